This is an optimization exercise on Yosys and OpenROAD, whose aim is small area, not a production implementation.
Function was checked by simulation only, so behaviour that the tests miss may differ from the original.
The runs stand in the order in which they began. Some may have run side by side, so a run need not build on the results above it, and the first need not be the original design.
Some runs may be left out. An edit can pass the tests and still lose a function that they never use.
No activity file was given, so power comes from the tool's default toggle rates.

**flow/config.mk**
```make
export PLATFORM = sky130hd
export DESIGN_NAME = uart_mem_bridge
export DESIGN_NICKNAME = uart_mem_bridge
export VERILOG_FILES = /design/flow/design.v
export SDC_FILE = /design/flow/constraint.sdc
export NUM_CORES = 4
export LEC_CHECK = 0
export CAP_MARGIN = 20
export CORE_MARGIN = 2
export CORE_UTILIZATION = 40
export SLEW_MARGIN = 20
```
**flow/constraint.sdc**
```tcl
create_clock -name core_clock -period 6.2 [get_ports {w_clk_div}]
set_input_delay 1.2400 -clock core_clock [delete_from_list [all_inputs] [get_ports {w_clk_div}]]
set_output_delay 1.2400 -clock core_clock [all_outputs]
set_load 0.01 [all_outputs]
```
**flow/design.v**
```verilog
package ub_pkg;
	typedef logic [7:0] byte_t;
	typedef logic [127:0] mem_word_t;
	typedef logic [26:0] mem_addr_t;
	typedef logic [2:0] bank_t;  
	typedef logic [13:0] row_t;  
	typedef logic [9:0] col_t;  
	typedef enum logic [2:0] {
		st_idle,  
		st_write_issue,  
		st_write_advance,  
		st_read_setup,  
		st_read_req,  
		st_read_wait,  
		st_read_send  
	} seq_state_t;
endpackage
`timescale 1ns/1ps
module uart_mem_bridge (
	input  logic         w_clk_div,
	input  logic         i_reset,
	input  logic         i_uart_rx,
	output logic         o_uart_tx,
	output logic         o_mem_cmd_en,
	output logic         o_mem_cmd_rd,
	output logic [2:0]   o_mem_bank,
	output logic [13:0]  o_mem_row,
	output logic [9:0]   o_mem_col,
	output logic [127:0] o_mem_wrdata,
	input  logic [127:0] i_mem_rddata,
	input  logic         i_mem_rddata_valid
);
	logic [1:0] r_sync;
	logic [3:0] r_rx_ph;
	logic [5:0] r_rx_cnt;
	logic [7:0] r_rx_sh;
	logic r_rx_valid;
	logic w_line;
	logic w_rx_tick;
	assign w_line = r_sync[1];
	assign w_rx_tick = (r_rx_cnt == 6'd53);
	always_ff @(posedge w_clk_div) begin
		if (i_reset) begin
			r_sync <= 2'b11;
			r_rx_ph <= 4'd1;
			r_rx_valid <= 1'b0;
		end else begin
			r_sync <= {r_sync[0], i_uart_rx};
			r_rx_valid <= 1'b0;
			if (r_rx_ph == 4'd1) begin
				if (!w_line)
					r_rx_ph <= 4'd7;  
			end else if (w_rx_tick) begin
				if (r_rx_ph == 4'd7 && w_line)
					r_rx_ph <= 4'd1;  
				else
					r_rx_ph <= r_rx_ph + 4'd1;  
				if (r_rx_ph == 4'd0)
					r_rx_valid <= w_line;  
			end
		end
	end
	always_ff @(posedge w_clk_div) begin
		if (r_rx_ph == 4'd1)
			r_rx_cnt <= 6'd27;  
		else if (w_rx_tick)
			r_rx_cnt <= 6'd0;
		else
			r_rx_cnt <= r_rx_cnt + 6'd1;
		if (r_rx_ph[3] && w_rx_tick)
			r_rx_sh <= {w_line, r_rx_sh[7:1]};
	end
	logic [3:0] r_fidx;  
	logic r_fv;
	logic [119:0] r_fbuf;  
	logic [127:0] w_frame;
	logic r_f_clr, r_f_rd, r_f_sa, r_ne_hi, r_ne_lo;
	logic [7:0] w_diff;
	assign w_frame = {r_fbuf, r_rx_sh};
	assign w_diff = r_rx_sh ^ r_fbuf[31:24];  
	always_ff @(posedge w_clk_div) begin
		if (i_reset) begin
			r_fidx <= 4'd0;
			r_fv <= 1'b0;
		end else begin
			r_fv <= r_rx_valid && (r_fidx == 4'd15);
			if (r_rx_valid)
				r_fidx <= r_fidx + 4'd1;
		end
	end
	always_ff @(posedge w_clk_div) begin
		if (r_rx_valid) begin
			if (r_fidx != 4'd15)
				r_fbuf <= {r_fbuf[111:0], r_rx_sh};
			r_f_clr <= (r_rx_sh == 8'h66) && (r_fidx == 4'd0 || r_f_clr);
			if (!r_fidx[3]) begin
				r_f_rd <= (r_rx_sh == 8'h77) && (r_fidx == 4'd0 || r_f_rd);
				r_f_sa <= (r_rx_sh == 8'h61) && (r_fidx == 4'd0 || r_f_sa);
			end
			r_ne_lo <= |w_diff[2:0];
			if (r_fidx == 4'd12)
				r_ne_hi <= |w_diff[2:0];
			else
				r_ne_hi <= r_ne_hi || (|w_diff[7:3]) || (r_fidx != 4'd15 && |w_diff[2:0]);
		end
	end
	localparam logic [2:0] S_IDLE = 3'b000;
	localparam logic [2:0] S_W1   = 3'b001;
	localparam logic [2:0] S_W2   = 3'b010;  
	localparam logic [2:0] S_R1   = 3'b101;
	localparam logic [2:0] S_RC   = 3'b110;  
	localparam logic [2:0] S_RW   = 3'b111;  
	localparam logic [2:0] S_RS   = 3'b100;  
	logic [2:0] r_st;
	logic [26:0] r_addr;  
	logic [26:0] r_save;  
	logic [23:0] r_end;  
	logic r_lo_eq;  
	logic w_dec, w_is_read, w_go_word, w_go_ack, w_rd_step;
	logic [23:0] w_addr_inc;
	logic [3:0] r_tph;  
	logic [5:0] r_tcnt;
	logic [3:0] r_tidx;
	logic w_ttick;
	logic [127:0] r_word;
	assign w_dec = r_fv && (r_st == S_IDLE);
	assign w_is_read = r_f_rd && (r_ne_hi || r_ne_lo);
	assign w_go_ack = w_dec && r_f_clr;
	assign w_go_word = r_st[2] && r_st[1] && i_mem_rddata_valid;
	assign w_ttick = (r_tcnt == 6'd53);
	assign w_rd_step = (r_st == S_RS) && (r_tph == 4'd1) && w_ttick;
	assign w_addr_inc = r_addr[26:3] + 24'd1;
	assign o_mem_cmd_en = r_st[1] && !r_st[0];
	assign o_mem_cmd_rd = r_st[2];
	assign {o_mem_bank, o_mem_row, o_mem_col} = r_addr;
	assign o_mem_wrdata = w_frame;
	always_ff @(posedge w_clk_div) begin
		if (i_reset) begin
			r_st <= S_IDLE;
			r_addr <= '0;
		end else begin
			case (r_st)
				S_IDLE: begin
					if (r_fv) begin
						if (r_f_clr)
							r_addr <= '0;
						else if (w_is_read) begin
							r_addr <= w_frame[58:32];
							r_st <= S_R1;
						end else if (r_f_sa)
							r_addr <= w_frame[26:0];
						else
							r_st <= S_W1;
					end
				end
				S_W1: r_st <= S_W2;
				S_W2: begin
					r_addr[26:3] <= w_addr_inc;
					r_st <= S_IDLE;
				end
				S_R1: r_st <= S_RC;
				S_RC, S_RW: begin
					if (i_mem_rddata_valid)
						r_st <= S_RS;
					else
						r_st <= S_RW;
				end
				S_RS: begin
					if (w_rd_step) begin
						if (r_addr[26:3] == r_end && r_lo_eq) begin
							r_addr <= r_save;
							r_st <= S_IDLE;
						end else begin
							r_addr[26:3] <= w_addr_inc;
							r_st <= S_R1;
						end
					end
				end
				default: r_st <= S_IDLE;
			endcase
		end
	end
	always_ff @(posedge w_clk_div) begin
		if (w_dec && !r_f_clr && w_is_read) begin
			r_save <= r_addr;
			r_end <= w_frame[26:3];
			r_lo_eq <= !r_ne_lo;
		end
	end
	always_ff @(posedge w_clk_div) begin
		if (w_go_word)
			r_word <= i_mem_rddata;
		else if (w_go_ack)
			r_word[7:0] <= 8'h8a;  
	end
	always_ff @(posedge w_clk_div) begin
		if (i_reset)
			r_tph <= 4'd2;
		else if (w_go_word || w_go_ack)
			r_tph <= 4'd6;
		else if (r_tph != 4'd2 && w_ttick) begin
			if (r_tph == 4'd0 && r_tidx != 4'd0)
				r_tph <= 4'd6;  
			else
				r_tph <= r_tph + 4'd1;
		end
	end
	always_ff @(posedge w_clk_div) begin
		if (w_go_word || w_go_ack) begin
			r_tcnt <= 6'd51;  
			r_tidx <= w_go_ack ? 4'd0 : 4'd15;
		end else if (w_ttick) begin
			if (r_tph == 4'd0) begin
				if (r_tidx != 4'd0) begin
					r_tcnt <= 6'd51;
					r_tidx <= r_tidx - 4'd1;
				end else
					r_tcnt <= 6'd52;  
			end else
				r_tcnt <= 6'd0;
		end else
			r_tcnt <= r_tcnt + 6'd1;
	end
	assign o_uart_tx = (r_tph != 4'd7) && !(r_tph[3] && !r_word[{r_tidx, r_tph[2:0]}]);
endmodule
```
**flow/run.sh**
```bash
#!/bin/bash
# synth_recipe.tcl (not shown) runs the flow's synth.tcl, then flattens the netlist and writes it again
# the make line also repeats each setting of config.mk as NAME=value (left out here)
make -C /OpenROAD-flow-scripts/flow DESIGN_CONFIG=/design/flow/config.mk WORK_HOME=/design/flow/orfs CLKGATE_MAP_FILE= SYNTH_SCRIPT=/design/flow/synth_recipe.tcl finish
```
==> metrics.yaml, run 1 <==
outcome:
  outcome: "finished clean"
logic_synthesis:
  synth_fp_nets: 1123
  synth-edff-count: 317
  ys_async_sr_fraction: 0
  yosysTopAreaCell: "edfxtp_1"
  ys.warnings.count: 1
  yosys.area.top_type_share: 0.643
  ys_ff_latch: 375
  synthCells: 976
  seq_area_frac_synth: 0.722
  synth_area_leaders: "edfxtp_1, dfxtp_1, mux4_2"
  synth_area_um2: 14800
  synth_area_per_cell_um2: 15.2
  synthFlopType: "edfxtp_1"
  ys_types: 59
drt:
  drtIter0Drc: 710
  vias: 9426
  via_per_inst: 5.29
  routed_wl_um: 37200
  drcViolationCount: 0
  ant_nets: 0
  wire_per_inst_um: 20.9
  dr.pass1.iters: 5
hold_path:
  whs_path_depth: 1
  holdCritStartpoint: "r_sync[0]"
  hold_path.class: "reg2reg"
sta:
  maxSlewViolCount: 0
  post-route-period-util: 0.753
  fmax_ghz: 0.214
  tightest_slew_ns: 1.00
  hold_viol: 0
  rsz0062_at_grt: "false"
  max_slew_margin: 0.332
  whs_ns: 0.419
  fin_worst_skew_ns: 0.0101
  setup_viol: 0
  tns_ns: 0
  period_needed_ns: 4.67
power:
  leakage_nw: 6.48
  p_seq_frac: 0.518
  power_density_nw_per_um2: 277
  p_sw_mw: 1.15
  p_sw_frac: 0.212
  clockPowerShare: 0.429
  combinationalPowerShare: 0.052
  vdd_drop_max_mv: 0.170
  internal-power_mw: 4.26
floorplanning:
  dieArea_um2: 38600
  rows: 70
  core_um2: 36500
  die_h_um: 196
  initial_core_util: 0.405
  die_w_um: 196
  io_pins: 290
setup_path:
  end_kind: "primary output"
  rr_startpoint: "r_addr[7]"
  rr_worst_depth: 7
  path_class: "reg2out"
  cp-startpoint: "r_tph[1]"
  crit_arrival_ns: 3.43
  worstPathMaxFanout: 28
  start_kind: "flip-flop"
  cp_data_required_time_ns: 4.96
place:
  dp_hpwl_um: 25600
  place_inst: 1707
  gp_congestion: 0.805
  place.port_buffers: 289
cts:
  cts_setup_buffers: 0
  clk_pin_slew_ns: 0.06
  cts.sinks: 375
  ctsHoldBuffers: 0
  cts-root-buf: "clkbuf_16"
  clk_path_buf_depth: 3
  cts-htree-levels: 2
  post_cts_resized: 0
  insertion_delay_ns: 0.54
  cts_buffers: 42
  tritoncts: "done"
cells_and_area:
  final_cell_mix: "edfxtp_1, clkdlybuf4s50_1, nor2_1, nand2_1, dfxtp_1"
  fin_nets: 1430
  area_delta_synth_final_pct: 31.8
  n_fill_cell: 3021
  drive_gt1_frac: 0.0806
  n_antenna_cell: 0
  layout_commonest_cell: "edfxtp_1"
  instances_no_fill: 1783
global_routing:
  grt_pass1_wl_um: 56100
  track_usage: 0.191
  first_global_vias: 9349
  overflow: 0
  grt_max_degree: 74
  antenna_found_initial: 0
job:
  maxCapViolations: 0
## critical path: stages, from the launching register on
cell             delay (ns)
dfxtp_1                0.31
buf_4                  0.35
nand2b_1               0.45
o221ai_1               0.23
a2111oi_0              0.67
o21ai_0                0.18
o21ai_0                0.10
nor3_1                 0.09
clkdlybuf4s50_1        0.50
## power by group through the flow
stage	Combinational (mW)	Sequential, mW	Clock [mW]
6_report	0.283	2.80	2.32
2_1_floorplan	0.129	2.85	0
5_1_grt	0.313	2.81	2.49
3_3_place_gp	0.280	2.85	0
4_1_cts	0.286	2.80	2.40
3_5_place_dp	0.284	2.86	0
## sequential cells by signal, summed over array words and instances (netlist names), 3 cells and up
signal    count
r_fidx        4
r_rx_cnt      6
r_word      128
r_end        24
r_rx_sh       8
r_fbuf      120
r_rx_ph       4
r_save       27
r_tidx        4
r_tph         4
r_tcnt        6
r_addr       27
r_st          3
## routing by layer
metal	routed length, µm	GRT usage
met1	16600	0.273
met2	17500	0.303
met3	2380	0.0339
met4	725	0.0508
met5	0	0
## Yosys cell counts (3+ instances only)
cell type and number:
a311oi_1 4, a211oi_1 8, o21ai_0 35, a211o_1 3
nand2b_1 11, nor4_1 7, xor2_1 21, nand2_1 57
edfxtp_1 317, and2_1 9, mux2i_1 46, and3_1 7
inv_1 19, dfxtp_1 58, buf_2 18, nor2_1 58
nor3b_1 3, clkbuf_1 16, o221ai_1 7, mux4_2 22
o22ai_1 7, ha_1 15, o21ai_1 8, a21oi_1 50
a31oi_1 4, a221oi_1 9, nor3_1 40, nor4b_1 3
and4_1 5, nand3_1 19, xnor2_1 31, o2bb2ai_1 11
or2_2 5, nand4_1 12
## through the flow
step	util	setup WS, ns	area [µm²]	power (mW)
global placement	0.499	2.17	18200	3.13
detailed placement	0.499	2.17	18200	3.14
global route	0.534	1.26	19500	5.62
CTS	0.534	1.54	19500	5.49
floorplan	-	1.27	14800	2.98
finish	0.534	1.53	19500	5.41
## path summary, 6_finish.rpt
path,slack (ns),end
max,1.53,o_uart_tx
min,0.42,r_sync[1]
max reg2reg,2.84,r_addr[15]
min reg2reg,0.42,r_sync[1]
## logic make-up after synthesis
family	after synthesis	synth area share
DFF	375	0.722
muxes	69	0.0653
xor gates and xnor gates	52	0.0308
buffers and inverters	58	0.0173
adders and majority gates	15	0.0127
AOI/OAI and AO/OA	162	0.0702
and+or+nand+nor	245	0.0821
## area by class of cell
cell class                      count  area (µm²)  area share
Clock buffer                       55        1120      0.0575
Clock inverter                     21         158     0.00808
Inverter                           21        81.3     0.00417
Multi-Input combinational cell    543        3900       0.200
Sequential cell                   375       10700       0.548
Tap cell                          468         586      0.0300
Timing Repair Buffer              300        2980       0.153
==> run 2: changes to the inputs <==
--- a/flow/config.mk
+++ b/flow/config.mk
@@ -8,4 +8,5 @@
 export CAP_MARGIN = 20
 export CORE_MARGIN = 2
 export CORE_UTILIZATION = 40
+export CTS_BUF_LIST = sky130_fd_sc_hd__clkbuf_4
 export SLEW_MARGIN = 20
==> metrics.yaml, run 2 <==
outcome:
  outcome: "finished clean"
global_routing:
  grt_pass1_wl_um: 57400  # +2.3%
  grt_max_degree: 74  # unchanged
  overflow: 0  # unchanged
  first_global_vias: 9907  # +6.0%
  antenna_found_initial: 1  # +1
  track_usage: 0.196  # +0.00510
setup_path:
  r2r-end: "r_addr[15]"
  cp_data_required_time_ns: 4.96  # about the same
  rr_startpoint: "r_addr[7]"
  cpPeakStageDelay_ns: 0.66  # about the same
  crit_chain: "buf_4, nand2b_1, o221ai_1, a2111oi_0, o21ai_0, o21ai_0, nor3_1, clkdlybuf4s50_1"
  path_class: "reg2out"
  r2r_slack_ns: 2.93  # +0.09 ns
  crit_arrival_ns: 3.65  # +0.22 ns
  cp_common_cell: "o21ai_0"
  end_kind: "primary output"
  worstPathMaxFanout: 28  # unchanged
  rr_worst_depth: 7  # unchanged
  start_kind: "flip-flop"
  cp_slowest_cell: "a2111oi_0"
drt:
  dr.pass1.iters: 6  # +1
  routed_wl_um: 37800  # +1.5%
  drtIter0Drc: 597  # -16%
  wire_per_inst_um: 20.0  # -4.2%
  ant_nets: 0  # unchanged
  via_per_inst: 5.19  # -1.9%
  vias: 9798  # +3.9%
  drcViolationCount: 0  # unchanged
logic_synthesis:
  synthFlopType: "edfxtp_1"
  yosysTopAreaCell: "edfxtp_1"
  ys_types: 59  # unchanged
  synth_area_um2: 14800  # unchanged
  synth_area_per_cell_um2: 15.2  # unchanged
  synth_commonest_cells: "edfxtp_1, dfxtp_1, nor2_1"
  synth_fp_nets: 1123  # unchanged
  synth-edff-count: 317  # unchanged
  ys_async_sr_fraction: 0  # unchanged
  ys.warnings.count: 1  # unchanged
  synth_area_leaders: "edfxtp_1, dfxtp_1, mux4_2"
  yosysMostFrequentCell: "edfxtp_1"
  synthCells: 976  # unchanged
  yosys.area.top_type_share: 0.643  # unchanged
  seq_area_frac_synth: 0.722  # unchanged
  ys_ff_latch: 375  # unchanged
cells_and_area:
  drive_gt1_frac: 0.148  # +0.0674
  final_cell_mix: "edfxtp_1, clkdlybuf4s50_1, clkbuf_4"
  fin_nets: 1488  # +4.1%
  largest_reg_flops: 128  # unchanged
  n_fill_cell: 3111  # +3.0%
  area_delta_synth_final_pct: 32.0
  top_register: "r_word"
  layout_commonest_cell: "edfxtp_1"
  largestRegisters: "r_word x128, r_fbuf x120"
sta:
  maxSlewViolCount: 0  # unchanged
  fmax_ghz: 0.205  # -4.6%
  tns_ns: 0  # unchanged
  max_slew_margin: 0.331  # -0.00151
  rsz0062_at_grt: "false"
  setup_viol: 0  # unchanged
  post-route-period-util: 0.789  # +0.0361
  fin_worst_skew_ns: 0.0384  # +0.0283 ns
  period_needed_ns: 4.89  # +0.224 ns
  whs_ns: 0.415  # -0.00325 ns
  tightest_slew_ns: 1.00  # +0.00226 ns
  hold_viol: 0  # unchanged
floorplanning:
  dieArea_um2: 38600  # unchanged
  core_um2: 36500  # unchanged
  initial_core_util: 0.405  # unchanged
  die_w_um: 196  # unchanged
  io_pins: 290  # unchanged
  die_h_um: 196  # unchanged
  rows: 70  # unchanged
cts:
  clk_path_buf_depth: 3  # unchanged
  cts_buffers: 100  # +140%
  cts_setup_buffers: 0  # unchanged
  clk_pin_slew_ns: 0.07  # about the same
  cts.sinks: 375  # unchanged
  cts-root-buf: "clkbuf_4"
  post_cts_resized: 0  # unchanged
  cts-htree-levels: 3  # +1
  ctsHoldBuffers: 0  # unchanged
  insertion_delay_ns: 0.78  # +0.24 ns
  tritoncts: "done"
place:
  dp_hpwl_um: 25600  # unchanged
  place.port_buffers: 289  # unchanged
  gp_congestion: 0.805  # unchanged
power:
  clockPowerShare: 0.417  # -0.012
  vdd_drop_max_mv: 0.141  # -17%
  p_sw_mw: 1.18  # +3.1%
  p_sw_frac: 0.223  # +0.0113
  p_seq_frac: 0.529  # +0.011
  power_density_nw_per_um2: 271  # -2.3%
  leakage_nw: 6.64  # +2.5%
  combinationalPowerShare: 0.053  # about the same
  internal-power_mw: 4.11  # -3.6%
hold_path:
  min_to: "r_sync[1]"
  hold_path.class: "reg2reg"
  whs_path_depth: 1  # unchanged
  holdCritStartpoint: "r_sync[0]"
job:
  maxCapViolations: 0  # unchanged
## run 2: cell counts after synthesis
No cell type changed its count.
## run 2: stage by stage
stage                     instances  power [mW]  worst slack, ns   util  cell area [µm²]
after floorplan                 976        2.98             1.27      -            14800
after global placement         1706        3.13             2.17  0.499            18200
after detailed placement       1707        3.14             2.17  0.499            18200
after CTS                      1887        5.38             1.26  0.535            19500
after global routing           1888        5.55            0.976  0.535            19500
final                          1889        5.29             1.31  0.535            19500
## run 2: worst max-delay path, delay by kind of cell, from the launching register on
family                 cells  cell delay [ns]
AO/OA/AOI/OAI              4             1.16
buffers and inverters      2             0.86
AND/OR/NAND/NOR            2             0.55
flip-flops                 1             0.31
## run 2: layer usage
layer  wire length, µm  GRT usage  vias up  share of wire
met3              2470     0.0488       56          0.065
met1             17000      0.273     4807           0.45
met4               663     0.0626        0          0.018
met2             17700      0.303      362           0.47
li1                  -          -     4573              -
met5                 0          0        -              0
## run 2: kinds of logic after synthesis
group | share of synthesized area
multiplexers | 0.0653
flip-flops | 0.722
adder cells (fa/ha/maj) | 0.0127
AND/OR/NAND/NOR | 0.0821
AO/OA/AOI/OAI | 0.0702
buffers and inverters | 0.0173
XOR/XNOR | 0.0308
## run 2: final cells by class
type / instances / area (µm²) / area share
timing repair buffer: 300 / 2980 / 0.152
tap: 468 / 586 / 0.0300
inverter: 21 / 81.3 / 0.00416
clock buffer: 154 / 1160 / 0.0592
sequential: 375 / 10700 / 0.547
multi-input combinational: 543 / 3900 / 0.200
antenna: 2 / 5.00 / 0.000256
clock inverter: 26 / 151 / 0.00775
## run 2: how the worst max path moves through the flow
| stage | to | slack [ns] | cells past startpoint | start |
|---|---|---|---|---|
| finish | o_uart_tx | 1.31 | 8 | r_tph[1] |
| global route | o_uart_tx | 0.98 | 8 | r_tph[1] |
| CTS | o_uart_tx | 1.26 | 8 | r_tph[1] |
| detailed placement | o_uart_tx | 2.17 | 7 | r_tidx[0] |
| global placement | o_uart_tx | 2.17 | 6 | r_tidx[0] |
| floorplan | r_tidx[0] | 1.27 | 6 | i_mem_rddata_valid |
## run 2: power groups by stage
stage | sequential, mW | clock [mW] | combinational [mW]
after floorplan | 2.85 | 0 | 0.129
after global placement | 2.85 | 0 | 0.280
after detailed placement | 2.86 | 0 | 0.284
after CTS | 2.80 | 2.30 | 0.286
after global routing | 2.81 | 2.43 | 0.313
final | 2.80 | 2.21 | 0.283
==> run 3: changes to the inputs <==
==> flow/flow/run.sh (new file) <==
#!/bin/bash
# Standard ORFS layout (standard.sh, unchanged synthesis, floorplan,
# power grid and routing) with two knobs the flow scripts read from the
# environment: the smallest buffer for the port buffers, and a clock tree
# without dummy loads built from small clock buffers.
set -euo pipefail
export BUFFER_PORTS_ARGS="-buffer_cell sky130_fd_sc_hd__buf_1"
export CTS_ARGS="-sink_clustering_enable -repair_clock_nets -dont_use_dummy_load -buf_list {sky130_fd_sc_hd__clkbuf_4 sky130_fd_sc_hd__clkbuf_8}"
bash standard.sh finish > make_finish.log 2>&1
==> flow/standard.sh (new file) <==
#!/bin/bash
# synth_recipe.tcl (not shown) runs the flow's synth.tcl, then flattens the netlist and writes it again
# the make line also repeats each setting of config.mk as NAME=value (left out here)
make -C /OpenROAD-flow-scripts/flow DESIGN_CONFIG=/design/flow/config.mk WORK_HOME=/design/flow/orfs CLKGATE_MAP_FILE= SYNTH_SCRIPT=/design/flow/synth_recipe.tcl "${@:-finish}"
--- a/flow/config.mk
+++ b/flow/config.mk
@@ -8,5 +8,4 @@
 export CAP_MARGIN = 20
 export CORE_MARGIN = 2
 export CORE_UTILIZATION = 40
-export CTS_BUF_LIST = sky130_fd_sc_hd__clkbuf_4
 export SLEW_MARGIN = 20
removed: flow/run.sh
==> metrics.yaml, run 3 <==
floorplanning:
  rows: 70  # unchanged
  core_um2: 36500  # unchanged
  die_w_um: 196  # unchanged
  die_h_um: 196  # unchanged
  io_pins: 290  # unchanged
  initial_core_util: 0.405  # unchanged
  dieArea_um2: 38600  # unchanged
setup_path:
  end_kind: "primary output"
  path_class: "reg2out"
  cp_top_family: "compound AO/OA/AOI/OAI gates"
  crit_arrival_ns: 3.44  # -0.21 ns
  cpPeakStageDelay_ns: 0.72  # +0.06 ns
  path_buf_inv: 2  # unchanged
  worstPathMaxFanout: 29  # +3.6%
  cp_slowest_cell: "dfxtp_2"
  crit_chain: "buf_4, mux2i_1, o221ai_1, a2111oi_0, o21ai_0, o21ai_0, nor3_1, buf_1"
  r2r_slack_ns: 2.96  # +0.03 ns
  start_kind: "flip-flop"
  cp_data_required_time_ns: 4.96  # about the same
  cp_common_cell: "o21ai_0"
logic_synthesis:
  ys.warnings.count: 1  # unchanged
  yosysTopAreaCell: "edfxtp_1"
  ys_async_sr_fraction: 0  # unchanged
  seq_area_frac_synth: 0.722  # unchanged
  yosysMostFrequentCell: "edfxtp_1"
  ys_types: 59  # unchanged
  yosys.area.top_type_share: 0.643  # unchanged
  synth_area_leaders: "edfxtp_1, dfxtp_1, mux4_2"
  ys_ff_latch: 375  # unchanged
  synthCells: 976  # unchanged
  synth_commonest_cells: "edfxtp_1, dfxtp_1, nor2_1"
  synth-edff-count: 317  # unchanged
  synth_area_um2: 14800  # unchanged
  synth_fp_nets: 1123  # unchanged
  synth_area_per_cell_um2: 15.2  # unchanged
  synthFlopType: "edfxtp_1"
sta:
  fmax_ghz: 0.214  # +4.6%
  setup_viol: 0  # unchanged
  maxSlewViolCount: 0  # unchanged
  period_needed_ns: 4.68  # -0.213 ns
  tns_ns: 0  # unchanged
  fin_worst_skew_ns: 0.0462  # +0.00785 ns
  post-route-period-util: 0.754  # -0.0344
  rsz0062_at_grt: "false"
  hold_viol: 0  # unchanged
  max_slew_margin: 0.340  # +0.00957
  tightest_slew_ns: 0.990  # -0.0144 ns
  whs_ns: 0.397  # -0.0188 ns
cts:
  cts-root-buf: "clkbuf_8"
  cts-htree-levels: 3  # unchanged
  cts_buffers: 67  # -33%
  insertion_delay_ns: 0.58  # -0.20 ns
  cts_setup_buffers: 0  # unchanged
  cts.sinks: 375  # unchanged
  clk_pin_slew_ns: 0.05  # -0.02 ns
  ctsHoldBuffers: 0  # unchanged
  clk_path_buf_depth: 3  # unchanged
  tritoncts: "done"
  post_cts_resized: 0  # unchanged
place:
  gp_congestion: 0.833  # +3.6%
  place.port_buffers: 289  # unchanged
  dp_hpwl_um: 24300  # -4.9%
drt:
  via_per_inst: 5.30  # +2.3%
  routed_wl_um: 36200  # -4.2%
  ant_nets: 0  # unchanged
  drtIter0Drc: 742  # +24%
  vias: 9416  # -3.9%
  dr.pass1.iters: 5  # -1
  drcViolationCount: 0  # unchanged
  wire_per_inst_um: 20.4  # +2.0%
power:
  power_density_nw_per_um2: 280  # +3.2%
  leakage_nw: 5.57  # -16%
  vdd_drop_max_mv: 0.117  # -17%
global_routing:
  grt_pass1_wl_um: 54000  # -5.9%
  antenna_found_initial: 0  # -1
  track_usage: 0.185  # -0.0106
  overflow: 0  # unchanged
  grt_max_degree: 91  # +23%
  first_global_vias: 9131  # -7.8%
hold_path:
  hold_path.class: "reg2reg"
outcome:
  outcome: "finished clean"
cells_and_area:
  area_delta_synth_final_pct: 17.3
  fin_nets: 1456  # -2.2%
  largestRegisters: "r_word x128, r_fbuf x120"
  drive_gt1_frac: 0.0895  # -0.0585
  n_antenna_cell: 0  # -2
  layout_commonest_cell: "edfxtp_1"
  largest_reg_flops: 128  # unchanged
  final_cell_mix: "edfxtp_1, buf_1, clkbuf_8"
  top_register: "r_word"
job:
  maxCapViolations: 0  # unchanged
[run 3: cell count changes in the layout (fill, tap and decap cells not counted), sizes merged]
cell	change
diode	-2
clkdlybuf4s50	-288
inv	-2
bufinv	-2
buf	+289
clkbuf	-87
clkinv	-22
[run 3: path summary, 6_finish.rpt]
path | from | to | cells after the start
max | r_tph[0] | o_uart_tx | 8
min | r_sync[0] | r_sync[1] | 1
max reg2reg | r_addr[20] | r_addr[15] | 7
min reg2reg | r_sync[0] | r_sync[1] | 1
[run 3: layout make-up]
cell class / instances / area (µm²)
sequential: 375 / 10700
timing repair buffer: 301 / 1200
inverter: 21 / 81.3
fill: 3251 / 19200
tap: 468 / 586
multi-input combinational: 543 / 3890
clock buffer: 67 / 922
[run 3: kinds of logic after synthesis]
group	synth area share
compound gates	0.0702
xor+xnor	0.0308
fa+ha+maj	0.0127
buf+inv	0.0173
flops	0.722
mux	0.0653
simple gates	0.0821
[run 3: metal layers]
layer	vias up	part of all wire	GRT usage
met4	0	0.029	0.0721
met1	4633	0.45	0.265
met5	-	0	0
met2	327	0.45	0.276
met3	69	0.062	0.0421
li1	4387	-	-
[run 3: stage by stage]
stage	cell area [µm²]	std cells	util	power, mW	setup slack [ns]
3_3_place_gp	16400	1706	0.449	3.06	2.18
5_1_grt	17400	1775	0.475	5.05	1.21
3_5_place_dp	16400	1706	0.449	3.07	2.08
6_report	17400	1775	0.475	4.86	1.52
2_1_floorplan	14800	976	-	2.98	1.27
4_1_cts	17300	1773	0.474	4.92	1.44
[run 3: report_power, final]
part           leakage (nW)  internal [mW]  total (mW)  switching (mW)
clock                 0.482          0.951        1.84           0.887
combinational          1.74         0.0865       0.212           0.126
sequential             3.35           2.76        2.81          0.0509
total                  5.57           3.79        4.86            1.06
==> run 4: changes to the inputs <==
--- a/flow/flow/run.sh
+++ b/flow/flow/run.sh
@@ -5,5 +5,5 @@
 # without dummy loads built from small clock buffers.
 set -euo pipefail
 export BUFFER_PORTS_ARGS="-buffer_cell sky130_fd_sc_hd__buf_1"
-export CTS_ARGS="-sink_clustering_enable -repair_clock_nets -dont_use_dummy_load -buf_list {sky130_fd_sc_hd__clkbuf_4 sky130_fd_sc_hd__clkbuf_8}"
+export CTS_ARGS="-sink_clustering_enable -repair_clock_nets -dont_use_dummy_load -buf_list {sky130_fd_sc_hd__clkbuf_4 sky130_fd_sc_hd__clkbuf_8} -sink_clustering_size 20 -sink_clustering_max_diameter 60"
 bash standard.sh finish > make_finish.log 2>&1
==> metrics.yaml, run 4 <==
outcome:
  outcome: "finished clean"
power:
  combinationalPowerShare: 0.050  # +0.006
  power_density_nw_per_um2: 252  # -9.8%
  vdd_drop_max_mv: 0.154  # +31%
  leakage_nw: 5.35  # -4.0%
  p_sw_uw: 947  # -11%
  p_seq_frac: 0.654  # +0.076
  clockPowerShare: 0.295  # -0.083
  p_sw_frac: 0.222  # +0.00249
  internal-power_mw: 3.33  # -12%
drt:
  via_per_inst: 5.34  # +0.63%
  drtIter0Drc: 651  # -12%
  dr.pass1.iters: 5  # unchanged
  drcViolationCount: 0  # unchanged
  ant_nets: 0  # unchanged
  wire_per_inst_um: 20.5  # +0.64%
  routed_wl_um: 35800  # -1.1%
  vias: 9310  # -1.1%
global_routing:
  overflow: 0  # unchanged
  grt_pass1_wl_um: 53200  # -1.5%
  track_usage: 0.182  # -0.00351
  first_global_vias: 8899  # -2.5%
  antenna_found_initial: 0  # unchanged
  grt_max_degree: 91  # unchanged
setup_path:
  start_kind: "flip-flop"
  endpoint: "o_uart_tx"
  worstPathMaxFanout: 29  # unchanged
  crit_arrival_ns: 3.46  # +0.02 ns
  rr_worst_depth: 7  # unchanged
  r2r_slack_ns: 2.94  # -0.02 ns
  path_class: "reg2out"
  end_kind: "primary output"
  rr_startpoint: "r_addr[12]"
  r2r-end: "r_addr[15]"
  cp_data_required_time_ns: 4.96  # about the same
  cp-startpoint: "r_tph[0]"
cts:
  cts_setup_buffers: 0  # unchanged
  ctsHoldBuffers: 0  # unchanged
  post_cts_resized: 0  # unchanged
  clk_path_buf_depth: 3  # unchanged
  clk_pin_slew_ns: 0.10  # +0.05 ns
  tritoncts: "done"
  cts-root-buf: "clkbuf_8"
  cts_buffers: 34  # -49%
  cts-htree-levels: 2  # -1
  insertion_delay_ns: 0.60  # +0.02 ns
  cts.sinks: 375  # unchanged
cells_and_area:
  area_delta_synth_final_pct: 14.5
  n_fill_cell: 3288  # +1.1%
  final_cell_mix: "edfxtp_1, buf_1, nor2_1, nand2_1, dfxtp_1"
  layout_commonest_cell: "edfxtp_1"
  largest_reg_flops: 128  # unchanged
  largestRegisters: "r_word x128, r_fbuf x120"
  final_area_um2: 16900  # -2.4%
  fin_nets: 1424  # -2.2%
  drive_gt1_frac: 0.0667  # -0.0229
  top_register: "r_word"
floorplanning:
  die_h_um: 196  # unchanged
  die_w_um: 196  # unchanged
  core_um2: 36500  # unchanged
  dieArea_um2: 38600  # unchanged
  initial_core_util: 0.405  # unchanged
  io_pins: 290  # unchanged
  rows: 70  # unchanged
sta:
  period_needed_ns: 4.70  # +0.0266 ns
  hold_viol: 0  # unchanged
  fin_worst_skew_ns: 0.0721  # +0.0258 ns
  setup_viol: 0  # unchanged
  fmax_ghz: 0.213  # -0.57%
  maxSlewViolCount: 0  # unchanged
  max_slew_margin: 0.354  # +0.0142
  tns_ns: 0  # unchanged
  rsz0062_at_grt: "false"
  post-route-period-util: 0.759  # +0.00430
  tightest_slew_ns: 0.968  # -0.0215 ns
logic_synthesis:
  seq_area_frac_synth: 0.722  # unchanged
  synth_area_um2: 14800  # unchanged
  yosysTopAreaCell: "edfxtp_1"
  synth_area_leaders: "edfxtp_1, dfxtp_1, mux4_2"
  synth-edff-count: 317  # unchanged
  synthCells: 976  # unchanged
  ys.warnings.count: 1  # unchanged
  synth_area_per_cell_um2: 15.2  # unchanged
  ys_ff_latch: 375  # unchanged
  ys_async_sr_fraction: 0  # unchanged
  synth_commonest_cells: "edfxtp_1, dfxtp_1, nor2_1"
  yosysMostFrequentCell: "edfxtp_1"
  yosys.area.top_type_share: 0.643  # unchanged
  synth_fp_nets: 1123  # unchanged
  ys_types: 59  # unchanged
  synthFlopType: "edfxtp_1"
hold_path:
  holdCritStartpoint: "r_sync[0]"
  hold_path.class: "reg2reg"
place:
  place.port_buffers: 289  # unchanged
  dp_hpwl_um: 24300  # unchanged
  gp_congestion: 0.833  # unchanged
  placed_cell_area_um2: 16400  # unchanged
job:
  maxCapViolations: 0  # unchanged
-- run 4: metrics by stage --
| stage | hold slack, ns | cells | total power, mW | worst slack [ns] | utilization |
|---|---|---|---|---|---|
| 2_1_floorplan | 0.389 | 976 | 2.98 | 1.27 | - |
| 3_3_place_gp | 0.392 | 1706 | 3.06 | 2.18 | 0.449 |
| 3_5_place_dp | 0.399 | 1706 | 3.07 | 2.08 | 0.449 |
| 4_1_cts | 0.413 | 1740 | 4.34 | 1.41 | 0.462 |
| 5_1_grt | 0.418 | 1743 | 4.45 | 1.19 | 0.464 |
| 6_report | 0.409 | 1744 | 4.28 | 1.50 | 0.464 |
-- run 4: how the worst min path moves through the flow --
stage	to	slack, ns	cells past startpoint
2_1_floorplan	r_sync[1]	0.39	1
3_3_place_gp	r_sync[1]	0.39	1
3_5_place_dp	r_sync[1]	0.40	1
4_1_cts	r_sync[1]	0.41	1
5_1_grt	r_sync[1]	0.42	1
6_report	r_sync[1]	0.41	1
-- run 4: cell families after synthesis --
kind of cell             after synthesis  share of synthesized area
flip-flops                           375                      0.722
AND/OR/NAND/NOR                      245                     0.0821
AO/OA/AOI/OAI                        162                     0.0702
multiplexers                          69                     0.0653
buffers and inverters                 58                     0.0173
XOR/XNOR                              52                     0.0308
adder cells (fa/ha/maj)               15                     0.0127
-- run 4: layer usage --
metal / vias up / GRT usage / routed length, µm
met2: 310 / 0.277 / 16200
met5: - / 0 / 0
met1: 4614 / 0.264 / 16500
li1: 4326 / - / -
met3: 60 / 0.0294 / 2040
met4: 0 / 0.0659 / 990
-- run 4: layout make-up --
type                    instances  area (µm²)  share of cell area
multi-input cells             543        3890               0.230
diodes                          1        2.50            0.000148
repair buffers                302        1230              0.0727
flip-flops and latches        375       10700               0.631
inverters                      21        81.3             0.00480
well taps                     468         586              0.0346
clock buffers                  34         468              0.0276
-- run 4: power by group through the flow --
stage | Combinational (mW) | Clock [mW] | Sequential, mW
after floorplan | 0.129 | 0 | 2.85
after global placement | 0.210 | 0 | 2.85
after detailed placement | 0.214 | 0 | 2.85
after CTS | 0.215 | 1.32 | 2.80
after global routing | 0.243 | 1.40 | 2.80
final | 0.215 | 1.26 | 2.80
-- run 4: worst max-delay path, cell delays in order (launching register included) --
cell and delay (ns):
dfxtp_2 0.74, buf_4 0.53, mux2i_1 0.26, o221ai_1 0.15, a2111oi_0 0.66, o21ai_0 0.17, o21ai_0 0.11, nor3_1 0.09
buf_1 0.14
==> run 5: changes to the inputs <==
==> flow/flow/run.sh (replaced) <==
#!/bin/bash
# Standard ORFS layout (standard.sh, unchanged synthesis, floorplan,
# power grid and routing) with two knobs the flow scripts read from the
# environment: the smallest buffer for the port buffers, and a clock tree
# without dummy loads built from small clock buffers.
set -euo pipefail
export BUFFER_PORTS_ARGS="-buffer_cell sky130_fd_sc_hd__buf_1"
export CTS_ARGS="-sink_clustering_enable -repair_clock_nets -dont_use_dummy_load -buf_list {sky130_fd_sc_hd__clkbuf_8 sky130_fd_sc_hd__clkbuf_16} -sink_clustering_size 24 -sink_clustering_max_diameter 100"
bash standard.sh finish > make_finish.log 2>&1
==> metrics.yaml, run 5 <==
setup_path:
  cp_data_required_time_ns: 4.96  # about the same
  worstPathMaxFanout: 29  # unchanged
  path_buf_inv: 2  # unchanged
  crit_chain: "buf_4, mux2i_1, o221ai_1, a2111oi_0, o21ai_0, o21ai_0, nor3_1, buf_1"
  path_class: "reg2out"
  cp_common_cell: "o21ai_0"
  crit_arrival_ns: 3.39  # -0.07 ns
  end_kind: "primary output"
  cp_top_family: "compound AO/OA/AOI/OAI gates"
  cpPeakStageDelay_ns: 0.73  # about the same
  start_kind: "flip-flop"
  cp_slowest_cell: "dfxtp_2"
drt:
  wire_per_inst_um: 20.6  # +0.18%
  drcViolationCount: 0  # unchanged
  vias: 9170  # -1.5%
  dr.pass1.iters: 5  # unchanged
  drtIter0Drc: 640  # -1.7%
  routed_wl_um: 35500  # -0.80%
  via_per_inst: 5.31  # -0.53%
  ant_nets: 0  # unchanged
logic_synthesis:
  synthFlopType: "edfxtp_1"
  seq_area_frac_synth: 0.722  # unchanged
  synth_area_leaders: "edfxtp_1, dfxtp_1, mux4_2"
  synth_fp_nets: 1123  # unchanged
  synth_comb_area_leader: "simple AND/OR/NAND/NOR gates"
  synth_area_um2: 14800  # unchanged
  synthSimpleGateAreaFrac: 0.0821  # unchanged
  synthMuxAreaShare: 0.0653  # unchanged
  ys_types: 59  # unchanged
  ys_async_sr_fraction: 0  # unchanged
  yosysMostFrequentCell: "edfxtp_1"
  synth_adder_area_share: 0.0127  # unchanged
  ys.warnings.count: 1  # unchanged
  yosysTopAreaCell: "edfxtp_1"
  synth_area_per_cell_um2: 15.2  # unchanged
  synth-edff-count: 317  # unchanged
  synth-compound-area-share: 0.0702  # unchanged
  synthCells: 976  # unchanged
  ys_ff_latch: 375  # unchanged
  synthXorXnorAreaFrac: 0.0308  # unchanged
  yosys.area.top_type_share: 0.643  # unchanged
  synth_commonest_cells: "edfxtp_1, dfxtp_1, nor2_1"
place:
  placed_cell_area_um2: 16400  # unchanged
  gp_congestion: 0.833  # unchanged
  pre_cts_ws_ns: 2.08  # unchanged
  dp_hpwl_um: 24300  # unchanged
  place.port_buffers: 289  # unchanged
sta:
  maxSlewViolCount: 0  # unchanged
  setup_ws_ns: 1.57  # +0.0710 ns
  hold_viol: 0  # unchanged
  whs_ns: 0.417  # +0.00744 ns
  tns_ns: 0  # unchanged
  rsz0062_at_grt: "false"
  fin_worst_skew_ns: 0.0505  # -0.0215 ns
  post-route-period-util: 0.747  # -0.0115
  setup_viol: 0  # unchanged
  max_slew_margin: 0.338  # -0.0161
  fmax_ghz: 0.216  # +1.5%
  tightest_slew_ns: 0.993  # +0.0242 ns
  period_needed_ns: 4.63  # -0.0710 ns
cts:
  cts-root-buf: "clkbuf_16"
  ctsHoldBuffers: 0  # unchanged
  clk_pin_slew_ns: 0.09  # about the same
  cts_setup_buffers: 0  # unchanged
  cts-htree-levels: 1  # -1
  clk_path_buf_depth: 3  # unchanged
  post_cts_resized: 0  # unchanged
  cts.sinks: 375  # unchanged
  tritoncts: "done"
  cts_buffers: 19  # -44%
  insertion_delay_ns: 0.55  # -0.05 ns
cells_and_area:
  fin_nets: 1408  # -1.1%
  final_area_um2: 16900  # -0.13%
  top_register: "r_word"
  area_delta_synth_final_pct: 14.3
  layout_commonest_cell: "edfxtp_1"
  n_antenna_cell: 0  # -1
  final_cell_mix: "edfxtp_1, buf_1, nor2_1, nand2_1, dfxtp_1"
  largest_reg_flops: 128  # unchanged
  largestRegisters: "r_word x128, r_fbuf x120"
  drive_gt1_frac: 0.0548  # -0.0119
job:
  maxCapViolations: 0  # unchanged
global_routing:
  grt_max_degree: 91  # unchanged
  antenna_found_initial: 0  # unchanged
  first_global_vias: 8702  # -2.2%
  track_usage: 0.178  # -0.00348
  grt_pass1_wl_um: 52700  # -0.86%
  overflow: 0  # unchanged
power:
  power_density_nw_per_um2: 255  # +0.91%
  leakage_nw: 5.32  # -0.43%
  vdd_drop_max_mv: 0.173  # +12%
  power_mw: 4.31  # +0.78%
floorplanning:
  io_pins: 290  # unchanged
  die_w_um: 196  # unchanged
  dieArea_um2: 38600  # unchanged
  core_um2: 36500  # unchanged
  initial_core_util: 0.405  # unchanged
  die_h_um: 196  # unchanged
  rows: 70  # unchanged
outcome:
  outcome: "finished clean"
hold_path:
  hold_path.class: "reg2reg"
[run 5: worst register-to-register path, delay by kind of cell, from the launching register on]
| kind | cells | cell delay [ns] |
|---|---|---|
| xor gates and xnor gates | 1 | 0.16 |
| AOI/OAI and AO/OA | 2 | 1.15 |
| DFF | 1 | 0.53 |
| and+or+nand+nor | 4 | 1.25 |
[run 5: kinds of logic after synthesis]
group           after synthesis
flops                       375
xor+xnor                     52
mux                          69
buf+inv                      58
fa+ha+maj                    15
compound gates              162
simple gates                245
[run 5: layer usage]
layer,vias up,track usage,share of wire
li1,4288,-,-
met1,4583,0.265,0.47
met2,260,0.278,0.46
met3,39,0.0267,0.051
met4,0,0.0421,0.021
met5,-,0,0
[run 5: stage by stage]
step,util,std cells
floorplan,-,976
global placement,0.449,1706
detailed placement,0.449,1706
CTS,0.462,1725
global route,0.463,1727
finish,0.463,1727
[run 5: final cells by class]
type                       count  area [µm²]
sequential                   375       10700
multi-input combinational    543        3890
inverter                      21        81.3
tap                          468         586
fill                        3281       19600
timing repair buffer         301        1200
clock buffer                  19         475
[run 5: worst paths after layout]
path / startpoint / end / slack, ns / cells after the start
setup / recovery: r_tph[0] / o_uart_tx / 1.57 / 8
hold / removal: r_fbuf[84] / r_fbuf[92] / 0.42 / 0
setup reg to reg: r_addr[7] / r_addr[15] / 2.95 / 7
hold reg to reg: r_fbuf[84] / r_fbuf[92] / 0.42 / 0
[run 5: power by group]
group / switching, mW / internal, mW
logic: 0.126 / 0.0865
registers: 0.0504 / 2.75
clock network: 0.748 / 0.551
total: 0.925 / 3.38
==> run 6: changes to the inputs <==
--- a/flow/config.mk
+++ b/flow/config.mk
@@ -7,5 +7,5 @@
 export LEC_CHECK = 0
 export CAP_MARGIN = 20
 export CORE_MARGIN = 2
-export CORE_UTILIZATION = 40
+export CORE_UTILIZATION = 65
 export SLEW_MARGIN = 20
==> metrics.yaml, run 6 <==
sta:
  post-route-period-util: 0.737  # -0.00968
  hold_viol: 0  # unchanged
  tns_ns: 0  # unchanged
  setup_viol: 0  # unchanged
  rsz0062_at_grt: "false"
  fin_worst_skew_ns: 0.0247  # -0.0259 ns
  whs_ns: 0.430  # +0.0136 ns
  max_slew_margin: 0.249  # -0.0895
  tightest_slew_ns: 1.12  # +0.131 ns
  fmax_ghz: 0.219  # +1.3%
  maxSlewViolCount: 0  # unchanged
  period_needed_ns: 4.57  # -0.0600 ns
cts:
  cts_buffers: 19  # unchanged
  clk_pin_slew_ns: 0.10  # about the same
  cts_setup_buffers: 0  # unchanged
  cts-htree-levels: 1  # unchanged
  cts.sinks: 375  # unchanged
  clk_path_buf_depth: 3  # unchanged
  ctsHoldBuffers: 0  # unchanged
  tritoncts: "done"
  post_cts_resized: 0  # unchanged
  cts-root-buf: "clkbuf_16"
  insertion_delay_ns: 0.52  # -0.03 ns
setup_path:
  end_kind: "primary output"
  crit_chain: "buf_4, mux4_2, a211o_1, a211oi_1, a21oi_1, o21ai_0, nor3_1, buf_1"
  crit_arrival_ns: 3.33  # -0.06 ns
  start_kind: "flip-flop"
  cpPeakStageDelay_ns: 0.61  # -0.12 ns
  cp_data_required_time_ns: 4.96  # about the same
  path_class: "reg2out"
  worstPathMaxFanout: 40  # +38%
  cp_slowest_cell: "buf_4"
drt:
  m1WireLength_um: 14200  # -14%
  drtIter0Drc: 955  # +49%
  wire_per_inst_um: 22.1  # +7.5%
  vias: 9481  # +3.4%
  ant_nets: 0  # unchanged
  drcViolationCount: 0  # unchanged
  dr.pass1.iters: 5  # unchanged
  top_layer: "met4"
  wl_met2_um: 15500  # -5.0%
  met3WireLength_um: 3310  # +84%
  via_per_inst: 6.14  # +16%
  routed_wl_um: 34100  # -3.9%
power:
  power_mw: 4.28  # -0.73%
  leakage_nw: 5.31  # -0.28%
  vdd_drop_max_mv: 0.232  # +34%
  power_density_nw_per_um2: 257  # +0.85%
cells_and_area:
  top_register: "r_word"
  drive_gt1_frac: 0.0533  # -0.00155
  finalCoreUtilization: 0.740  # +0.277
  fin_nets: 1407  # -0.071%
  final_cell_mix: "edfxtp_1, buf_1, nor2_1, nand2_1, dfxtp_1"
  largestRegisters: "r_word x128, r_fbuf x120"
  area_delta_synth_final_pct: 12.5
  layout_commonest_cell: "edfxtp_1"
  largest_reg_flops: 128  # unchanged
global_routing:
  overflow: 0  # unchanged
  first_global_vias: 9102  # +4.6%
  grt_pass1_wl_um: 51500  # -2.2%
  antenna_found_initial: 2  # +2
  track_usage: 0.281  # +0.102
  grt_max_degree: 81  # -11%
job:
  maxCapViolations: 0  # unchanged
hold_path:
  hold_path.class: "reg2reg"
floorplanning:
  initial_core_util: 0.658  # +0.252
  rows: 55  # -21%
  die_w_um: 155  # -21%
  die_h_um: 155  # -21%
  io_pins: 290  # unchanged
  core_um2: 22500  # -38%
  dieArea_um2: 24000  # -38%
logic_synthesis:
  synth_area_um2: 14800  # unchanged
  synthXorXnorAreaFrac: 0.0308  # unchanged
  yosysMostFrequentCell: "edfxtp_1"
  synthFlopType: "edfxtp_1"
  yosys.area.top_type_share: 0.643  # unchanged
  seq_area_frac_synth: 0.722  # unchanged
  synth-compound-area-share: 0.0702  # unchanged
  ys.warnings.count: 1  # unchanged
  synth_commonest_cells: "edfxtp_1, dfxtp_1, nor2_1"
  synth_adder_area_share: 0.0127  # unchanged
  synth_comb_area_leader: "simple AND/OR/NAND/NOR gates"
  synth_area_per_cell_um2: 15.2  # unchanged
  ys_async_sr_fraction: 0  # unchanged
  ys_types: 59  # unchanged
  synthSimpleGateAreaFrac: 0.0821  # unchanged
  yosysTopAreaCell: "edfxtp_1"
  synth-edff-count: 317  # unchanged
  ys_ff_latch: 375  # unchanged
  synthCells: 976  # unchanged
  synthMuxAreaShare: 0.0653  # unchanged
  synth_area_leaders: "edfxtp_1, dfxtp_1, mux4_2"
  synth_fp_nets: 1123  # unchanged
outcome:
  outcome: "finished clean"
place:
  dp_hpwl_um: 23300  # -4.3%
  gp_congestion: 0.811  # -2.7%
  place.port_buffers: 289  # unchanged
[run 6: stage by stage]
| stage | setup WS [ns] | area (µm²) | instances |
|---|---|---|---|
| 2_1_floorplan | 1.27 | 14800 | 976 |
| 3_3_place_gp | 2.26 | 16200 | 1524 |
| 3_5_place_dp | 2.17 | 16200 | 1524 |
| 4_1_cts | 1.61 | 16700 | 1543 |
| 5_1_grt | 1.44 | 16700 | 1543 |
| 6_report | 1.63 | 16700 | 1544 |
[run 6: cells by family (layout without fill, tap and decap cells)]
| group | count (synthesis) | in the layout |
|---|---|---|
| simple gates | 245 | 245 |
| flops | 375 | 375 |
| xor+xnor | 52 | 52 |
| compound gates | 162 | 162 |
| other cells | 0 | 1 |
| mux | 69 | 69 |
| fa+ha+maj | 15 | 15 |
| buf+inv | 58 | 340 |
[run 6: worst max-delay path, delay by kind of cell (launching register included)]
| family | cells | cell delay, ns |
|---|---|---|
| flip-flops | 1 | 0.54 |
| AND/OR/NAND/NOR | 1 | 0.11 |
| buffers and inverters | 2 | 0.75 |
| multiplexers | 1 | 0.61 |
| AO/OA/AOI/OAI | 4 | 0.80 |
[run 6: path summary, 6_finish.rpt]
check        startpoint         end  slack (ns)  cells past startpoint
min reg2reg   r_sync[0]   r_sync[1]        0.43                      1
min           r_sync[0]   r_sync[1]        0.43                      1
max            r_tph[0]   o_uart_tx        1.63                      8
max reg2reg  r_addr[19]  r_addr[17]        3.01                      6
[run 6: metal layers]
layer / vias up / GRT usage
li1: 4297 / -
met1: 4616 / 0.402
met2: 506 / 0.436
met3: 62 / 0.0663
met4: 0 / 0.0908
met5: - / 0
[run 6: area by class of cell]
| type | instances | area, µm² |
|---|---|---|
| Inverter | 21 | 81.3 |
| Timing Repair Buffer | 300 | 1170 |
| Fill cell | 1476 | 5850 |
| Multi-Input combinational cell | 543 | 3890 |
| Tap cell | 285 | 357 |
| Clock buffer | 19 | 475 |
| Sequential cell | 375 | 10700 |
| Antenna cell | 1 | 2.50 |
[run 6: power breakdown]
part	switching (mW)	internal, mW	leakage [nW]
combinational	0.128	0.0873	1.73
clock	0.712	0.550	0.234
sequential	0.0519	2.75	3.35
==> run 7: changes to the inputs <==
==> flow/flow/run.sh (replaced) <==
#!/bin/bash
# Standard ORFS layout (standard.sh, unchanged synthesis, floorplan,
# power grid and routing) with two knobs the flow scripts read from the
# environment: the smallest buffer for the port buffers, and a clock tree
# without dummy loads built from small clock buffers.
set -euo pipefail
export BUFFER_PORTS_ARGS="-buffer_cell sky130_fd_sc_hd__buf_1"
export CTS_ARGS="-sink_clustering_enable -repair_clock_nets -dont_use_dummy_load -buf_list {sky130_fd_sc_hd__clkbuf_16} -sink_clustering_size 30 -sink_clustering_max_diameter 100"
bash standard.sh finish > make_finish.log 2>&1
--- a/flow/config.mk
+++ b/flow/config.mk
@@ -5,7 +5,7 @@
 export SDC_FILE = /design/flow/constraint.sdc
 export NUM_CORES = 4
 export LEC_CHECK = 0
-export CAP_MARGIN = 20
+export CAP_MARGIN = 0
 export CORE_MARGIN = 2
-export CORE_UTILIZATION = 65
-export SLEW_MARGIN = 20
+export CORE_UTILIZATION = 40
+export SLEW_MARGIN = 0
==> metrics.yaml, run 7 <==
sta:
  rsz0062_at_grt: "false"
  maxSlewViolCount: 0  # unchanged
  fmax_ghz: 0.214  # -2.1%
  tightest_slew_ns: 1.12  # -0.00210 ns
  period_needed_ns: 4.67  # +0.0996 ns
  post-route-period-util: 0.753  # +0.0161
  max_slew_margin: 0.253  # +0.00383
  fin_worst_skew_ns: 0.0396  # +0.0149 ns
  hold_viol: 0  # unchanged
  setup_viol: 0  # unchanged
  tns_ns: 0  # unchanged
job:
  maxCapViolations: 0  # unchanged
place:
  place.port_buffers: 289  # unchanged
  gp_congestion: 0.833  # +2.8%
  place_inst: 1706  # +12%
  placed_cell_area_um2: 16400  # +1.4%
  dp_hpwl_um: 24300  # +4.5%
setup_path:
  path_class: "reg2out"
  crit_arrival_ns: 3.43  # +0.10 ns
  endpoint: "o_uart_tx"
  cp-startpoint: "r_tph[0]"
  start_kind: "flip-flop"
  worstPathMaxFanout: 29  # -28%
  r2r-end: "r_addr[15]"
  r2r_slack_ns: 2.93  # -0.08 ns
  cp_num_cells: 8  # unchanged
  path_buf_inv: 2  # unchanged
  cp_top_family: "compound AO/OA/AOI/OAI gates"
  rr_startpoint: "r_addr[7]"
  cpPeakStageDelay_ns: 0.74  # +0.13 ns
  rr_worst_depth: 7  # +1
  cp_slowest_cell: "dfxtp_2"
  cp_data_required_time_ns: 4.96  # about the same
  crit_chain: "buf_4, mux2i_1, o221ai_1, a2111oi_0, o21ai_0, o21ai_0, nor3_1, buf_1"
  cp_common_cell: "o21ai_0"
  end_kind: "primary output"
power:
  leakage_nw: 5.28  # -0.53%
  vdd_drop_max_mv: 0.171  # -26%
  power_density_nw_per_um2: 252  # -2.0%
global_routing:
  grt_pass1_wl_um: 52500  # +1.9%
  track_usage: 0.177  # -0.104
  overflow: 0  # unchanged
  antenna_found_initial: 0  # -2
  grt_max_degree: 91  # +12%
  first_global_vias: 8704  # -4.4%
logic_synthesis:
  yosysTopAreaCell: "edfxtp_1"
  synth_commonest_cells: "edfxtp_1, dfxtp_1, nor2_1"
  yosysMostFrequentCell: "edfxtp_1"
  synth_fp_nets: 1123  # unchanged
  synthFlopType: "edfxtp_1"
  synth-edff-count: 317  # unchanged
  yosys.area.top_type_share: 0.643  # unchanged
  seq_area_frac_synth: 0.722  # unchanged
  synthCells: 976  # unchanged
  ys_async_sr_fraction: 0  # unchanged
  synth_area_per_cell_um2: 15.2  # unchanged
  ys_ff_latch: 375  # unchanged
  synth_area_leaders: "edfxtp_1, dfxtp_1, mux4_2"
  ys.warnings.count: 1  # unchanged
  synth_area_um2: 14800  # unchanged
  ys_types: 59  # unchanged
cts:
  insertion_delay_ns: 0.54  # +0.02 ns
  ctsHoldBuffers: 0  # unchanged
  post_cts_resized: 0  # unchanged
  clk_path_buf_depth: 3  # unchanged
  cts-htree-levels: 1  # unchanged
  cts.sinks: 375  # unchanged
  cts-root-buf: "clkbuf_16"
  tritoncts: "done"
  cts_setup_buffers: 0  # unchanged
  cts_buffers: 17  # -2
  clk_pin_slew_ns: 0.12  # +0.02 ns
floorplanning:
  core_um2: 36500  # +62%
  rows: 70  # +27%
  die_h_um: 196  # +27%
  dieArea_um2: 38600  # +61%
  die_w_um: 196  # +27%
  io_pins: 290  # unchanged
  initial_core_util: 0.405  # -0.252
cells_and_area:
  largestRegisters: "r_word x128, r_fbuf x120"
  largest_reg_flops: 128  # unchanged
  area_delta_synth_final_pct: 13.7
  n_antenna_cell: 0  # -1
  top_register: "r_word"
  instances_no_fill: 1723  # +12%
  final_area_um2: 16800  # +1.0%
  drive_gt1_frac: 0.0518  # -0.00147
  layout_commonest_cell: "edfxtp_1"
  fin_nets: 1404  # -0.21%
  ff_latch_area_um2: 10700  # unchanged
  n_fill_cell: 3275  # +120%
  multi_input_area_um2: 3890  # about the same
  final_cell_mix: "edfxtp_1, buf_1, nor2_1, nand2_1, dfxtp_1"
drt:
  wire_per_inst_um: 20.5  # -7.2%
  drtIter0Drc: 682  # -29%
  routed_wl_um: 35300  # +3.6%
  ant_nets: 0  # unchanged
  vias: 9180  # -3.2%
  dr.pass1.iters: 5  # unchanged
  via_per_inst: 5.33  # -13%
  drcViolationCount: 0  # unchanged
hold_path:
  hold_path.class: "reg2reg"
outcome:
  outcome: "finished clean"
-- run 7: cell counts after synthesis --
Identical to the previous run, type by type.
-- run 7: cells by family (layout without fill, tap and decap cells) --
logic type | after synthesis | count (layout) | synth area share
AND/OR/NAND/NOR | 245 | 245 | 0.0821
XOR/XNOR | 52 | 52 | 0.0308
multiplexers | 69 | 69 | 0.0653
adder cells (fa/ha/maj) | 15 | 15 | 0.0127
AO/OA/AOI/OAI | 162 | 162 | 0.0702
flip-flops | 375 | 375 | 0.722
buffers and inverters | 58 | 337 | 0.0173
-- run 7: worst min path at each step --
stage / start / endpoint / slack (ns) / cells after the start
4_1_cts: r_sync[0] / r_sync[1] / 0.42 / 1
5_1_grt: r_sync[0] / r_sync[1] / 0.42 / 1
3_5_place_dp: r_sync[0] / r_sync[1] / 0.40 / 1
2_1_floorplan: r_sync[0] / r_sync[1] / 0.39 / 1
3_3_place_gp: r_sync[0] / r_sync[1] / 0.39 / 1
6_report: r_sync[0] / r_sync[1] / 0.41 / 1
-- run 7: worst reg2reg max path: cells and delay by family, from the launching register on --
kind	cells	cell delay [ns]
xor+xnor	1	0.16
flops	1	0.54
compound gates	2	1.14
simple gates	4	1.24
-- run 7: power by group --
group,internal (mW),leakage (nW),switching [mW]
logic,0.0864,1.72,0.126
registers,2.75,3.35,0.0501
clock network,0.496,0.209,0.731
-- run 7: layout make-up --
type,count,area share
timing repair buffer,299,0.0690
inverter,21,0.00483
clock buffer,17,0.0253
sequential,375,0.635
tap,468,0.0348
multi-input combinational,543,0.231
-- run 7: per-stage QoR --
step,power (mW),utilization,hold WS [ns],worst slack [ns]
2_1_floorplan,2.98,-,0.389,1.27
3_3_place_gp,3.06,0.449,0.392,2.18
3_5_place_dp,3.07,0.449,0.399,2.08
4_1_cts,4.30,0.461,0.418,1.47
5_1_grt,4.39,0.461,0.423,1.24
6_report,4.24,0.461,0.414,1.53
-- run 7: metal layers --
metal  routed length (µm)  up-vias  track usage
li1                     -     4285            -
met3                 1680       32       0.0221
met1                16600     4623        0.265
met5                    0        -            0
met2                16400      240        0.277
met4                  707        0       0.0401
==> run 8: changes to the inputs <==
--- a/flow/design.v
+++ b/flow/design.v
@@ -74,10 +74,17 @@
 	logic r_fv;
 	logic [119:0] r_fbuf;  
 	logic [127:0] w_frame;
+	logic [1:0] r_cls;  
+	logic [1:0] w_code;
 	logic r_f_clr, r_f_rd, r_f_sa, r_ne_hi, r_ne_lo;
 	logic [7:0] w_diff;
 	assign w_frame = {r_fbuf, r_rx_sh};
 	assign w_diff = r_rx_sh ^ r_fbuf[31:24];  
+	assign w_code = (r_rx_sh == 8'h77) ? 2'd1 : (r_rx_sh == 8'h61) ? 2'd2 :
+		(r_rx_sh == 8'h66) ? 2'd3 : 2'd0;
+	assign r_f_clr = (r_cls == 2'd3);
+	assign r_f_rd = (r_cls == 2'd1);
+	assign r_f_sa = (r_cls == 2'd2);
 	always_ff @(posedge w_clk_div) begin
 		if (i_reset) begin
 			r_fidx <= 4'd0;
@@ -92,11 +99,10 @@
 		if (r_rx_valid) begin
 			if (r_fidx != 4'd15)
 				r_fbuf <= {r_fbuf[111:0], r_rx_sh};
-			r_f_clr <= (r_rx_sh == 8'h66) && (r_fidx == 4'd0 || r_f_clr);
-			if (!r_fidx[3]) begin
-				r_f_rd <= (r_rx_sh == 8'h77) && (r_fidx == 4'd0 || r_f_rd);
-				r_f_sa <= (r_rx_sh == 8'h61) && (r_fidx == 4'd0 || r_f_sa);
-			end
+			if (r_fidx == 4'd0)
+				r_cls <= w_code;
+			else if (w_code != r_cls && !(r_fidx[3] && r_cls != 2'd3))
+				r_cls <= 2'd0;
 			r_ne_lo <= |w_diff[2:0];
 			if (r_fidx == 4'd12)
 				r_ne_hi <= |w_diff[2:0];
@@ -122,7 +128,10 @@
 	logic [5:0] r_tcnt;
 	logic [3:0] r_tidx;
 	logic w_ttick;
-	logic [127:0] r_word;
+	logic [127:0] r_ring;
+	logic r_txbit;
+	logic [2:0] w_next_k;
+	localparam logic [7:0] lp_ack = 8'h8a;  
 	assign w_dec = r_fv && (r_st == S_IDLE);
 	assign w_is_read = r_f_rd && (r_ne_hi || r_ne_lo);
 	assign w_go_ack = w_dec && r_f_clr;
@@ -188,10 +197,16 @@
 		end
 	end
 	always_ff @(posedge w_clk_div) begin
-		if (w_go_word)
-			r_word <= i_mem_rddata;
-		else if (w_go_ack)
-			r_word[7:0] <= 8'h8a;  
+		for (int k = 0; k < 8; k++)
+			for (int p = 0; p < 16; p++)
+				r_ring[k*16 + p] <= !(w_go_word ?
+					i_mem_rddata[8*(15 - ((p + 8 + 6*k) % 16)) + k] :
+					r_ring[k*16 + (p + 15) % 16]);
+	end
+	assign w_next_k = r_tph[2:0] + 3'd1;
+	always_ff @(posedge w_clk_div) begin
+		if (w_ttick && (r_tph == 4'd7 || (r_tph[3] && r_tph[2:0] != 3'd7)))
+			r_txbit <= (r_st == S_RS) ? r_ring[{w_next_k, 4'd0}] ^ r_tidx[0] : lp_ack[w_next_k];
 	end
 	always_ff @(posedge w_clk_div) begin
 		if (i_reset)
@@ -221,5 +236,5 @@
 		end else
 			r_tcnt <= r_tcnt + 6'd1;
 	end
-	assign o_uart_tx = (r_tph != 4'd7) && !(r_tph[3] && !r_word[{r_tidx, r_tph[2:0]}]);
+	assign o_uart_tx = (r_tph != 4'd7) && !(r_tph[3] && !r_txbit);
 endmodule
--- a/flow/config.mk
+++ b/flow/config.mk
@@ -7,5 +7,5 @@
 export LEC_CHECK = 0
 export CAP_MARGIN = 0
 export CORE_MARGIN = 2
-export CORE_UTILIZATION = 40
+export CORE_UTILIZATION = 65
 export SLEW_MARGIN = 0
==> metrics.yaml, run 8 <==
cts:
  ctsHoldBuffers: 0  # unchanged
  clk_pin_slew_ns: 0.11  # about the same
  cts-htree-levels: 1  # unchanged
  clk_path_buf_depth: 3  # unchanged
  insertion_delay_ns: 0.53  # about the same
  cts_buffers: 16  # -1
  cts.sinks: 375  # unchanged
  cts_setup_buffers: 0  # unchanged
  post_cts_resized: 0  # unchanged
  cts-root-buf: "clkbuf_16"
  tritoncts: "done"
job:
  maxCapViolations: 0  # unchanged
power:
  combinationalPowerShare: 0.034  # -0.016
  p_sw_frac: 0.202  # -0.0125
  p_seq_frac: 0.673  # +0.013
  power_density_nw_per_um2: 251  # -0.48%
  p_sw_uw: 802  # -12%
  leakage_nw: 6.26  # +18%
  internal-power_mw: 3.18  # -4.6%
  clockPowerShare: 0.293  # +0.003
  vdd_drop_max_mv: 0.248  # +45%
logic_synthesis:
  synth_area_um2: 14100  # -4.6%
  yosysTopAreaCell: "edfxtp_1"
  synthCells: 1078  # +10%
  seq_area_frac_synth: 0.666  # -0.0558
  ys.warnings.count: 1  # unchanged
  synth_area_per_cell_um2: 13.1  # -14%
  ys_ff_latch: 375  # unchanged
  ys_async_sr_fraction: 0  # unchanged
  synthFlopType: "edfxtp_1"
  synth_commonest_cells: "edfxtp_1, dfxtp_1, mux2i_1"
  synth_area_leaders: "edfxtp_1, dfxtp_1, mux2i_1"
  synth_fp_nets: 1227  # +9.3%
  yosysMostFrequentCell: "edfxtp_1"
  yosys.area.top_type_share: 0.402  # -0.241
  synth-edff-count: 189  # -40%
  ys_types: 57  # -3.4%
setup_path:
  crit_arrival_ns: 3.69  # +0.26 ns
  r2r-end: "r_addr[11]"
  end_kind: "flip-flop"
  rr_startpoint: "r_tcnt[0]"
  r2r_slack_ns: 2.93  # about the same
  cp-startpoint: "r_tcnt[0]"
  rr_worst_depth: 7  # unchanged
  path_class: "reg2reg"
  cp_data_required_time_ns: 6.62  # +1.66 ns
  worstPathMaxFanout: 24  # -17%
  start_kind: "flip-flop"
place:
  place_inst: 1601  # -6.2%
  place.port_buffers: 289  # unchanged
  gp_congestion: 0.910  # +9.2%
  dp_hpwl_um: 23200  # -4.5%
cells_and_area:
  n_antenna_cell: 0  # unchanged
  final_cell_mix: "buf_1, edfxtp_1, dfxtp_1, mux2i_1, nand2_1"
  layout_commonest_cell: "buf_1"
  largest_reg_flops: 128  # unchanged
  instances_no_fill: 1617  # -6.2%
  drive_gt1_frac: 0.0313  # -0.0205
  area_delta_synth_final_pct: 12.5
  fin_nets: 1493  # +6.3%
  top_register: "r_ring"
  largestRegisters: "r_ring x128, r_fbuf x120"
drt:
  drtIter0Drc: 704  # +3.2%
  wire_per_inst_um: 20.0  # -2.3%
  drcViolationCount: 0  # unchanged
  ant_nets: 0  # unchanged
  vias: 9410  # +2.5%
  via_per_inst: 5.82  # +9.2%
  dr.pass1.iters: 5  # unchanged
  routed_wl_um: 32400  # -8.3%
global_routing:
  grt_max_degree: 98  # +7.7%
  overflow: 0  # unchanged
  first_global_vias: 8776  # +0.83%
  antenna_found_initial: 0  # unchanged
  track_usage: 0.276  # +0.0989
  grt_pass1_wl_um: 48400  # -7.9%
floorplanning:
  die_h_um: 151  # -23%
  dieArea_um2: 22900  # -41%
  initial_core_util: 0.667  # +0.262
  core_um2: 21200  # -42%
  io_pins: 290  # unchanged
  die_w_um: 151  # -23%
  rows: 53  # -24%
hold_path:
  whs_path_depth: 1  # unchanged
  holdCritStartpoint: "r_ring[91]"
  hold_path.class: "reg2reg"
  min_to: "r_ring[92]"
sta:
  setup_viol: 0  # unchanged
  fin_worst_skew_ns: 0.0664  # +0.0268 ns
  tightest_slew_ns: 1.08  # -0.0367 ns
  whs_ns: 0.398  # -0.0165 ns
  fmax_ghz: 0.306  # +43%
  rsz0062_at_grt: "false"
  period_needed_ns: 3.27  # -1.40 ns
  tns_ns: 0  # unchanged
  hold_viol: 0  # unchanged
  maxSlewViolCount: 0  # unchanged
  max_slew_margin: 0.270  # +0.0178
  post-route-period-util: 0.527  # -0.227
outcome:
  outcome: "finished clean"
==> run 8: per-stage QoR <==
stage	cell area (µm²)	utilization	setup WS [ns]	total power [mW]
final	15900	0.751	2.93	3.98
after global routing	15900	0.751	2.79	4.10
after CTS	15900	0.751	2.97	4.00
after detailed placement	15500	0.732	2.88	2.86
after global placement	15500	0.732	2.92	2.85
after floorplan	14100	-	1.49	2.80
==> run 8: power by group through the flow <==
stage	Clock, mW	Combinational, mW	Sequential, mW
4_1_cts	1.19	0.137	2.68
5_1_grt	1.26	0.154	2.68
3_3_place_gp	0	0.125	2.73
6_report	1.17	0.134	2.68
2_1_floorplan	0	0.0826	2.72
3_5_place_dp	0	0.132	2.73
==> run 8: cells by family (layout without fill, tap and decap cells) <==
logic type / count (synthesis) / in the layout / synth area share
mux: 136 / 136 / 0.0982
compound gates: 164 / 164 / 0.0752
xor+xnor: 61 / 61 / 0.0378
flops: 375 / 375 / 0.666
simple gates: 254 / 254 / 0.0888
fa+ha+maj: 17 / 17 / 0.0151
buf+inv: 71 / 335 / 0.0191
==> run 8: critical path: stages, from the launching register on <==
cell,delay [ns]
dfxtp_1,0.41
ha_1,0.19
or4b_4,0.49
nor4_4,0.33
o31a_1,0.82
nor2_1,0.26
a221o_1,0.42
a221o_1,0.25
==> run 8: how the worst max path moves through the flow <==
stage            endpoint  slack (ns)
2_1_floorplan   r_fbuf[0]        1.49
6_report       r_addr[11]        2.93
5_1_grt        r_addr[11]        2.79
3_3_place_gp     r_tph[1]        2.92
3_5_place_dp     r_tph[1]        2.88
4_1_cts        r_addr[11]        2.97
==> run 8: cell type report <==
| type | instances | area [µm²] |
|---|---|---|
| repair buffers | 297 | 1160 |
| multi-input cells | 632 | 4490 |
| inverters | 22 | 82.6 |
| fillers | 1490 | 5280 |
| flip-flops and latches | 375 | 9400 |
| well taps | 275 | 344 |
| clock buffers | 16 | 400 |
==> run 8: per-layer routing <==
metal  part of all wire  global-route usage  vias to the layer above
met5                  0                   0                        -
met4              0.021              0.0673                        0
met3              0.093              0.0527                       46
met2               0.48               0.455                      406
met1               0.41               0.381                     4506
li1                   -                   -                     4452
==> run 9: changes to the inputs <==
--- a/flow/config.mk
+++ b/flow/config.mk
@@ -7,5 +7,6 @@
 export LEC_CHECK = 0
 export CAP_MARGIN = 0
 export CORE_MARGIN = 2
-export CORE_UTILIZATION = 65
+export CORE_UTILIZATION = 72
+export PLACE_DENSITY = 0.8
 export SLEW_MARGIN = 0
==> metrics.yaml, run 9 <==
logic_synthesis:
  synthCells: 1078  # unchanged
  synth-edff-count: 189  # unchanged
  synth_area_leaders: "edfxtp_1, dfxtp_1, mux2i_1"
  yosysTopAreaCell: "edfxtp_1"
  synth_adder_area_share: 0.0151  # unchanged
  synthSimpleGateAreaFrac: 0.0888  # unchanged
  yosysMostFrequentCell: "edfxtp_1"
  synthXorXnorAreaFrac: 0.0378  # unchanged
  synth_area_per_cell_um2: 13.1  # unchanged
  synthMuxAreaShare: 0.0982  # unchanged
  synth_commonest_cells: "edfxtp_1, dfxtp_1, mux2i_1"
  synthFlopType: "edfxtp_1"
  synth_fp_nets: 1227  # unchanged
  seq_area_frac_synth: 0.666  # unchanged
  synth_comb_area_leader: "multiplexers"
  ys_types: 57  # unchanged
  ys_async_sr_fraction: 0  # unchanged
  synth-compound-area-share: 0.0752  # unchanged
  synth_area_um2: 14100  # unchanged
  yosys.area.top_type_share: 0.402  # unchanged
  ys_ff_latch: 375  # unchanged
  ys.warnings.count: 1  # unchanged
drt:
  dr.pass1.iters: 6  # +1
  ant_nets: 0  # unchanged
  vias: 9628  # +2.3%
  wire_per_inst_um: 20.6  # +2.7%
  drcViolationCount: 0  # unchanged
  drtIter0Drc: 817  # +16%
  via_per_inst: 6.00  # +3.0%
  routed_wl_um: 33000  # +2.0%
cells_and_area:
  top_register: "r_ring"
  final_cell_mix: "buf_1, edfxtp_1, dfxtp_1, mux2i_1, nand2_1"
  largest_reg_flops: 128  # unchanged
  finalCoreUtilization: 0.820  # +0.0696
  n_fill_cell: 1124  # -25%
  fin_nets: 1492  # -0.067%
  layout_commonest_cell: "buf_1"
  n_antenna_cell: 0  # unchanged
  instances_no_fill: 1606  # -0.68%
  ff_latch_area_um2: 9400  # unchanged
  largestRegisters: "r_ring x128, r_fbuf x120"
  multi_input_area_um2: 4490  # unchanged
  drive_gt1_frac: 0.0306  # -0.000722
  area_delta_synth_final_pct: 12.3
sta:
  setup_viol: 0  # unchanged
  maxSlewViolCount: 0  # unchanged
  fin_worst_skew_ns: 0.0379  # -0.0284 ns
  post-route-period-util: 0.522  # -0.00493
  fmax_ghz: 0.309  # +0.94%
  tightest_slew_ns: 1.19  # +0.101 ns
  tns_ns: 0  # unchanged
  hold_viol: 0  # unchanged
  period_needed_ns: 3.24  # -0.0306 ns
  rsz0062_at_grt: "false"
  max_slew_margin: 0.206  # -0.0646
place:
  place.port_buffers: 289  # unchanged
  dp_hpwl_um: 23600  # +1.4%
  gp_congestion: 0.945  # +3.8%
  place_inst: 1590  # -0.69%
global_routing:
  overflow: 0  # unchanged
  gr-usage-met2: 0.524  # +0.0693
  antenna_found_initial: 1  # +1
  first_global_vias: 9127  # +4.0%
  grt_max_degree: 97  # -1.0%
  grt_busiest_layer: "met2"
  gr-usage-met1: 0.410  # +0.0291
  grt_pass1_wl_um: 49400  # +2.1%
  track_usage: 0.310  # +0.0339
  grt_use_met3: 0.0546  # +0.00192
cts:
  clk_pin_slew_ns: 0.11  # about the same
  cts_buffers: 16  # unchanged
  ctsHoldBuffers: 0  # unchanged
  clk_path_buf_depth: 3  # unchanged
  post_cts_resized: 0  # unchanged
  tritoncts: "done"
  insertion_delay_ns: 0.51  # -0.02 ns
  cts_setup_buffers: 0  # unchanged
  cts-root-buf: "clkbuf_16"
  cts.sinks: 375  # unchanged
  cts-htree-levels: 1  # unchanged
floorplanning:
  die_w_um: 144  # -4.9%
  dieArea_um2: 20700  # -9.5%
  initial_core_util: 0.730  # +0.0628
  io_pins: 290  # unchanged
  die_h_um: 144  # -4.9%
  rows: 51  # -3.8%
  core_um2: 19300  # -8.6%
setup_path:
  cp_data_required_time_ns: 6.60  # -0.02 ns
  path_class: "reg2reg"
  worstPathMaxFanout: 24  # unchanged
  crit_arrival_ns: 3.64  # -0.05 ns
  end_kind: "flip-flop"
  start_kind: "flip-flop"
outcome:
  outcome: "finished clean"
power:
  vdd_drop_max_mv: 0.268  # +8.0%
  power_density_nw_per_um2: 250  # about the same
  leakage_nw: 6.25  # about the same
job:
  maxCapViolations: 0  # unchanged
hold_path:
  hold_path.class: "reg2reg"
-- run 9: cell counts after synthesis --
No cell type changed its count.
-- run 9: area by class of cell --
class,count,area share
Multi-Input combinational cell,632,0.283
Tap cell,265,0.0209
Clock buffer,16,0.0253
Sequential cell,375,0.593
Timing Repair Buffer,296,0.0725
Inverter,22,0.00521
-- run 9: critical path, stage by stage, from the launching register on --
cell and delay, ns:
dfxtp_1 0.39, ha_1 0.16, or4b_4 0.48, nor4_4 0.35, o31a_1 0.79, nor2_1 0.27
a221o_1 0.42, a221o_1 0.25
-- run 9: path summary, 6_finish.rpt --
path / slack [ns] / cells after the start / from / endpoint
worst min register to register: 0.41 / 1 / r_ring[15] / r_ring[0]
worst min-delay path: 0.41 / 1 / r_ring[15] / r_ring[0]
worst max-delay path: 2.96 / 7 / r_tcnt[0] / r_addr[9]
worst max register to register: 2.96 / 7 / r_tcnt[0] / r_addr[9]
-- run 9: power breakdown --
group | total (mW) | leakage [nW] | internal [mW] | switching [mW]
registers | 2.68 | 3.32 | 2.64 | 0.0407
logic | 0.132 | 2.74 | 0.0707 | 0.0615
clock network | 1.16 | 0.197 | 0.469 | 0.694
-- run 9: kinds of logic after synthesis --
logic type,Yosys count
flip-flops,375
buffers and inverters,71
AO/OA/AOI/OAI,164
XOR/XNOR,61
multiplexers,136
adder cells (fa/ha/maj),17
AND/OR/NAND/NOR,254
-- run 9: layer usage --
layer	share of wire	routed length, µm	up-vias
li1	-	-	4453
met1	0.39	12800	4577
met2	0.49	16000	518
met3	0.091	3000	78
met4	0.036	1170	2
met5	0.00036	12	-
-- run 9: per-stage QoR --
step | hold slack, ns | worst slack, ns | power [mW] | cell area, µm²
floorplan | 0.389 | 1.49 | 2.80 | 14100
global placement | 0.392 | 2.91 | 2.85 | 15500
detailed placement | 0.398 | 2.89 | 2.86 | 15500
CTS | 0.413 | 3.01 | 3.98 | 15900
global route | 0.422 | 2.81 | 4.09 | 15900
finish | 0.411 | 2.96 | 3.97 | 15900
==> run 10: changes to the inputs <==
--- a/flow/design.v
+++ b/flow/design.v
@@ -143,30 +143,23 @@
 	assign o_mem_cmd_rd = r_st[2];
 	assign {o_mem_bank, o_mem_row, o_mem_col} = r_addr;
 	assign o_mem_wrdata = w_frame;
-	always_ff @(posedge w_clk_div) begin
-		if (i_reset) begin
+	logic w_rd_last;
+	assign w_rd_last = (r_addr[26:3] == r_end) && r_lo_eq;
+	always_ff @(posedge w_clk_div) begin
+		if (i_reset)
 			r_st <= S_IDLE;
-			r_addr <= '0;
-		end else begin
+		else begin
 			case (r_st)
 				S_IDLE: begin
-					if (r_fv) begin
-						if (r_f_clr)
-							r_addr <= '0;
-						else if (w_is_read) begin
-							r_addr <= w_frame[58:32];
+					if (r_fv && !r_f_clr) begin
+						if (w_is_read)
 							r_st <= S_R1;
-						end else if (r_f_sa)
-							r_addr <= w_frame[26:0];
-						else
+						else if (!r_f_sa)
 							r_st <= S_W1;
 					end
 				end
 				S_W1: r_st <= S_W2;
-				S_W2: begin
-					r_addr[26:3] <= w_addr_inc;
-					r_st <= S_IDLE;
-				end
+				S_W2: r_st <= S_IDLE;
 				S_R1: r_st <= S_RC;
 				S_RC, S_RW: begin
 					if (i_mem_rddata_valid)
@@ -175,23 +168,31 @@
 						r_st <= S_RW;
 				end
 				S_RS: begin
-					if (w_rd_step) begin
-						if (r_addr[26:3] == r_end && r_lo_eq) begin
-							r_addr <= r_save;
-							r_st <= S_IDLE;
-						end else begin
-							r_addr[26:3] <= w_addr_inc;
-							r_st <= S_R1;
-						end
-					end
+					if (w_rd_step)
+						r_st <= w_rd_last ? S_IDLE : S_R1;
 				end
 				default: r_st <= S_IDLE;
 			endcase
 		end
 	end
 	always_ff @(posedge w_clk_div) begin
+		if (i_reset || (w_dec && r_f_clr))
+			r_save <= '0;
+		else if (w_dec && r_f_sa)
+			r_save <= w_frame[26:0];
+		else if (r_st == S_W2)
+			r_save[26:3] <= w_addr_inc;
+	end
+	always_ff @(posedge w_clk_div) begin
+		if (r_st == S_W1)
+			r_addr <= r_save;
+		else if (w_dec && w_is_read)
+			r_addr <= w_frame[58:32];
+		else if (w_rd_step)
+			r_addr[26:3] <= w_addr_inc;
+	end
+	always_ff @(posedge w_clk_div) begin
 		if (w_dec && !r_f_clr && w_is_read) begin
-			r_save <= r_addr;
 			r_end <= w_frame[26:3];
 			r_lo_eq <= !r_ne_lo;
 		end
==> flow/flow/run.sh (replaced) <==
#!/bin/bash
# Standard ORFS layout (standard.sh, unchanged synthesis, floorplan,
# power grid and routing) with two knobs the flow scripts read from the
# environment: the smallest buffer for the port buffers, and a clock tree
# without dummy loads built from small clock buffers.
set -euo pipefail
export BUFFER_PORTS_ARGS="-buffer_cell sky130_fd_sc_hd__buf_1"
export CTS_ARGS="-sink_clustering_enable -repair_clock_nets -dont_use_dummy_load -buf_list {sky130_fd_sc_hd__clkbuf_8 sky130_fd_sc_hd__clkbuf_16} -sink_clustering_buffer sky130_fd_sc_hd__clkbuf_8 -sink_clustering_size 20 -sink_clustering_max_diameter 60"
bash standard.sh finish > make_finish.log 2>&1
--- a/flow/config.mk
+++ b/flow/config.mk
@@ -7,6 +7,5 @@
 export LEC_CHECK = 0
 export CAP_MARGIN = 0
 export CORE_MARGIN = 2
-export CORE_UTILIZATION = 72
-export PLACE_DENSITY = 0.8
+export CORE_UTILIZATION = 65
 export SLEW_MARGIN = 0
==> metrics.yaml, run 10 <==
cells_and_area:
  fin_nets: 1475  # -1.1%
  largestRegisters: "r_ring x128, r_fbuf x120"
  top_register: "r_ring"
  final_cell_mix: "buf_1, edfxtp_1, dfxtp_1, mux2i_1, nand2_1"
  largest_reg_flops: 128  # unchanged
  n_antenna_cell: 0  # unchanged
  layout_commonest_cell: "buf_1"
  area_delta_synth_final_pct: 11.8
  instances_no_fill: 1599  # -0.44%
  drive_gt1_frac: 0.0514  # +0.0208
logic_synthesis:
  synth_area_leaders: "edfxtp_1, dfxtp_1, mux2i_1"
  synthXorXnorAreaFrac: 0.0385  # +0.000641
  synth_area_um2: 14100  # about the same
  ys_types: 66  # +16%
  synth_commonest_cells: "edfxtp_1, dfxtp_1, mux2i_1"
  synthMuxAreaShare: 0.0990  # +0.000762
  synthFlopType: "edfxtp_1"
  yosysTopAreaCell: "edfxtp_1"
  ys_async_sr_fraction: 0  # unchanged
  synth_area_per_cell_um2: 13.5  # +2.7%
  yosys.area.top_type_share: 0.402  # about the same
  synthCells: 1049  # -2.7%
  synth-edff-count: 189  # unchanged
  synth_fp_nets: 1198  # -2.4%
  seq_area_frac_synth: 0.666  # about the same
  synth-compound-area-share: 0.0639  # -0.0113
  ys_ff_latch: 375  # unchanged
  yosysMostFrequentCell: "edfxtp_1"
  synth_comb_area_leader: "multiplexers"
  ys.warnings.count: 1  # unchanged
  synth_adder_area_share: 0.0151  # about the same
  synthSimpleGateAreaFrac: 0.0925  # +0.00368
drt:
  dr.pass1.iters: 7  # +1
  routed_wl_um: 31700  # -3.9%
  wire_per_inst_um: 19.8  # -3.5%
  ant_nets: 0  # unchanged
  drtIter0Drc: 722  # -12%
  vias: 9286  # -3.6%
  via_per_inst: 5.81  # -3.1%
  drcViolationCount: 0  # unchanged
cts:
  clk_pin_slew_ns: 0.12  # about the same
  clk_path_buf_depth: 3  # unchanged
  cts_setup_buffers: 0  # unchanged
  cts-root-buf: "clkbuf_16"
  cts_buffers: 26  # +10
  ctsHoldBuffers: 0  # unchanged
  cts-htree-levels: 1  # unchanged
  cts.sinks: 375  # unchanged
  insertion_delay_ns: 0.53  # +0.02 ns
  tritoncts: "done"
  post_cts_resized: 0  # unchanged
power:
  combinationalPowerShare: 0.028  # -0.005
  vdd_drop_max_mv: 0.195  # -27%
  power_density_nw_per_um2: 245  # -2.3%
  internal-power_mw: 3.08  # -2.9%
  clockPowerShare: 0.291  # -0.002
  p_sw_uw: 776  # -2.5%
  p_seq_frac: 0.681  # +0.007
  p_sw_frac: 0.201  # +0.000579
  leakage_nw: 5.07  # -19%
place:
  gp_congestion: 0.876  # -7.4%
  place.port_buffers: 289  # unchanged
  pre_cts_ws_ns: 3.37  # +0.482 ns
  dp_hpwl_um: 22500  # -4.5%
  place_inst: 1573  # -1.1%
floorplanning:
  core_um2: 21200  # +9.4%
  die_h_um: 151  # +5.1%
  dieArea_um2: 22900  # +10%
  initial_core_util: 0.667  # -0.0632
  die_w_um: 151  # +5.1%
  rows: 53  # +3.9%
  io_pins: 290  # unchanged
sta:
  period_needed_ns: 2.89  # -0.349 ns
  maxSlewViolCount: 0  # unchanged
  post-route-period-util: 0.466  # -0.0562
  fin_worst_skew_ns: 0.0509  # +0.0130 ns
  tightest_slew_ns: 1.02  # -0.164 ns
  max_slew_margin: 0.319  # +0.113
  tns_ns: 0  # unchanged
  hold_viol: 0  # unchanged
  rsz0062_at_grt: "false"
  setup_viol: 0  # unchanged
  fmax_ghz: 0.346  # +12%
  setup_ws_ns: 3.31  # +0.349 ns
global_routing:
  grt_max_degree: 133  # +37%
  track_usage: 0.270  # -0.0392
  grt_pass1_wl_um: 47700  # -3.5%
  overflow: 0  # unchanged
  first_global_vias: 8872  # -2.8%
  antenna_found_initial: 0  # -1
setup_path:
  cp_data_required_time_ns: 6.39  # -0.21 ns
  start_kind: "flip-flop"
  worstPathMaxFanout: 40  # +67%
  cpPeakStageDelay_ns: 0.46  # -0.33 ns
  path_buf_inv: 4  # +4
  cp_slowest_cell: "dfxtp_1"
  path_class: "reg2reg"
  cp_top_family: "buffers and inverters"
  end_kind: "flip-flop"
  crit_chain: "and4bb_2, o211ai_2, buf_4, inv_1, buf_4, nor2_1, o21ai_2, buf_4"
  crit_arrival_ns: 3.07  # -0.57 ns
  cp_common_cell: "buf_4"
hold_path:
  hold_path.class: "reg2reg"
job:
  maxCapViolations: 0  # unchanged
outcome:
  outcome: "finished clean"
## run 10: power groups by stage
stage	Clock (mW)	Combinational (mW)	Sequential, mW
floorplan	0	0.0653	2.68
global placement	0	0.103	2.68
detailed placement	0	0.109	2.69
CTS	1.15	0.109	2.63
global route	1.24	0.123	2.63
finish	1.12	0.107	2.63
## run 10: final cells by class
| cell class | instances | area, µm² |
|---|---|---|
| Multi-Input combinational cell | 602 | 4380 |
| Inverter | 22 | 82.6 |
| Sequential cell | 375 | 9400 |
| Fill cell | 1466 | 5380 |
| Tap cell | 275 | 344 |
| Timing Repair Buffer | 299 | 1170 |
| Clock buffer | 26 | 392 |
## run 10: worst paths after layout
check / from / end / slack, ns / cells after the start
min reg2reg: r_ring[95] / r_ring[80] / 0.38 / 1
max reg2reg: r_st[2] / r_addr[16] / 3.31 / 8
min: r_ring[95] / r_ring[80] / 0.38 / 1
max: r_st[2] / r_addr[16] / 3.31 / 8
## run 10: layer usage
layer	wire [µm]	global-route usage
met4	817	0.0804
met3	3280	0.0572
met2	14500	0.430
met5	0	0
met1	13100	0.378
## run 10: cells by family (layout without fill, tap and decap cells)
logic type	count (synthesis)	count (layout)
flops	375	375
compound gates	145	145
mux	137	137
fa+ha+maj	17	17
xor+xnor	62	62
simple gates	241	241
buf+inv	72	347
## run 10: stage by stage
stage                     instance area [µm²]  utilization  power, mW  hold WS (ns)
after floorplan                         14100            -       2.75         0.387
after global placement                  15400        0.727       2.79         0.388
after detailed placement                15400        0.727       2.79         0.393
after CTS                               15800        0.746       3.88         0.382
after global routing                    15800        0.746       3.99         0.401
final                                   15800        0.746       3.86         0.377
==> run 11: changes to the inputs <==
--- a/flow/design.v
+++ b/flow/design.v
@@ -197,17 +197,26 @@
 			r_lo_eq <= !r_ne_lo;
 		end
 	end
+	logic w_rclr;
+	assign w_rclr = (r_tph == 4'd2) || (r_tph == 4'd1) || (r_tph == 4'd0 && r_tidx == 4'd0);
 	always_ff @(posedge w_clk_div) begin
 		for (int k = 0; k < 8; k++)
-			for (int p = 0; p < 16; p++)
-				r_ring[k*16 + p] <= !(w_go_word ?
-					i_mem_rddata[8*(15 - ((p + 8 + 6*k) % 16)) + k] :
-					r_ring[k*16 + (p + 15) % 16]);
+			for (int p = 0; p < 16; p++) begin
+				if (p == 0)
+					r_ring[k*16] <= (!r_ring[k*16 + 15] && !w_rclr) ||
+						(w_go_word && i_mem_rddata[8*(15 - ((p + 8 + 6*k) % 16)) + k]);
+				else if (p % 2 == 1)
+					r_ring[k*16 + p] <= !(r_ring[k*16 + p - 1] ||
+						(w_go_word && i_mem_rddata[8*(15 - ((p + 8 + 6*k) % 16)) + k]));
+				else
+					r_ring[k*16 + p] <= !r_ring[k*16 + p - 1] ||
+						(w_go_word && i_mem_rddata[8*(15 - ((p + 8 + 6*k) % 16)) + k]);
+			end
 	end
 	assign w_next_k = r_tph[2:0] + 3'd1;
 	always_ff @(posedge w_clk_div) begin
 		if (w_ttick && (r_tph == 4'd7 || (r_tph[3] && r_tph[2:0] != 3'd7)))
-			r_txbit <= (r_st == S_RS) ? r_ring[{w_next_k, 4'd0}] ^ r_tidx[0] : lp_ack[w_next_k];
+			r_txbit <= (r_st == S_RS) ? r_ring[{w_next_k, 4'd0}] : lp_ack[w_next_k];
 	end
 	always_ff @(posedge w_clk_div) begin
 		if (i_reset)
==> metrics.yaml, run 11 <==
outcome:
  outcome: "finished clean"
cts:
  cts_setup_buffers: 0  # unchanged
  clk_pin_slew_ns: 0.11  # about the same
  ctsHoldBuffers: 0  # unchanged
  cts.sinks: 375  # unchanged
  clk_path_buf_depth: 3  # unchanged
  cts-root-buf: "clkbuf_16"
  post_cts_resized: 0  # unchanged
  tritoncts: "done"
  cts-htree-levels: 1  # unchanged
  cts_buffers: 24  # -7.7%
  insertion_delay_ns: 0.51  # -0.02 ns
power:
  leakage_nw: 5.39  # +6.3%
  power_density_nw_per_um2: 248  # +1.3%
  power_mw: 3.78  # -2.0%
  vdd_drop_max_mv: 0.238  # +23%
cells_and_area:
  area_delta_synth_final_pct: 12.1
  largest_reg_flops: 128  # unchanged
  final_cell_mix: "buf_1, edfxtp_1, dfxtp_1, nand2_1, a21oi_1"
  n_antenna_cell: 0  # unchanged
  n_fill_cell: 1457  # -0.61%
  fin_nets: 1537  # +4.2%
  layout_commonest_cell: "buf_1"
  top_register: "r_ring"
  drive_gt1_frac: 0.0433  # -0.00807
  largestRegisters: "r_ring x128, r_fbuf x120"
setup_path:
  cp_num_cells: 6  # -2
  cp-startpoint: "r_cls[1]"
  cpPeakStageDelay_ns: 0.86  # +0.40 ns
  worstPathMaxFanout: 40  # unchanged
  end_kind: "flip-flop"
  crit_arrival_ns: 3.42  # +0.35 ns
  path_class: "reg2reg"
  endpoint: "r_addr[16]"
  cp_slowest_cell: "nand2_1"
  r2r_slack_ns: 2.88  # -0.43 ns
  rr_startpoint: "r_cls[1]"
  cp_data_required_time_ns: 6.30  # -0.09 ns
  start_kind: "flip-flop"
  path_buf_inv: 2  # -2
  rr_worst_depth: 6  # -2
  crit_chain: "nand2b_1, or4_1, buf_4, inv_6, nor2_2, nand2_1"
  r2r-end: "r_addr[16]"
  cp_top_family: "simple AND/OR/NAND/NOR gates"
drt:
  wire_per_inst_um: 19.5  # -1.8%
  dr.pass1.iters: 6  # -1
  via_per_inst: 5.74  # -1.2%
  ant_nets: 0  # unchanged
  vias: 9503  # +2.3%
  drtIter0Drc: 752  # +4.2%
  drcViolationCount: 0  # unchanged
  routed_wl_um: 32200  # +1.7%
global_routing:
  first_global_vias: 8929  # +0.64%
  antenna_found_initial: 0  # unchanged
  track_usage: 0.285  # +0.0140
  grt_pass1_wl_um: 48900  # +2.5%
  overflow: 0  # unchanged
  grt_max_degree: 86  # -35%
logic_synthesis:
  synth_area_um2: 13600  # -3.4%
  ys.warnings.count: 1  # unchanged
  yosysTopAreaCell: "edfxtp_1"
  synth_area_per_cell_um2: 12.2  # -9.3%
  synth_commonest_cells: "edfxtp_1, dfxtp_1, nand2_1"
  synth-edff-count: 189  # unchanged
  ys_types: 67  # +1.5%
  ys_async_sr_fraction: 0  # unchanged
  yosysMostFrequentCell: "edfxtp_1"
  yosys.area.top_type_share: 0.417  # +0.0143
  ys_ff_latch: 375  # unchanged
  seq_area_frac_synth: 0.690  # +0.0237
  synthCells: 1117  # +6.5%
  synth_fp_nets: 1266  # +5.7%
  synthFlopType: "edfxtp_1"
  synth_area_leaders: "edfxtp_1, dfxtp_1, nand2_1"
sta:
  tns_ns: 0  # unchanged
  maxSlewViolCount: 0  # unchanged
  post-route-period-util: 0.535  # +0.0696
  hold_viol: 0  # unchanged
  setup_viol: 0  # unchanged
  tightest_slew_ns: 1.14  # +0.118 ns
  max_slew_margin: 0.239  # -0.0804
  fin_worst_skew_ns: 0.0396  # -0.0113 ns
  rsz0062_at_grt: "false"
  period_needed_ns: 3.32  # +0.431 ns
  fmax_ghz: 0.301  # -13%
job:
  maxCapViolations: 0  # unchanged
floorplanning:
  die_h_um: 149  # -1.7%
  core_um2: 20400  # -3.4%
  rows: 52  # -1.9%
  dieArea_um2: 22100  # -3.3%
  initial_core_util: 0.667  # about the same
  die_w_um: 149  # -1.7%
  io_pins: 290  # unchanged
place:
  gp_congestion: 0.867  # -0.96%
  place.port_buffers: 289  # unchanged
  dp_hpwl_um: 22700  # +0.86%
hold_path:
  hold_path.class: "reg2reg"
## run 11: cell families (layout without fill, tap and decap cells)
group,count (synthesis),after routing,synth area share
AOI/OAI and AO/OA,223,223,0.0966
xor gates and xnor gates,59,59,0.0379
adders and majority gates,17,17,0.0156
buffers and inverters,72,341,0.0232
DFF,375,375,0.690
muxes,19,19,0.0152
and+or+nand+nor,352,352,0.122
## run 11: area by class of cell
cell class / count / area (µm²) / share of cell area
flip-flops and latches: 375 / 9400 / 0.616
multi-input cells: 670 / 3940 / 0.258
repair buffers: 297 / 1140 / 0.0750
clock buffers: 24 / 364 / 0.0238
well taps: 270 / 338 / 0.0221
inverters: 20 / 81.3 / 0.00533
## run 11: layer usage
metal	up-vias	global-route usage	wire length, µm
li1	4511	-	-
met1	4463	0.383	13000
met2	459	0.469	15000
met3	70	0.0541	3060
met4	0	0.101	1140
met5	-	0	0
## run 11: worst min path at each step
stage | from | end | slack (ns) | cells after the start
detailed placement | r_ring[69] | r_ring[70] | 0.35 | 1
finish | r_ring[69] | r_ring[70] | 0.36 | 1
CTS | r_ring[81] | r_ring[82] | 0.36 | 1
floorplan | r_ring[99] | r_ring[100] | 0.34 | 1
global route | r_ring[69] | r_ring[70] | 0.37 | 1
global placement | r_ring[83] | r_ring[84] | 0.34 | 1
## run 11: report_power, final
part           total, mW  internal, mW  leakage [nW]  switching [mW]
clock               1.09         0.396         0.188           0.692
sequential          2.62          2.60          3.20          0.0229
combinational     0.0777        0.0406          2.00          0.0371
## run 11: stage by stage
stage               area [µm²]  worst slack [ns]  hold WS [ns]  instances  utilization
global placement         14900              3.02         0.345       1632        0.730
floorplan                13600              1.44         0.343       1117            -
detailed placement       14900              2.97         0.348       1632        0.730
global route             15300              2.74         0.366       1656        0.747
CTS                      15300              2.91         0.358       1656        0.747
finish                   15300              2.88         0.355       1656        0.747
==> run 12: changes to the inputs <==
--- a/flow/design.v
+++ b/flow/design.v
@@ -76,7 +76,7 @@
 	logic [127:0] w_frame;
 	logic [1:0] r_cls;  
 	logic [1:0] w_code;
-	logic r_f_clr, r_f_rd, r_f_sa, r_ne_hi, r_ne_lo;
+	logic r_f_clr, r_f_rd, r_f_sa, r_ne_hi;
 	logic [7:0] w_diff;
 	assign w_frame = {r_fbuf, r_rx_sh};
 	assign w_diff = r_rx_sh ^ r_fbuf[31:24];  
@@ -103,11 +103,10 @@
 				r_cls <= w_code;
 			else if (w_code != r_cls && !(r_fidx[3] && r_cls != 2'd3))
 				r_cls <= 2'd0;
-			r_ne_lo <= |w_diff[2:0];
 			if (r_fidx == 4'd12)
 				r_ne_hi <= |w_diff[2:0];
-			else
-				r_ne_hi <= r_ne_hi || (|w_diff[7:3]) || (r_fidx != 4'd15 && |w_diff[2:0]);
+			else if (r_fidx != 4'd15)
+				r_ne_hi <= r_ne_hi || (|w_diff);
 		end
 	end
 	localparam logic [2:0] S_IDLE = 3'b000;
@@ -133,7 +132,7 @@
 	logic [2:0] w_next_k;
 	localparam logic [7:0] lp_ack = 8'h8a;  
 	assign w_dec = r_fv && (r_st == S_IDLE);
-	assign w_is_read = r_f_rd && (r_ne_hi || r_ne_lo);
+	assign w_is_read = r_f_rd && (r_ne_hi || (|w_diff));
 	assign w_go_ack = w_dec && r_f_clr;
 	assign w_go_word = r_st[2] && r_st[1] && i_mem_rddata_valid;
 	assign w_ttick = (r_tcnt == 6'd53);
@@ -194,7 +193,7 @@
 	always_ff @(posedge w_clk_div) begin
 		if (w_dec && !r_f_clr && w_is_read) begin
 			r_end <= w_frame[26:3];
-			r_lo_eq <= !r_ne_lo;
+			r_lo_eq <= !(|w_diff[2:0]);
 		end
 	end
 	logic w_rclr;
==> metrics.yaml, run 12 <==
cts:
  cts-root-buf: "clkbuf_16"
  post_cts_resized: 0  # unchanged
  cts-htree-levels: 1  # unchanged
  clk_pin_slew_ns: 0.09  # -0.02 ns
  clk_path_buf_depth: 3  # unchanged
  cts_setup_buffers: 0  # unchanged
  tritoncts: "done"
  cts.sinks: 374  # -0.27%
  ctsHoldBuffers: 0  # unchanged
  insertion_delay_ns: 0.53  # +0.02 ns
  cts_buffers: 25  # +4.2%
drt:
  wire_per_inst_um: 18.7  # -4.2%
  dr.pass1.iters: 5  # -1
  via_per_inst: 5.61  # -2.2%
  ant_nets: 0  # unchanged
  drtIter0Drc: 821  # +9.2%
  routed_wl_um: 30600  # -5.2%
  vias: 9200  # -3.2%
  drcViolationCount: 0  # unchanged
sta:
  rsz0062_at_grt: "false"
  period_needed_ns: 3.33  # +0.0135 ns
  fmax_ghz: 0.300  # -0.40%
  hold_viol: 0  # unchanged
  tns_ns: 0  # unchanged
  setup_viol: 0  # unchanged
  fin_worst_skew_ns: 0.0468  # +0.00721 ns
  maxSlewViolCount: 0  # unchanged
  tightest_slew_ns: 1.21  # +0.0733 ns
  post-route-period-util: 0.538  # +0.00217
  max_slew_margin: 0.191  # -0.0479
floorplanning:
  die_h_um: 147  # -1.1%
  core_um2: 20200  # -1.3%
  initial_core_util: 0.660  # -0.00672
  die_w_um: 147  # -1.1%
  rows: 52  # unchanged
  dieArea_um2: 21600  # -2.2%
  io_pins: 290  # unchanged
cells_and_area:
  n_fill_cell: 1428  # -2.0%
  top_register: "r_ring"
  fin_nets: 1520  # -1.1%
  largestRegisters: "r_ring x128, r_fbuf x120"
  final_cell_mix: "buf_1, edfxtp_1, dfxtp_1, nand2_1, a21oi_1"
  n_antenna_cell: 0  # unchanged
  largest_reg_flops: 128  # unchanged
  layout_commonest_cell: "buf_1"
  instances_no_fill: 1639  # -1.0%
  area_delta_synth_final_pct: 12.6
  drive_gt1_frac: 0.0343  # -0.00896
logic_synthesis:
  yosysMostFrequentCell: "edfxtp_1"
  synthCells: 1089  # -2.5%
  synth_area_um2: 13300  # -2.3%
  synth_commonest_cells: "edfxtp_1, dfxtp_1, nand2_1"
  yosysTopAreaCell: "edfxtp_1"
  synthFlopType: "edfxtp_1"
  synth_area_per_cell_um2: 12.2  # +0.24%
  ys.warnings.count: 1  # unchanged
  synth-edff-count: 188  # -0.53%
  seq_area_frac_synth: 0.704  # +0.0138
  synth_fp_nets: 1238  # -2.2%
  ys_async_sr_fraction: 0  # unchanged
  synth_area_leaders: "edfxtp_1, dfxtp_1, nand2_1"
  ys_types: 53  # -21%
  yosys.area.top_type_share: 0.424  # +0.00741
  ys_ff_latch: 374  # -0.27%
global_routing:
  grt_pass1_wl_um: 46600  # -4.7%
  first_global_vias: 8690  # -2.7%
  track_usage: 0.275  # -0.00951
  grt_max_degree: 86  # unchanged
  overflow: 0  # unchanged
  antenna_found_initial: 0  # unchanged
setup_path:
  rr_startpoint: "r_rx_sh[1]"
  cp_common_cell: "buf_4"
  path_class: "reg2reg"
  crit_arrival_ns: 3.59  # +0.17 ns
  path_buf_inv: 3  # +1
  end_kind: "flip-flop"
  cpPeakStageDelay_ns: 0.51  # -0.35 ns
  r2r_slack_ns: 2.87  # about the same
  crit_chain: "xor2_1, nor3_2, or4b_1, nand3_1, buf_4, inv_1, buf_4, nor3_1, nor2_1"
  rr_worst_depth: 9  # +3
  worstPathMaxFanout: 34  # -15%
  cp_data_required_time_ns: 6.46  # +0.16 ns
  r2r-end: "r_addr[20]"
  cp_slowest_cell: "edfxtp_1"
  cp_top_family: "simple AND/OR/NAND/NOR gates"
  start_kind: "flip-flop"
hold_path:
  min_to: "r_ring[86]"
  whs_path_depth: 1  # unchanged
  hold_path.class: "reg2reg"
  holdCritStartpoint: "r_ring[85]"
place:
  place_inst: 1614  # -1.1%
  dp_hpwl_um: 21300  # -6.0%
  place.port_buffers: 289  # unchanged
  gp_congestion: 0.856  # -1.3%
outcome:
  outcome: "finished clean"
job:
  maxCapViolations: 0  # unchanged
## run 12: changes by cell type in the layout (fill, tap and decap cells not counted), sizes merged, moves of 7 or more
cell and delta:
a31oi -10, o21ai -18, nor4 -7, nor2 +15, nor3 +25, xor2 +7
xnor2 +7
## run 12: layout make-up
| class | count | area (µm²) | area share |
|---|---|---|---|
| clock buffers | 25 | 378 | 0.0252 |
| inverters | 19 | 71.3 | 0.00476 |
| multi-input cells | 653 | 3690 | 0.246 |
| flip-flops and latches | 374 | 9370 | 0.625 |
| well taps | 270 | 338 | 0.0225 |
| repair buffers | 298 | 1150 | 0.0768 |
## run 12: cells by family (layout without fill, tap and decap cells)
kind of cell	Yosys count	after routing	share of synthesized area
compound gates	176	176	0.0752
buf+inv	62	342	0.0201
mux	11	11	0.00921
fa+ha+maj	17	17	0.0160
xor+xnor	73	73	0.0486
simple gates	376	376	0.127
flops	374	374	0.704
## run 12: metrics by stage
step                      instance area [µm²]  setup WS, ns   util  hold WS (ns)
after floorplan                         13300          2.28      -         0.343
after global placement                  14600          3.14  0.725         0.346
after detailed placement                14600          2.95  0.725         0.350
after CTS                               15000          2.90  0.744         0.368
after global routing                    15000          2.76  0.744         0.380
final                                   15000          2.87  0.744         0.364
## run 12: worst max-delay path by stage
stage               cells past startpoint  slack, ns  startpoint    endpoint
CTS                                     9       2.90  r_rx_sh[1]  r_addr[20]
finish                                  9       2.87  r_rx_sh[1]  r_addr[20]
global placement                        9       3.14  r_rx_sh[1]  r_addr[26]
detailed placement                      9       2.95  r_rx_sh[1]  r_addr[20]
floorplan                               3       2.28   r_fidx[0]   r_fbuf[0]
global route                            9       2.76  r_rx_sh[1]  r_addr[20]
## run 12: worst register-to-register path: stages, from the launching register on
cell and delay [ns]:
edfxtp_1 0.51, xor2_1 0.22, nor3_2 0.33, or4b_1 0.51, nand3_1 0.10, buf_4 0.37, inv_1 0.35, buf_4 0.38
nor3_1 0.25, nor2_1 0.08
## run 12: layer usage
layer  GRT usage  vias up  wire (µm)
met5           0        -          0
met4      0.0909        0       1000
met3      0.0447       68       2780
met2       0.441      446      14300
met1       0.389     4332      12500
li1            -     4354          -
Power of run 12 is not shown: the default activity estimate is doubtful for this run.

[port drivers added, routing unchanged]
How much do the figures lean on ideal ports? The routed layouts below were timed once more, with nothing changed but the port constraints.
Step 1 (the two cells are an assumption about what drives the block):
set clk [get_ports {w_clk_div}]
set_driving_cell -lib_cell sky130_fd_sc_hd__clkbuf_16 $clk
set_driving_cell -lib_cell sky130_fd_sc_hd__buf_2 [delete_from_list [all_inputs] $clk]
Step 2 moves the port delays by t, midway between the first and last clock arrival at a register: inputs arrive t later, outputs are due t later. That takes back most of the time a late clock gives input paths.
Slacks: ideal / step 1 / step 2; pairs: ideal / step 1.
| run | t, ns | slack for setup (ns) | hold WS [ns] | worst setup path after step 2 | worst data-port slew with drivers (ns) |
|---|---|---|---|---|---|
| run 1 | 0.583 | 1.534 / 1.483 / 2.066 | 0.419 / 0.419 / 0.419 | register to output | 0.06 |
| run 2 | 0.803 | 1.310 / 1.265 / 2.068 | 0.415 / 0.415 / 0.415 | register to output | 0.06 |
| run 3 | 0.617 | 1.524 / 1.475 / 2.092 | 0.397 / 0.397 / 0.397 | register to output | 0.07 |
| run 4 | 0.609 | 1.497 / 1.448 / 2.057 | 0.409 / 0.409 / 0.409 | register to output | 0.07 |
| run 5 | 0.578 | 1.568 / 1.517 / 2.094 | 0.417 / 0.417 / 0.417 | register to output | 0.07 |
| run 6 | 0.561 | 1.628 / 1.575 / 2.136 | 0.430 / 0.430 / 0.430 | register to output | 0.07 |
| run 7 | 0.574 | 1.529 / 1.475 / 2.049 | 0.414 / 0.414 / 0.414 | register to output | 0.07 |
| run 8 | 0.544 | 2.933 / 2.933 / 2.932 | 0.398 / 0.398 / 0.398 | input to register | 0.08 |
| run 9 | 0.536 | 2.963 / 2.963 / 2.916 | 0.411 / 0.411 / 0.411 | input to register | 0.09 |
| run 10 | 0.550 | 3.312 / 3.312 / 3.312 | 0.377 / 0.377 / 0.377 | register to register | 0.06 |
| run 11 | 0.543 | 2.881 / 2.881 / 2.881 | 0.355 / 0.355 / 0.355 | register to register | 0.09 |
| run 12 | 0.549 | 2.867 / 2.867 / 2.867 | 0.364 / 0.364 / 0.364 | register to register | 0.06 |
After both steps setup and hold are still met in every run listed. For run 9, which loses most, drivers alone change the setup slack by 0.000 ns; drivers and shift together by -0.047 ns.
